Background: an optimization exercise with open tools, aiming at small area and a short achievable clock period. Do not read the settings as production practice. Where RTL was checked, it was by simulation tests only, not by an equivalence proof against the original. The runs stand in the order in which they began. Some may have run side by side, so a run need not build on the results above it, and the first need not be the original design. Not every run is shown, and edits may drop behaviour that the tests do not exercise. Only the layout flow was run in run 1; the RTL was not checked for function there. Power and IR drop assume default switching activity.

$ cat design/flow/config.mk
export PLATFORM = sky130hd
export DESIGN_NAME = mem_stage_top
export DESIGN_NICKNAME = mem_stage_top
export VERILOG_FILES = /design/flow/design.v
export SDC_FILE = /design/flow/constraint.sdc
export NUM_CORES = 4
export LEC_CHECK = 0
export CAP_MARGIN = 20
export CELL_PAD_IN_SITES_DETAIL_PLACEMENT = 1
export CELL_PAD_IN_SITES_GLOBAL_PLACEMENT = 1
export CORE_MARGIN = 2
export CORE_UTILIZATION = 55
export CTS_CLUSTER_SIZE = 30
export PLACE_DENSITY = 0.65
export SETUP_SLACK_MARGIN = 3.0
export SLEW_MARGIN = 20
export SYNTH_MEMORY_MAX_BITS = 16384
$ cat design/flow/constraint.sdc
create_clock -name core_clock -period 7.0 [get_ports {clk}]
set_input_delay 1.4000 -clock core_clock [delete_from_list [all_inputs] [get_ports {clk}]]
set_output_delay 1.4000 -clock core_clock [all_outputs]
set_load 0.01 [all_outputs]
$ cat design/flow/design.v
package mem_stage_pkg;
    typedef enum logic [2:0]
    {
        sb = 3'd0,   
        sh = 3'd1,   
        sw = 3'd2    
    } store_funct3_t;
    typedef enum logic [2:0]
    {
        lb  = 3'd0,  
        lh  = 3'd1,  
        lw  = 3'd2,  
        lbu = 3'd4,  
        lhu = 3'd5   
    } load_funct3_t;
    typedef enum logic [1:0]
    {
        size_byte = 2'd0,
        size_half = 2'd1,
        size_word = 2'd2
    } access_size_t;
endpackage
import mem_stage_pkg::*;
module store_align
(
    input  mem_stage_pkg::access_size_t size,
    input  logic [1:0]                  offset,
    input  logic [32-1:0]        data_in,
    output logic [32-1:0]        lane_data,
    output logic [(32 / 8)-1:0]       byte_en
);
    assign lane_data[7:0]   = data_in[7:0];
    assign lane_data[15:8]  = (size == size_byte) ? data_in[7:0] : data_in[15:8];
    assign lane_data[23:16] = (size == size_word) ? data_in[23:16] : data_in[7:0];
    assign lane_data[31:24] = (size == size_byte) ? data_in[7:0] :
                              (size == size_half) ? data_in[15:8] : data_in[31:24];
    always_comb
    begin
        case (size)
            size_byte: byte_en = 4'b0001 << offset;
            size_half: byte_en = offset[1] ? 4'b1100 : 4'b0011;
            default:   byte_en = 4'b1111;
        endcase
    end
endmodule
import mem_stage_pkg::*;
module load_align
(
    input  logic                        ok,
    input  mem_stage_pkg::access_size_t size,
    input  logic [1:0]                  offset,
    input  logic                        is_signed,
    input  logic [32-1:0]        word_in,
    output logic [32-1:0]        data_out
);
    logic [3:0] lo_sel;                               
    logic       hi_lo, hi_hi, hi_ext;                 
    logic       up_word;                              
    logic [3:0] ext_b;                                
    logic [1:0] ext_h;                                
    logic       sign;
    always_comb
    begin
        for (int k = 0; k < 4; k++)
        begin
            lo_sel[k] = ok && (offset == 2'(k));
            ext_b[k]  = ok && (size == size_byte) && is_signed && (offset == 2'(k));
        end
        for (int k = 0; k < 2; k++)
            ext_h[k]  = ok && (size == size_half) && is_signed && (offset[1] == 1'(k));
        hi_lo   = ok && (size != size_byte) && !offset[1];
        hi_hi   = ok && (size != size_byte) && offset[1];
        hi_ext  = ok && (size == size_byte) && is_signed;
        up_word = ok && (size == size_word);
    end
    assign sign = (ext_b[0] & word_in[7])  | (ext_b[1] & word_in[15]) |
                  (ext_b[2] & word_in[23]) | (ext_b[3] & word_in[31]) |
                  (ext_h[0] & word_in[15]) | (ext_h[1] & word_in[31]);
    assign data_out[7:0]   = ({8{lo_sel[0]}} & word_in[7:0])   | ({8{lo_sel[1]}} & word_in[15:8]) |
                             ({8{lo_sel[2]}} & word_in[23:16]) | ({8{lo_sel[3]}} & word_in[31:24]);
    assign data_out[15:8]  = ({8{hi_lo}} & word_in[15:8]) | ({8{hi_hi}} & word_in[31:24]) |
                             ({8{hi_ext}} & {8{sign}});
    assign data_out[31:16] = ({16{up_word}} & word_in[31:16]) | {16{sign}};
endmodule
module data_ram
(
    input  logic             clk,
    input  logic [255:0]     rsel,     
    input  logic [1023:0]    wen,      
    input  logic [31:0]      wdata,    
    output logic [31:0]      rdata     
);
    logic [31:0] mem [256];
    for (genvar w = 0; w < 256; w++)
    begin : g_word
        for (genvar l = 0; l < 4; l++)
        begin : g_lane
            always_ff @(posedge clk)
            begin
                if (wen[4*w + l])
                    mem[w][8*l +: 8] <= wdata[8*l +: 8];
            end
        end
    end
    always_comb
    begin
        rdata = '0;
        for (int w = 0; w < 256; w++)
            rdata = rdata | ({32{rsel[w]}} & mem[w]);
    end
endmodule
import mem_stage_pkg::*;
module mem_ctrl
(
    input  logic                        req,
    input  logic                        is_store,
    input  logic [2:0]                  funct3,
    input  logic [9:0]                  addr,
    input  logic [(32 / 8)-1:0]       byte_en,
    output mem_stage_pkg::access_size_t size,
    output logic                        req_signed,
    output logic                        bad,
    output logic [255:0]                rsel,
    output logic [1023:0]               wen
);
    logic code_ok;                                    
    logic misaligned;
    logic we;
    always_comb
    begin
        size       = size_word;
        req_signed = 1'b0;
        code_ok    = 1'b1;
        if (is_store)
        begin
            case (funct3)
                sb:      size = size_byte;
                sh:      size = size_half;
                sw:      size = size_word;
                default: code_ok = 1'b0;
            endcase
        end
        else
        begin
            case (funct3)
                lb:
                begin
                    size       = size_byte;
                    req_signed = 1'b1;
                end
                lh:
                begin
                    size       = size_half;
                    req_signed = 1'b1;
                end
                lw:      size = size_word;
                lbu:     size = size_byte;
                lhu:     size = size_half;
                default: code_ok = 1'b0;
            endcase
        end
    end
    assign misaligned = ((size == size_half) && addr[0]) ||
                        ((size == size_word) && (addr[1:0] != 2'b00));
    assign bad        = misaligned || !code_ok;
    assign we         = req && is_store && !bad;      
    logic [15:0] hi, lo;
    logic [3:0]  we_lane;
    logic [15:0] lo_we [4];
    assign hi      = 16'd1 << addr[9:6];
    assign lo      = 16'd1 << addr[5:2];
    assign we_lane = {4{we}} & byte_en;
    for (genvar l = 0; l < 4; l++)
    begin : g_lo_we
        assign lo_we[l] = lo & {16{we_lane[l]}};
    end
    for (genvar w = 0; w < 256; w++)
    begin : g_sel
        assign rsel[w] = hi[w / 16] & lo[w % 16];
        for (genvar l = 0; l < 4; l++)
        begin : g_lane
            assign wen[4*w + l] = hi[w / 16] & lo_we[l][w % 16];
        end
    end
endmodule
import mem_stage_pkg::*;
module mem_stage_top
(
    input  logic                   clk,
    input  logic                   arst_n,
    input  logic                   req,
    input  logic                   is_store,
    input  logic [2:0]             funct3,
    input  logic [32-1:0] addr,
    input  logic [32-1:0]   wdata,
    output logic                   resp,
    output logic                   fault,
    output logic [32-1:0]   rdata
);
    mem_stage_pkg::access_size_t size;                
    logic                        req_signed;
    logic                        bad;                 
    logic                        load_ok;             
    logic [255:0]                rsel;
    logic [1023:0]               wen;
    logic [32-1:0]        lane_data;
    logic [(32 / 8)-1:0]       byte_en;
    logic [32-1:0]        ram_rdata;
    logic [32-1:0]        load_data;
    store_align u_store_align
    (
        .size      (size),
        .offset    (addr[1:0]),
        .data_in   (wdata),
        .lane_data (lane_data),
        .byte_en   (byte_en)
    );
    mem_ctrl u_mem_ctrl
    (
        .req        (req),
        .is_store   (is_store),
        .funct3     (funct3),
        .addr       (addr[9:0]),
        .byte_en    (byte_en),
        .size       (size),
        .req_signed (req_signed),
        .bad        (bad),
        .rsel       (rsel),
        .wen        (wen)
    );
    data_ram u_data_ram
    (
        .clk     (clk),
        .rsel    (rsel),
        .wen     (wen),
        .wdata   (lane_data),
        .rdata   (ram_rdata)
    );
    assign load_ok = req && !is_store && !bad;
    load_align u_load_align
    (
        .ok        (load_ok),
        .size      (size),
        .offset    (addr[1:0]),
        .is_signed (req_signed),
        .word_in   (ram_rdata),
        .data_out  (load_data)
    );
    always_ff @(posedge clk or negedge arst_n)
    begin
        if (!arst_n)
        begin
            resp  <= 1'b0;
            fault <= 1'b0;
            rdata <= '0;
        end
        else
        begin
            resp  <= req;
            fault <= req && bad;
            rdata <= load_data;
        end
    end
endmodule
$ cat design/flow/run.sh
#!/bin/bash
# synth_recipe.tcl (not shown) runs the flow's synth.tcl, then flattens the netlist and writes it again
# the make line also repeats each setting of config.mk as NAME=value (left out here)
make -C /OpenROAD-flow-scripts/flow DESIGN_CONFIG=/design/flow/config.mk WORK_HOME=/design/flow/orfs CLKGATE_MAP_FILE= SYNTH_SCRIPT=/design/flow/synth_recipe.tcl finish
==> run_results.csv, run 1 <==
group,metric,value,unit
floorplan,top_level_ports,105,
yosys,ys.flop_type,"edfxtp_1",
clock_network,cts_buffer_depth,4,
clock_network,root_buffer,"clkbuf_16",
yosys,netlist_instances,18000,
yosys,ys_seq_area_share,80.4,%
run_status,tool.error,"[ERROR GRT-0116] Global routing finished with congestion. Check the congestion regions in the DRC Viewer.",
yosys,synth-edff-count,8192,
global_routing,grt_pass1_wl,3560000,µm
global_routing,grt.overflow.total,13800,
place,numPortBuffers,82,
floorplan,die_y,751,µm
yosys,syn_area,307000,µm²
yosys,async_flop_share,0.413,%
clock_network,cts_sinks,8226,
yosys,avgSynthCellArea,17.0,µm²
run_status,lastStage,"5_1_grt",
floorplan,rows,274,
clock_network,cts_buffers,809,
yosys,syn_nets,18100,
place,gp_congestion,1.42,
global_routing,grt_start_max_net_pins,193,
run_status,outcome,"aborted with a tool error",
floorplan,start_util,55.2,%
place,dp_hpwl,1690000,µm
yosys,netlist-cell-type-count,77,
global_routing,grt_pass1_vias,298000,
floorplan,die_w,751,µm
place,place_area,341000,µm²
yosys,yosys_register_bits,8226,
yosys,yosys_warnings,7,
global_routing,grt.total_usage,97.2,%
clock_network,hold_buffers,0,
clock_network,h-tree-depth,6,
-- how the worst max path moves through the flow --
| stage | startpoint | end | slack, ns | cells after the start |
|---|---|---|---|---|
| after detailed placement | addr[5] | rdata[6]$_DFF_PN0_ | -0.35 | 14 |
| after CTS | addr[5] | rdata[10]$_DFF_PN0_ | 2.52 | 15 |
| after global placement | addr[2] | rdata[11]$_DFF_PN0_ | -0.33 | 15 |
| after floorplan | is_store | u_data_ram.mem[0][27]$_DFFE_PP_ | 2.03 | 5 |
-- cell families after synthesis --
kind of cell,count (synthesis),share of synthesized area [%]
DFF,8226,80.4
muxes,265,0.893
buffers and inverters,1212,1.59
and+or+nand+nor,4026,6.48
AOI/OAI and AO/OA,4289,10.7
-- per-stage QoR --
stage	TNS [ns]	setup slack [ns]	std cells
3_3_place_gp	-6.01	-0.332	26900
3_5_place_dp	-1.19	-0.349	27000
2_1_floorplan	0	2.03	18000
4_1_cts	0	2.52	28900
-- power by group through the flow --
stage | Combinational, mW | Clock [mW] | Sequential, mW
floorplan | 1.37 | 0 | 55.8
global placement | 4.46 | 0 | 55.7
detailed placement | 4.60 | 0 | 55.7
CTS | 5.01 | 43.2 | 54.6
-- metal layers --
layer	overflow	GRT usage (%)
met4	3024	95.6
met1	2587	96.7
met2	5716	102
met5	222	87.1
met3	2288	94.7
-- Yosys cell counts, types with 17 or more instances --
cell | number | area (µm²)
edfxtp_1 | 8192 | 246000
a22oi_1 | 2671 | 20100
nor2_1 | 1364 | 5120
clkbuf_1 | 848 | 3180
nand2_1 | 715 | 2680
and3_1 | 522 | 3270
nand3_1 | 376 | 1880
nand4_1 | 340 | 2130
o22ai_1 | 305 | 1910
a22o_1 | 301 | 2640
mux2i_1 | 212 | 2120
nor4_1 | 203 | 1270
a2111oi_0 | 201 | 1760
a222oi_1 | 184 | 1840
buf_2 | 184 | 921
nor3_1 | 182 | 911
buf_1 | 148 | 556
a21oi_1 | 138 | 691
a221oi_1 | 111 | 972
o21ai_0 | 89 | 445
or4_1 | 73 | 548
mux2_2 | 51 | 574
o211ai_1 | 47 | 353
o22a_1 | 46 | 403
a32oi_1 | 43 | 377
nand3b_1 | 39 | 293
dfrtp_1 | 34 | 851
a31oi_1 | 29 | 181
nor2b_1 | 23 | 144
and4_1 | 22 | 193
nor3b_1 | 22 | 165
nor4bb_1 | 19 | 190
a211oi_1 | 18 | 135
buf_4 | 18 | 135
o2111ai_1 | 17 | 149
-- timing repair --
item	CTS
setup buffers	450
endpoints found under the setup margin	6997
pin swaps	227
cloned	40
resized for setup	820
==> run 2, diff against run 1 <==
--- a/design/flow/design.v
+++ b/design/flow/design.v
@@ -50,15 +50,13 @@
     input  mem_stage_pkg::access_size_t size,
     input  logic [1:0]                  offset,
     input  logic                        is_signed,
-    input  logic [32-1:0]        word_in,
-    output logic [32-1:0]        data_out
-);
-    logic [3:0] lo_sel;                               
-    logic       hi_lo, hi_hi, hi_ext;                 
-    logic       up_word;                              
-    logic [3:0] ext_b;                                
-    logic [1:0] ext_h;                                
-    logic       sign;
+    output logic [3:0]                  lo_sel,       
+    output logic                        hl_sel,       
+    output logic                        hh_sel,       
+    output logic                        up_sel,       
+    output logic [3:0]                  ext_b,        
+    output logic [1:0]                  ext_h         
+);
     always_comb
     begin
         for (int k = 0; k < 4; k++)
@@ -68,46 +66,46 @@
         end
         for (int k = 0; k < 2; k++)
             ext_h[k]  = ok && (size == size_half) && is_signed && (offset[1] == 1'(k));
-        hi_lo   = ok && (size != size_byte) && !offset[1];
-        hi_hi   = ok && (size != size_byte) && offset[1];
-        hi_ext  = ok && (size == size_byte) && is_signed;
-        up_word = ok && (size == size_word);
-    end
-    assign sign = (ext_b[0] & word_in[7])  | (ext_b[1] & word_in[15]) |
-                  (ext_b[2] & word_in[23]) | (ext_b[3] & word_in[31]) |
-                  (ext_h[0] & word_in[15]) | (ext_h[1] & word_in[31]);
-    assign data_out[7:0]   = ({8{lo_sel[0]}} & word_in[7:0])   | ({8{lo_sel[1]}} & word_in[15:8]) |
-                             ({8{lo_sel[2]}} & word_in[23:16]) | ({8{lo_sel[3]}} & word_in[31:24]);
-    assign data_out[15:8]  = ({8{hi_lo}} & word_in[15:8]) | ({8{hi_hi}} & word_in[31:24]) |
-                             ({8{hi_ext}} & {8{sign}});
-    assign data_out[31:16] = ({16{up_word}} & word_in[31:16]) | {16{sign}};
+        hl_sel = ok && (size != size_byte) && !offset[1];
+        hh_sel = ok && (size != size_byte) && offset[1];
+        up_sel = ok && (size == size_word);
+    end
 endmodule
 module data_ram
 (
-    input  logic             clk,
-    input  logic [255:0]     rsel,     
-    input  logic [1023:0]    wen,      
-    input  logic [31:0]      wdata,    
-    output logic [31:0]      rdata     
-);
-    logic [31:0] mem [256];
-    for (genvar w = 0; w < 256; w++)
-    begin : g_word
-        for (genvar l = 0; l < 4; l++)
-        begin : g_lane
-            always_ff @(posedge clk)
-            begin
-                if (wen[4*w + l])
-                    mem[w][8*l +: 8] <= wdata[8*l +: 8];
-            end
-        end
-    end
-    always_comb
-    begin
-        rdata = '0;
-        for (int w = 0; w < 256; w++)
-            rdata = rdata | ({32{rsel[w]}} & mem[w]);
-    end
+    input  logic                   clk,
+    input  logic                   we,
+    input  logic [(32 / 8)-1:0]  byte_en,
+    input  logic [8-1:0] index,
+    input  logic [32-1:0]   wdata,
+    input  logic [3:0]             lo_sel,
+    input  logic                   hl_sel,
+    input  logic                   hh_sel,
+    input  logic                   up_sel,
+    input  logic [3:0]             ext_b,
+    input  logic [1:0]             ext_h,
+    output logic [32-1:0]   rdata
+);
+    localparam int DEPTH = 2 ** 8;
+    logic [32-1:0] word;
+    for (genvar i = 0; i < (32 / 8); i++)
+    begin : g_lane
+        logic [7:0] mem [DEPTH];
+        always_ff @(posedge clk)
+        begin
+            if (we && byte_en[i])
+                mem[index] <= wdata[8*i +: 8];
+        end
+        assign word[8*i +: 8] = mem[index];
+    end
+    logic ext_lo, ext_hi;                             
+    assign ext_lo = (ext_b[0] & word[7])  | (ext_b[1] & word[15]) |
+                    (ext_b[2] & word[23]) | (ext_b[3] & word[31]);
+    assign ext_hi = ext_lo | (ext_h[0] & word[15]) | (ext_h[1] & word[31]);
+    assign rdata[7:0]   = ({8{lo_sel[0]}} & word[7:0])   | ({8{lo_sel[1]}} & word[15:8]) |
+                          ({8{lo_sel[2]}} & word[23:16]) | ({8{lo_sel[3]}} & word[31:24]);
+    assign rdata[15:8]  = ({8{hl_sel}} & word[15:8]) | ({8{hh_sel}} & word[31:24]) | {8{ext_lo}};
+    assign rdata[31:16] = ({16{up_sel}} & word[31:16]) | {16{ext_hi}};
 endmodule
 import mem_stage_pkg::*;
 module mem_ctrl
@@ -116,16 +114,13 @@
     input  logic                        is_store,
     input  logic [2:0]                  funct3,
     input  logic [9:0]                  addr,
-    input  logic [(32 / 8)-1:0]       byte_en,
     output mem_stage_pkg::access_size_t size,
     output logic                        req_signed,
     output logic                        bad,
-    output logic [255:0]                rsel,
-    output logic [1023:0]               wen
+    output logic                        we
 );
     logic code_ok;                                    
     logic misaligned;
-    logic we;
     always_comb
     begin
         size       = size_word;
@@ -164,24 +159,6 @@
                         ((size == size_word) && (addr[1:0] != 2'b00));
     assign bad        = misaligned || !code_ok;
     assign we         = req && is_store && !bad;      
-    logic [15:0] hi, lo;
-    logic [3:0]  we_lane;
-    logic [15:0] lo_we [4];
-    assign hi      = 16'd1 << addr[9:6];
-    assign lo      = 16'd1 << addr[5:2];
-    assign we_lane = {4{we}} & byte_en;
-    for (genvar l = 0; l < 4; l++)
-    begin : g_lo_we
-        assign lo_we[l] = lo & {16{we_lane[l]}};
-    end
-    for (genvar w = 0; w < 256; w++)
-    begin : g_sel
-        assign rsel[w] = hi[w / 16] & lo[w % 16];
-        for (genvar l = 0; l < 4; l++)
-        begin : g_lane
-            assign wen[4*w + l] = hi[w / 16] & lo_we[l][w % 16];
-        end
-    end
 endmodule
 import mem_stage_pkg::*;
 module mem_stage_top
@@ -201,11 +178,13 @@
     logic                        req_signed;
     logic                        bad;                 
     logic                        load_ok;             
-    logic [255:0]                rsel;
-    logic [1023:0]               wen;
+    logic                        ram_we;
     logic [32-1:0]        lane_data;
     logic [(32 / 8)-1:0]       byte_en;
-    logic [32-1:0]        ram_rdata;
+    logic [3:0]                  lo_sel;
+    logic                        hl_sel, hh_sel, up_sel;
+    logic [3:0]                  ext_b;
+    logic [1:0]                  ext_h;
     logic [32-1:0]        load_data;
     store_align u_store_align
     (
@@ -221,20 +200,10 @@
         .is_store   (is_store),
         .funct3     (funct3),
         .addr       (addr[9:0]),
-        .byte_en    (byte_en),
         .size       (size),
         .req_signed (req_signed),
         .bad        (bad),
-        .rsel       (rsel),
-        .wen        (wen)
-    );
-    data_ram u_data_ram
-    (
-        .clk     (clk),
-        .rsel    (rsel),
-        .wen     (wen),
-        .wdata   (lane_data),
-        .rdata   (ram_rdata)
+        .we         (ram_we)
     );
     assign load_ok = req && !is_store && !bad;
     load_align u_load_align
@@ -243,8 +212,27 @@
         .size      (size),
         .offset    (addr[1:0]),
         .is_signed (req_signed),
-        .word_in   (ram_rdata),
-        .data_out  (load_data)
+        .lo_sel    (lo_sel),
+        .hl_sel    (hl_sel),
+        .hh_sel    (hh_sel),
+        .up_sel    (up_sel),
+        .ext_b     (ext_b),
+        .ext_h     (ext_h)
+    );
+    data_ram u_data_ram
+    (
+        .clk     (clk),
+        .we      (ram_we),
+        .byte_en (byte_en),
+        .index   (addr[9:2]),
+        .wdata   (lane_data),
+        .lo_sel  (lo_sel),
+        .hl_sel  (hl_sel),
+        .hh_sel  (hh_sel),
+        .up_sel  (up_sel),
+        .ext_b   (ext_b),
+        .ext_h   (ext_h),
+        .rdata   (load_data)
     );
     always_ff @(posedge clk or negedge arst_n)
     begin
==> design/flow/flow/run.sh (new file) <==
#!/bin/bash
# Standard layout, except that the RAM's read mux is mapped by hand (flow/data_ram_mapped.sv)
# instead of by ABC. Registers and everything else come from the standard synthesis script.
set -euo pipefail
python3 flow/splice.py design.v flow/data_ram_mapped.sv > design_mapped.v
bash standard.sh VERILOG_FILES=$PWD/design_mapped.v finish > standard.log 2>&1
==> design/flow/flow/data_ram_mapped.sv (new file) <==
// Generated by gen/gen_mapped.py. data_ram with its read path mapped by hand onto
// sky130_fd_sc_hd cells; same ports, same registers (the storage code is
// rtl/data_ram.sv's) and the same function as rtl/data_ram.sv.
module data_ram
(
    input  logic                   clk,
    input  logic                   we,
    input  logic [3:0]             byte_en,
    input  logic [7:0]             index,
    input  logic [31:0]            wdata,
    input  logic [3:0]             lo_sel,
    input  logic                   hl_sel,
    input  logic                   hh_sel,
    input  logic                   up_sel,
    input  logic [3:0]             ext_b,
    input  logic [1:0]             ext_h,
    output logic [31:0]            rdata
);

    localparam int DEPTH = 256;

    wire [31:0] word [256];

    for (genvar i = 0; i < 4; i++)
    begin : g_lane
        logic [7:0] mem [DEPTH];

        always_ff @(posedge clk)
        begin
            if (we && byte_en[i])
                mem[index] <= wdata[8*i +: 8];
        end

        for (genvar w = 0; w < 256; w++)
        begin : g_rd
            assign word[w][8*i +: 8] = mem[w];
        end
    end

    logic [15:0]  hi, lo;
    logic [255:0] rsel;
    assign hi = 16'd1 << index[7:4];
    assign lo = 16'd1 << index[3:0];
    for (genvar w = 0; w < 256; w++)
    begin : g_sel
        assign rsel[w] = hi[w / 16] & lo[w % 16];
    end

    wire [31:0] part [3];                      // The bit of the selected word is the OR of part[*].
    for (genvar b = 0; b < 32; b++)
    begin : g_mux
        wire [85:0] l1;
        wire [21:0] l2;
        wire [7:0] l3;
        sky130_fd_sc_hd__a222oi_1 u_l1_0 (.A1(rsel[0]), .A2(word[0][b]), .B1(rsel[1]), .B2(word[1][b]), .C1(rsel[2]), .C2(word[2][b]), .Y(l1[0]));
        sky130_fd_sc_hd__a222oi_1 u_l1_1 (.A1(rsel[3]), .A2(word[3][b]), .B1(rsel[4]), .B2(word[4][b]), .C1(rsel[5]), .C2(word[5][b]), .Y(l1[1]));
        sky130_fd_sc_hd__a222oi_1 u_l1_2 (.A1(rsel[6]), .A2(word[6][b]), .B1(rsel[7]), .B2(word[7][b]), .C1(rsel[8]), .C2(word[8][b]), .Y(l1[2]));
        sky130_fd_sc_hd__a222oi_1 u_l1_3 (.A1(rsel[9]), .A2(word[9][b]), .B1(rsel[10]), .B2(word[10][b]), .C1(rsel[11]), .C2(word[11][b]), .Y(l1[3]));
        sky130_fd_sc_hd__a222oi_1 u_l1_4 (.A1(rsel[12]), .A2(word[12][b]), .B1(rsel[13]), .B2(word[13][b]), .C1(rsel[14]), .C2(word[14][b]), .Y(l1[4]));
        sky130_fd_sc_hd__a222oi_1 u_l1_5 (.A1(rsel[15]), .A2(word[15][b]), .B1(rsel[16]), .B2(word[16][b]), .C1(rsel[17]), .C2(word[17][b]), .Y(l1[5]));
        sky130_fd_sc_hd__a222oi_1 u_l1_6 (.A1(rsel[18]), .A2(word[18][b]), .B1(rsel[19]), .B2(word[19][b]), .C1(rsel[20]), .C2(word[20][b]), .Y(l1[6]));
        sky130_fd_sc_hd__a222oi_1 u_l1_7 (.A1(rsel[21]), .A2(word[21][b]), .B1(rsel[22]), .B2(word[22][b]), .C1(rsel[23]), .C2(word[23][b]), .Y(l1[7]));
        sky130_fd_sc_hd__a222oi_1 u_l1_8 (.A1(rsel[24]), .A2(word[24][b]), .B1(rsel[25]), .B2(word[25][b]), .C1(rsel[26]), .C2(word[26][b]), .Y(l1[8]));
        sky130_fd_sc_hd__a222oi_1 u_l1_9 (.A1(rsel[27]), .A2(word[27][b]), .B1(rsel[28]), .B2(word[28][b]), .C1(rsel[29]), .C2(word[29][b]), .Y(l1[9]));
        sky130_fd_sc_hd__a222oi_1 u_l1_10 (.A1(rsel[30]), .A2(word[30][b]), .B1(rsel[31]), .B2(word[31][b]), .C1(rsel[32]), .C2(word[32][b]), .Y(l1[10]));
        sky130_fd_sc_hd__a222oi_1 u_l1_11 (.A1(rsel[33]), .A2(word[33][b]), .B1(rsel[34]), .B2(word[34][b]), .C1(rsel[35]), .C2(word[35][b]), .Y(l1[11]));
        sky130_fd_sc_hd__a222oi_1 u_l1_12 (.A1(rsel[36]), .A2(word[36][b]), .B1(rsel[37]), .B2(word[37][b]), .C1(rsel[38]), .C2(word[38][b]), .Y(l1[12]));
        sky130_fd_sc_hd__a222oi_1 u_l1_13 (.A1(rsel[39]), .A2(word[39][b]), .B1(rsel[40]), .B2(word[40][b]), .C1(rsel[41]), .C2(word[41][b]), .Y(l1[13]));
        sky130_fd_sc_hd__a222oi_1 u_l1_14 (.A1(rsel[42]), .A2(word[42][b]), .B1(rsel[43]), .B2(word[43][b]), .C1(rsel[44]), .C2(word[44][b]), .Y(l1[14]));
        sky130_fd_sc_hd__a222oi_1 u_l1_15 (.A1(rsel[45]), .A2(word[45][b]), .B1(rsel[46]), .B2(word[46][b]), .C1(rsel[47]), .C2(word[47][b]), .Y(l1[15]));
        sky130_fd_sc_hd__a222oi_1 u_l1_16 (.A1(rsel[48]), .A2(word[48][b]), .B1(rsel[49]), .B2(word[49][b]), .C1(rsel[50]), .C2(word[50][b]), .Y(l1[16]));
        sky130_fd_sc_hd__a222oi_1 u_l1_17 (.A1(rsel[51]), .A2(word[51][b]), .B1(rsel[52]), .B2(word[52][b]), .C1(rsel[53]), .C2(word[53][b]), .Y(l1[17]));
        sky130_fd_sc_hd__a222oi_1 u_l1_18 (.A1(rsel[54]), .A2(word[54][b]), .B1(rsel[55]), .B2(word[55][b]), .C1(rsel[56]), .C2(word[56][b]), .Y(l1[18]));
        sky130_fd_sc_hd__a222oi_1 u_l1_19 (.A1(rsel[57]), .A2(word[57][b]), .B1(rsel[58]), .B2(word[58][b]), .C1(rsel[59]), .C2(word[59][b]), .Y(l1[19]));
        sky130_fd_sc_hd__a222oi_1 u_l1_20 (.A1(rsel[60]), .A2(word[60][b]), .B1(rsel[61]), .B2(word[61][b]), .C1(rsel[62]), .C2(word[62][b]), .Y(l1[20]));
        sky130_fd_sc_hd__a222oi_1 u_l1_21 (.A1(rsel[63]), .A2(word[63][b]), .B1(rsel[64]), .B2(word[64][b]), .C1(rsel[65]), .C2(word[65][b]), .Y(l1[21]));
        sky130_fd_sc_hd__a222oi_1 u_l1_22 (.A1(rsel[66]), .A2(word[66][b]), .B1(rsel[67]), .B2(word[67][b]), .C1(rsel[68]), .C2(word[68][b]), .Y(l1[22]));
        sky130_fd_sc_hd__a222oi_1 u_l1_23 (.A1(rsel[69]), .A2(word[69][b]), .B1(rsel[70]), .B2(word[70][b]), .C1(rsel[71]), .C2(word[71][b]), .Y(l1[23]));
        sky130_fd_sc_hd__a222oi_1 u_l1_24 (.A1(rsel[72]), .A2(word[72][b]), .B1(rsel[73]), .B2(word[73][b]), .C1(rsel[74]), .C2(word[74][b]), .Y(l1[24]));
        sky130_fd_sc_hd__a222oi_1 u_l1_25 (.A1(rsel[75]), .A2(word[75][b]), .B1(rsel[76]), .B2(word[76][b]), .C1(rsel[77]), .C2(word[77][b]), .Y(l1[25]));
        sky130_fd_sc_hd__a222oi_1 u_l1_26 (.A1(rsel[78]), .A2(word[78][b]), .B1(rsel[79]), .B2(word[79][b]), .C1(rsel[80]), .C2(word[80][b]), .Y(l1[26]));
        sky130_fd_sc_hd__a222oi_1 u_l1_27 (.A1(rsel[81]), .A2(word[81][b]), .B1(rsel[82]), .B2(word[82][b]), .C1(rsel[83]), .C2(word[83][b]), .Y(l1[27]));
        sky130_fd_sc_hd__a222oi_1 u_l1_28 (.A1(rsel[84]), .A2(word[84][b]), .B1(rsel[85]), .B2(word[85][b]), .C1(rsel[86]), .C2(word[86][b]), .Y(l1[28]));
        sky130_fd_sc_hd__a222oi_1 u_l1_29 (.A1(rsel[87]), .A2(word[87][b]), .B1(rsel[88]), .B2(word[88][b]), .C1(rsel[89]), .C2(word[89][b]), .Y(l1[29]));
        sky130_fd_sc_hd__a222oi_1 u_l1_30 (.A1(rsel[90]), .A2(word[90][b]), .B1(rsel[91]), .B2(word[91][b]), .C1(rsel[92]), .C2(word[92][b]), .Y(l1[30]));
        sky130_fd_sc_hd__a222oi_1 u_l1_31 (.A1(rsel[93]), .A2(word[93][b]), .B1(rsel[94]), .B2(word[94][b]), .C1(rsel[95]), .C2(word[95][b]), .Y(l1[31]));
        sky130_fd_sc_hd__a222oi_1 u_l1_32 (.A1(rsel[96]), .A2(word[96][b]), .B1(rsel[97]), .B2(word[97][b]), .C1(rsel[98]), .C2(word[98][b]), .Y(l1[32]));
        sky130_fd_sc_hd__a222oi_1 u_l1_33 (.A1(rsel[99]), .A2(word[99][b]), .B1(rsel[100]), .B2(word[100][b]), .C1(rsel[101]), .C2(word[101][b]), .Y(l1[33]));
        sky130_fd_sc_hd__a222oi_1 u_l1_34 (.A1(rsel[102]), .A2(word[102][b]), .B1(rsel[103]), .B2(word[103][b]), .C1(rsel[104]), .C2(word[104][b]), .Y(l1[34]));
        sky130_fd_sc_hd__a222oi_1 u_l1_35 (.A1(rsel[105]), .A2(word[105][b]), .B1(rsel[106]), .B2(word[106][b]), .C1(rsel[107]), .C2(word[107][b]), .Y(l1[35]));
        sky130_fd_sc_hd__a222oi_1 u_l1_36 (.A1(rsel[108]), .A2(word[108][b]), .B1(rsel[109]), .B2(word[109][b]), .C1(rsel[110]), .C2(word[110][b]), .Y(l1[36]));
        sky130_fd_sc_hd__a222oi_1 u_l1_37 (.A1(rsel[111]), .A2(word[111][b]), .B1(rsel[112]), .B2(word[112][b]), .C1(rsel[113]), .C2(word[113][b]), .Y(l1[37]));
        sky130_fd_sc_hd__a222oi_1 u_l1_38 (.A1(rsel[114]), .A2(word[114][b]), .B1(rsel[115]), .B2(word[115][b]), .C1(rsel[116]), .C2(word[116][b]), .Y(l1[38]));
        sky130_fd_sc_hd__a222oi_1 u_l1_39 (.A1(rsel[117]), .A2(word[117][b]), .B1(rsel[118]), .B2(word[118][b]), .C1(rsel[119]), .C2(word[119][b]), .Y(l1[39]));
        sky130_fd_sc_hd__a222oi_1 u_l1_40 (.A1(rsel[120]), .A2(word[120][b]), .B1(rsel[121]), .B2(word[121][b]), .C1(rsel[122]), .C2(word[122][b]), .Y(l1[40]));
        sky130_fd_sc_hd__a222oi_1 u_l1_41 (.A1(rsel[123]), .A2(word[123][b]), .B1(rsel[124]), .B2(word[124][b]), .C1(rsel[125]), .C2(word[125][b]), .Y(l1[41]));
        sky130_fd_sc_hd__a222oi_1 u_l1_42 (.A1(rsel[126]), .A2(word[126][b]), .B1(rsel[127]), .B2(word[127][b]), .C1(rsel[128]), .C2(word[128][b]), .Y(l1[42]));
        sky130_fd_sc_hd__a222oi_1 u_l1_43 (.A1(rsel[129]), .A2(word[129][b]), .B1(rsel[130]), .B2(word[130][b]), .C1(rsel[131]), .C2(word[131][b]), .Y(l1[43]));
        sky130_fd_sc_hd__a222oi_1 u_l1_44 (.A1(rsel[132]), .A2(word[132][b]), .B1(rsel[133]), .B2(word[133][b]), .C1(rsel[134]), .C2(word[134][b]), .Y(l1[44]));
        sky130_fd_sc_hd__a222oi_1 u_l1_45 (.A1(rsel[135]), .A2(word[135][b]), .B1(rsel[136]), .B2(word[136][b]), .C1(rsel[137]), .C2(word[137][b]), .Y(l1[45]));
        sky130_fd_sc_hd__a222oi_1 u_l1_46 (.A1(rsel[138]), .A2(word[138][b]), .B1(rsel[139]), .B2(word[139][b]), .C1(rsel[140]), .C2(word[140][b]), .Y(l1[46]));
        sky130_fd_sc_hd__a222oi_1 u_l1_47 (.A1(rsel[141]), .A2(word[141][b]), .B1(rsel[142]), .B2(word[142][b]), .C1(rsel[143]), .C2(word[143][b]), .Y(l1[47]));
        sky130_fd_sc_hd__a222oi_1 u_l1_48 (.A1(rsel[144]), .A2(word[144][b]), .B1(rsel[145]), .B2(word[145][b]), .C1(rsel[146]), .C2(word[146][b]), .Y(l1[48]));
        sky130_fd_sc_hd__a222oi_1 u_l1_49 (.A1(rsel[147]), .A2(word[147][b]), .B1(rsel[148]), .B2(word[148][b]), .C1(rsel[149]), .C2(word[149][b]), .Y(l1[49]));
        sky130_fd_sc_hd__a222oi_1 u_l1_50 (.A1(rsel[150]), .A2(word[150][b]), .B1(rsel[151]), .B2(word[151][b]), .C1(rsel[152]), .C2(word[152][b]), .Y(l1[50]));
        sky130_fd_sc_hd__a222oi_1 u_l1_51 (.A1(rsel[153]), .A2(word[153][b]), .B1(rsel[154]), .B2(word[154][b]), .C1(rsel[155]), .C2(word[155][b]), .Y(l1[51]));
        sky130_fd_sc_hd__a222oi_1 u_l1_52 (.A1(rsel[156]), .A2(word[156][b]), .B1(rsel[157]), .B2(word[157][b]), .C1(rsel[158]), .C2(word[158][b]), .Y(l1[52]));
        sky130_fd_sc_hd__a222oi_1 u_l1_53 (.A1(rsel[159]), .A2(word[159][b]), .B1(rsel[160]), .B2(word[160][b]), .C1(rsel[161]), .C2(word[161][b]), .Y(l1[53]));
        sky130_fd_sc_hd__a222oi_1 u_l1_54 (.A1(rsel[162]), .A2(word[162][b]), .B1(rsel[163]), .B2(word[163][b]), .C1(rsel[164]), .C2(word[164][b]), .Y(l1[54]));
        sky130_fd_sc_hd__a222oi_1 u_l1_55 (.A1(rsel[165]), .A2(word[165][b]), .B1(rsel[166]), .B2(word[166][b]), .C1(rsel[167]), .C2(word[167][b]), .Y(l1[55]));
        sky130_fd_sc_hd__a222oi_1 u_l1_56 (.A1(rsel[168]), .A2(word[168][b]), .B1(rsel[169]), .B2(word[169][b]), .C1(rsel[170]), .C2(word[170][b]), .Y(l1[56]));
        sky130_fd_sc_hd__a222oi_1 u_l1_57 (.A1(rsel[171]), .A2(word[171][b]), .B1(rsel[172]), .B2(word[172][b]), .C1(rsel[173]), .C2(word[173][b]), .Y(l1[57]));
        sky130_fd_sc_hd__a222oi_1 u_l1_58 (.A1(rsel[174]), .A2(word[174][b]), .B1(rsel[175]), .B2(word[175][b]), .C1(rsel[176]), .C2(word[176][b]), .Y(l1[58]));
        sky130_fd_sc_hd__a222oi_1 u_l1_59 (.A1(rsel[177]), .A2(word[177][b]), .B1(rsel[178]), .B2(word[178][b]), .C1(rsel[179]), .C2(word[179][b]), .Y(l1[59]));
        sky130_fd_sc_hd__a222oi_1 u_l1_60 (.A1(rsel[180]), .A2(word[180][b]), .B1(rsel[181]), .B2(word[181][b]), .C1(rsel[182]), .C2(word[182][b]), .Y(l1[60]));
        sky130_fd_sc_hd__a222oi_1 u_l1_61 (.A1(rsel[183]), .A2(word[183][b]), .B1(rsel[184]), .B2(word[184][b]), .C1(rsel[185]), .C2(word[185][b]), .Y(l1[61]));
        sky130_fd_sc_hd__a222oi_1 u_l1_62 (.A1(rsel[186]), .A2(word[186][b]), .B1(rsel[187]), .B2(word[187][b]), .C1(rsel[188]), .C2(word[188][b]), .Y(l1[62]));
        sky130_fd_sc_hd__a222oi_1 u_l1_63 (.A1(rsel[189]), .A2(word[189][b]), .B1(rsel[190]), .B2(word[190][b]), .C1(rsel[191]), .C2(word[191][b]), .Y(l1[63]));
        sky130_fd_sc_hd__a222oi_1 u_l1_64 (.A1(rsel[192]), .A2(word[192][b]), .B1(rsel[193]), .B2(word[193][b]), .C1(rsel[194]), .C2(word[194][b]), .Y(l1[64]));
        sky130_fd_sc_hd__a222oi_1 u_l1_65 (.A1(rsel[195]), .A2(word[195][b]), .B1(rsel[196]), .B2(word[196][b]), .C1(rsel[197]), .C2(word[197][b]), .Y(l1[65]));
        sky130_fd_sc_hd__a222oi_1 u_l1_66 (.A1(rsel[198]), .A2(word[198][b]), .B1(rsel[199]), .B2(word[199][b]), .C1(rsel[200]), .C2(word[200][b]), .Y(l1[66]));
        sky130_fd_sc_hd__a222oi_1 u_l1_67 (.A1(rsel[201]), .A2(word[201][b]), .B1(rsel[202]), .B2(word[202][b]), .C1(rsel[203]), .C2(word[203][b]), .Y(l1[67]));
        sky130_fd_sc_hd__a222oi_1 u_l1_68 (.A1(rsel[204]), .A2(word[204][b]), .B1(rsel[205]), .B2(word[205][b]), .C1(rsel[206]), .C2(word[206][b]), .Y(l1[68]));
        sky130_fd_sc_hd__a222oi_1 u_l1_69 (.A1(rsel[207]), .A2(word[207][b]), .B1(rsel[208]), .B2(word[208][b]), .C1(rsel[209]), .C2(word[209][b]), .Y(l1[69]));
        sky130_fd_sc_hd__a222oi_1 u_l1_70 (.A1(rsel[210]), .A2(word[210][b]), .B1(rsel[211]), .B2(word[211][b]), .C1(rsel[212]), .C2(word[212][b]), .Y(l1[70]));
        sky130_fd_sc_hd__a222oi_1 u_l1_71 (.A1(rsel[213]), .A2(word[213][b]), .B1(rsel[214]), .B2(word[214][b]), .C1(rsel[215]), .C2(word[215][b]), .Y(l1[71]));
        sky130_fd_sc_hd__a222oi_1 u_l1_72 (.A1(rsel[216]), .A2(word[216][b]), .B1(rsel[217]), .B2(word[217][b]), .C1(rsel[218]), .C2(word[218][b]), .Y(l1[72]));
        sky130_fd_sc_hd__a222oi_1 u_l1_73 (.A1(rsel[219]), .A2(word[219][b]), .B1(rsel[220]), .B2(word[220][b]), .C1(rsel[221]), .C2(word[221][b]), .Y(l1[73]));
        sky130_fd_sc_hd__a222oi_1 u_l1_74 (.A1(rsel[222]), .A2(word[222][b]), .B1(rsel[223]), .B2(word[223][b]), .C1(rsel[224]), .C2(word[224][b]), .Y(l1[74]));
        sky130_fd_sc_hd__a222oi_1 u_l1_75 (.A1(rsel[225]), .A2(word[225][b]), .B1(rsel[226]), .B2(word[226][b]), .C1(rsel[227]), .C2(word[227][b]), .Y(l1[75]));
        sky130_fd_sc_hd__a222oi_1 u_l1_76 (.A1(rsel[228]), .A2(word[228][b]), .B1(rsel[229]), .B2(word[229][b]), .C1(rsel[230]), .C2(word[230][b]), .Y(l1[76]));
        sky130_fd_sc_hd__a222oi_1 u_l1_77 (.A1(rsel[231]), .A2(word[231][b]), .B1(rsel[232]), .B2(word[232][b]), .C1(rsel[233]), .C2(word[233][b]), .Y(l1[77]));
        sky130_fd_sc_hd__a222oi_1 u_l1_78 (.A1(rsel[234]), .A2(word[234][b]), .B1(rsel[235]), .B2(word[235][b]), .C1(rsel[236]), .C2(word[236][b]), .Y(l1[78]));
        sky130_fd_sc_hd__a222oi_1 u_l1_79 (.A1(rsel[237]), .A2(word[237][b]), .B1(rsel[238]), .B2(word[238][b]), .C1(rsel[239]), .C2(word[239][b]), .Y(l1[79]));
        sky130_fd_sc_hd__a222oi_1 u_l1_80 (.A1(rsel[240]), .A2(word[240][b]), .B1(rsel[241]), .B2(word[241][b]), .C1(rsel[242]), .C2(word[242][b]), .Y(l1[80]));
        sky130_fd_sc_hd__a222oi_1 u_l1_81 (.A1(rsel[243]), .A2(word[243][b]), .B1(rsel[244]), .B2(word[244][b]), .C1(rsel[245]), .C2(word[245][b]), .Y(l1[81]));
        sky130_fd_sc_hd__a222oi_1 u_l1_82 (.A1(rsel[246]), .A2(word[246][b]), .B1(rsel[247]), .B2(word[247][b]), .C1(rsel[248]), .C2(word[248][b]), .Y(l1[82]));
        sky130_fd_sc_hd__a222oi_1 u_l1_83 (.A1(rsel[249]), .A2(word[249][b]), .B1(rsel[250]), .B2(word[250][b]), .C1(rsel[251]), .C2(word[251][b]), .Y(l1[83]));
        sky130_fd_sc_hd__a22oi_1 u_l1_84 (.A1(rsel[252]), .A2(word[252][b]), .B1(rsel[253]), .B2(word[253][b]), .Y(l1[84]));
        sky130_fd_sc_hd__a22oi_1 u_l1_85 (.A1(rsel[254]), .A2(word[254][b]), .B1(rsel[255]), .B2(word[255][b]), .Y(l1[85]));
        sky130_fd_sc_hd__nand4_1 u_l2_0 (.A(l1[0]), .B(l1[1]), .C(l1[2]), .D(l1[3]), .Y(l2[0]));
        sky130_fd_sc_hd__nand4_1 u_l2_1 (.A(l1[4]), .B(l1[5]), .C(l1[6]), .D(l1[7]), .Y(l2[1]));
        sky130_fd_sc_hd__nand4_1 u_l2_2 (.A(l1[8]), .B(l1[9]), .C(l1[10]), .D(l1[11]), .Y(l2[2]));
        sky130_fd_sc_hd__nand4_1 u_l2_3 (.A(l1[12]), .B(l1[13]), .C(l1[14]), .D(l1[15]), .Y(l2[3]));
        sky130_fd_sc_hd__nand4_1 u_l2_4 (.A(l1[16]), .B(l1[17]), .C(l1[18]), .D(l1[19]), .Y(l2[4]));
        sky130_fd_sc_hd__nand4_1 u_l2_5 (.A(l1[20]), .B(l1[21]), .C(l1[22]), .D(l1[23]), .Y(l2[5]));
        sky130_fd_sc_hd__nand4_1 u_l2_6 (.A(l1[24]), .B(l1[25]), .C(l1[26]), .D(l1[27]), .Y(l2[6]));
        sky130_fd_sc_hd__nand4_1 u_l2_7 (.A(l1[28]), .B(l1[29]), .C(l1[30]), .D(l1[31]), .Y(l2[7]));
        sky130_fd_sc_hd__nand4_1 u_l2_8 (.A(l1[32]), .B(l1[33]), .C(l1[34]), .D(l1[35]), .Y(l2[8]));
        sky130_fd_sc_hd__nand4_1 u_l2_9 (.A(l1[36]), .B(l1[37]), .C(l1[38]), .D(l1[39]), .Y(l2[9]));
        sky130_fd_sc_hd__nand4_1 u_l2_10 (.A(l1[40]), .B(l1[41]), .C(l1[42]), .D(l1[43]), .Y(l2[10]));
        sky130_fd_sc_hd__nand4_1 u_l2_11 (.A(l1[44]), .B(l1[45]), .C(l1[46]), .D(l1[47]), .Y(l2[11]));
        sky130_fd_sc_hd__nand4_1 u_l2_12 (.A(l1[48]), .B(l1[49]), .C(l1[50]), .D(l1[51]), .Y(l2[12]));
        sky130_fd_sc_hd__nand4_1 u_l2_13 (.A(l1[52]), .B(l1[53]), .C(l1[54]), .D(l1[55]), .Y(l2[13]));
        sky130_fd_sc_hd__nand4_1 u_l2_14 (.A(l1[56]), .B(l1[57]), .C(l1[58]), .D(l1[59]), .Y(l2[14]));
        sky130_fd_sc_hd__nand4_1 u_l2_15 (.A(l1[60]), .B(l1[61]), .C(l1[62]), .D(l1[63]), .Y(l2[15]));
        sky130_fd_sc_hd__nand4_1 u_l2_16 (.A(l1[64]), .B(l1[65]), .C(l1[66]), .D(l1[67]), .Y(l2[16]));
        sky130_fd_sc_hd__nand4_1 u_l2_17 (.A(l1[68]), .B(l1[69]), .C(l1[70]), .D(l1[71]), .Y(l2[17]));
        sky130_fd_sc_hd__nand4_1 u_l2_18 (.A(l1[72]), .B(l1[73]), .C(l1[74]), .D(l1[75]), .Y(l2[18]));
        sky130_fd_sc_hd__nand4_1 u_l2_19 (.A(l1[76]), .B(l1[77]), .C(l1[78]), .D(l1[79]), .Y(l2[19]));
        sky130_fd_sc_hd__nand3_1 u_l2_20 (.A(l1[80]), .B(l1[81]), .C(l1[82]), .Y(l2[20]));
        sky130_fd_sc_hd__nand3_1 u_l2_21 (.A(l1[83]), .B(l1[84]), .C(l1[85]), .Y(l2[21]));
        sky130_fd_sc_hd__nor3_1 u_l3_0 (.A(l2[0]), .B(l2[1]), .C(l2[2]), .Y(l3[0]));
        sky130_fd_sc_hd__nor3_1 u_l3_1 (.A(l2[3]), .B(l2[4]), .C(l2[5]), .Y(l3[1]));
        sky130_fd_sc_hd__nor3_1 u_l3_2 (.A(l2[6]), .B(l2[7]), .C(l2[8]), .Y(l3[2]));
        sky130_fd_sc_hd__nor3_1 u_l3_3 (.A(l2[9]), .B(l2[10]), .C(l2[11]), .Y(l3[3]));
        sky130_fd_sc_hd__nor3_1 u_l3_4 (.A(l2[12]), .B(l2[13]), .C(l2[14]), .Y(l3[4]));
        sky130_fd_sc_hd__nor3_1 u_l3_5 (.A(l2[15]), .B(l2[16]), .C(l2[17]), .Y(l3[5]));
        sky130_fd_sc_hd__nor2_1 u_l3_6 (.A(l2[18]), .B(l2[19]), .Y(l3[6]));
        sky130_fd_sc_hd__nor2_1 u_l3_7 (.A(l2[20]), .B(l2[21]), .Y(l3[7]));
        sky130_fd_sc_hd__nand3_1 u_l4_0 (.A(l3[0]), .B(l3[1]), .C(l3[2]), .Y(part[0][b]));
        sky130_fd_sc_hd__nand3_1 u_l4_1 (.A(l3[3]), .B(l3[4]), .C(l3[5]), .Y(part[1][b]));
        sky130_fd_sc_hd__nand2_1 u_l4_2 (.A(l3[6]), .B(l3[7]), .Y(part[2][b]));
    end

    // Sign bits: ext_lo for lb, ext_hi for lb or lh, kept active-low.
    wire ext_lo_n, ext_hi_n;
    wire [3:0] xl_t;
    sky130_fd_sc_hd__o31ai_1 u_xl_0 (.A1(part[0][7]), .A2(part[1][7]), .A3(part[2][7]), .B1(ext_b[0]), .Y(xl_t[0]));
    sky130_fd_sc_hd__o31ai_1 u_xl_1 (.A1(part[0][15]), .A2(part[1][15]), .A3(part[2][15]), .B1(ext_b[1]), .Y(xl_t[1]));
    sky130_fd_sc_hd__o31ai_1 u_xl_2 (.A1(part[0][23]), .A2(part[1][23]), .A3(part[2][23]), .B1(ext_b[2]), .Y(xl_t[2]));
    sky130_fd_sc_hd__o31ai_1 u_xl_3 (.A1(part[0][31]), .A2(part[1][31]), .A3(part[2][31]), .B1(ext_b[3]), .Y(xl_t[3]));
    wire [1:0] xh_t;
    sky130_fd_sc_hd__o31ai_1 u_xh_0 (.A1(part[0][15]), .A2(part[1][15]), .A3(part[2][15]), .B1(ext_h[0]), .Y(xh_t[0]));
    sky130_fd_sc_hd__o31ai_1 u_xh_1 (.A1(part[0][31]), .A2(part[1][31]), .A3(part[2][31]), .B1(ext_h[1]), .Y(xh_t[1]));
    sky130_fd_sc_hd__and4_1 u_xlo (.A(xl_t[0]), .B(xl_t[1]), .C(xl_t[2]), .D(xl_t[3]), .X(ext_lo_n));
    sky130_fd_sc_hd__and3_1 u_xhi (.A(ext_lo_n), .B(xh_t[0]), .C(xh_t[1]), .X(ext_hi_n));

    wire [3:0] o0_t;
    sky130_fd_sc_hd__o31ai_1 u_o0_0 (.A1(part[0][0]), .A2(part[1][0]), .A3(part[2][0]), .B1(lo_sel[0]), .Y(o0_t[0]));
    sky130_fd_sc_hd__o31ai_1 u_o0_1 (.A1(part[0][8]), .A2(part[1][8]), .A3(part[2][8]), .B1(lo_sel[1]), .Y(o0_t[1]));
    sky130_fd_sc_hd__o31ai_1 u_o0_2 (.A1(part[0][16]), .A2(part[1][16]), .A3(part[2][16]), .B1(lo_sel[2]), .Y(o0_t[2]));
    sky130_fd_sc_hd__o31ai_1 u_o0_3 (.A1(part[0][24]), .A2(part[1][24]), .A3(part[2][24]), .B1(lo_sel[3]), .Y(o0_t[3]));
    sky130_fd_sc_hd__nand4_1 u_o0 (.A(o0_t[0]), .B(o0_t[1]), .C(o0_t[2]), .D(o0_t[3]), .Y(rdata[0]));
    wire [3:0] o1_t;
    sky130_fd_sc_hd__o31ai_1 u_o1_0 (.A1(part[0][1]), .A2(part[1][1]), .A3(part[2][1]), .B1(lo_sel[0]), .Y(o1_t[0]));
    sky130_fd_sc_hd__o31ai_1 u_o1_1 (.A1(part[0][9]), .A2(part[1][9]), .A3(part[2][9]), .B1(lo_sel[1]), .Y(o1_t[1]));
    sky130_fd_sc_hd__o31ai_1 u_o1_2 (.A1(part[0][17]), .A2(part[1][17]), .A3(part[2][17]), .B1(lo_sel[2]), .Y(o1_t[2]));
    sky130_fd_sc_hd__o31ai_1 u_o1_3 (.A1(part[0][25]), .A2(part[1][25]), .A3(part[2][25]), .B1(lo_sel[3]), .Y(o1_t[3]));
    sky130_fd_sc_hd__nand4_1 u_o1 (.A(o1_t[0]), .B(o1_t[1]), .C(o1_t[2]), .D(o1_t[3]), .Y(rdata[1]));
    wire [3:0] o2_t;
    sky130_fd_sc_hd__o31ai_1 u_o2_0 (.A1(part[0][2]), .A2(part[1][2]), .A3(part[2][2]), .B1(lo_sel[0]), .Y(o2_t[0]));
    sky130_fd_sc_hd__o31ai_1 u_o2_1 (.A1(part[0][10]), .A2(part[1][10]), .A3(part[2][10]), .B1(lo_sel[1]), .Y(o2_t[1]));
    sky130_fd_sc_hd__o31ai_1 u_o2_2 (.A1(part[0][18]), .A2(part[1][18]), .A3(part[2][18]), .B1(lo_sel[2]), .Y(o2_t[2]));
    sky130_fd_sc_hd__o31ai_1 u_o2_3 (.A1(part[0][26]), .A2(part[1][26]), .A3(part[2][26]), .B1(lo_sel[3]), .Y(o2_t[3]));
    sky130_fd_sc_hd__nand4_1 u_o2 (.A(o2_t[0]), .B(o2_t[1]), .C(o2_t[2]), .D(o2_t[3]), .Y(rdata[2]));
    wire [3:0] o3_t;
    sky130_fd_sc_hd__o31ai_1 u_o3_0 (.A1(part[0][3]), .A2(part[1][3]), .A3(part[2][3]), .B1(lo_sel[0]), .Y(o3_t[0]));
    sky130_fd_sc_hd__o31ai_1 u_o3_1 (.A1(part[0][11]), .A2(part[1][11]), .A3(part[2][11]), .B1(lo_sel[1]), .Y(o3_t[1]));
    sky130_fd_sc_hd__o31ai_1 u_o3_2 (.A1(part[0][19]), .A2(part[1][19]), .A3(part[2][19]), .B1(lo_sel[2]), .Y(o3_t[2]));
    sky130_fd_sc_hd__o31ai_1 u_o3_3 (.A1(part[0][27]), .A2(part[1][27]), .A3(part[2][27]), .B1(lo_sel[3]), .Y(o3_t[3]));
    sky130_fd_sc_hd__nand4_1 u_o3 (.A(o3_t[0]), .B(o3_t[1]), .C(o3_t[2]), .D(o3_t[3]), .Y(rdata[3]));
    wire [3:0] o4_t;
    sky130_fd_sc_hd__o31ai_1 u_o4_0 (.A1(part[0][4]), .A2(part[1][4]), .A3(part[2][4]), .B1(lo_sel[0]), .Y(o4_t[0]));
    sky130_fd_sc_hd__o31ai_1 u_o4_1 (.A1(part[0][12]), .A2(part[1][12]), .A3(part[2][12]), .B1(lo_sel[1]), .Y(o4_t[1]));
    sky130_fd_sc_hd__o31ai_1 u_o4_2 (.A1(part[0][20]), .A2(part[1][20]), .A3(part[2][20]), .B1(lo_sel[2]), .Y(o4_t[2]));
    sky130_fd_sc_hd__o31ai_1 u_o4_3 (.A1(part[0][28]), .A2(part[1][28]), .A3(part[2][28]), .B1(lo_sel[3]), .Y(o4_t[3]));
    sky130_fd_sc_hd__nand4_1 u_o4 (.A(o4_t[0]), .B(o4_t[1]), .C(o4_t[2]), .D(o4_t[3]), .Y(rdata[4]));
    wire [3:0] o5_t;
    sky130_fd_sc_hd__o31ai_1 u_o5_0 (.A1(part[0][5]), .A2(part[1][5]), .A3(part[2][5]), .B1(lo_sel[0]), .Y(o5_t[0]));
    sky130_fd_sc_hd__o31ai_1 u_o5_1 (.A1(part[0][13]), .A2(part[1][13]), .A3(part[2][13]), .B1(lo_sel[1]), .Y(o5_t[1]));
    sky130_fd_sc_hd__o31ai_1 u_o5_2 (.A1(part[0][21]), .A2(part[1][21]), .A3(part[2][21]), .B1(lo_sel[2]), .Y(o5_t[2]));
    sky130_fd_sc_hd__o31ai_1 u_o5_3 (.A1(part[0][29]), .A2(part[1][29]), .A3(part[2][29]), .B1(lo_sel[3]), .Y(o5_t[3]));
    sky130_fd_sc_hd__nand4_1 u_o5 (.A(o5_t[0]), .B(o5_t[1]), .C(o5_t[2]), .D(o5_t[3]), .Y(rdata[5]));
    wire [3:0] o6_t;
    sky130_fd_sc_hd__o31ai_1 u_o6_0 (.A1(part[0][6]), .A2(part[1][6]), .A3(part[2][6]), .B1(lo_sel[0]), .Y(o6_t[0]));
    sky130_fd_sc_hd__o31ai_1 u_o6_1 (.A1(part[0][14]), .A2(part[1][14]), .A3(part[2][14]), .B1(lo_sel[1]), .Y(o6_t[1]));
    sky130_fd_sc_hd__o31ai_1 u_o6_2 (.A1(part[0][22]), .A2(part[1][22]), .A3(part[2][22]), .B1(lo_sel[2]), .Y(o6_t[2]));
    sky130_fd_sc_hd__o31ai_1 u_o6_3 (.A1(part[0][30]), .A2(part[1][30]), .A3(part[2][30]), .B1(lo_sel[3]), .Y(o6_t[3]));
    sky130_fd_sc_hd__nand4_1 u_o6 (.A(o6_t[0]), .B(o6_t[1]), .C(o6_t[2]), .D(o6_t[3]), .Y(rdata[6]));
    wire [3:0] o7_t;
    sky130_fd_sc_hd__o31ai_1 u_o7_0 (.A1(part[0][7]), .A2(part[1][7]), .A3(part[2][7]), .B1(lo_sel[0]), .Y(o7_t[0]));
    sky130_fd_sc_hd__o31ai_1 u_o7_1 (.A1(part[0][15]), .A2(part[1][15]), .A3(part[2][15]), .B1(lo_sel[1]), .Y(o7_t[1]));
    sky130_fd_sc_hd__o31ai_1 u_o7_2 (.A1(part[0][23]), .A2(part[1][23]), .A3(part[2][23]), .B1(lo_sel[2]), .Y(o7_t[2]));
    sky130_fd_sc_hd__o31ai_1 u_o7_3 (.A1(part[0][31]), .A2(part[1][31]), .A3(part[2][31]), .B1(lo_sel[3]), .Y(o7_t[3]));
    sky130_fd_sc_hd__nand4_1 u_o7 (.A(o7_t[0]), .B(o7_t[1]), .C(o7_t[2]), .D(o7_t[3]), .Y(rdata[7]));
    wire [1:0] o8_t;
    sky130_fd_sc_hd__o31ai_1 u_o8_0 (.A1(part[0][8]), .A2(part[1][8]), .A3(part[2][8]), .B1(hl_sel), .Y(o8_t[0]));
    sky130_fd_sc_hd__o31ai_1 u_o8_1 (.A1(part[0][24]), .A2(part[1][24]), .A3(part[2][24]), .B1(hh_sel), .Y(o8_t[1]));
    sky130_fd_sc_hd__nand3_1 u_o8 (.A(o8_t[0]), .B(o8_t[1]), .C(ext_lo_n), .Y(rdata[8]));
    wire [1:0] o9_t;
    sky130_fd_sc_hd__o31ai_1 u_o9_0 (.A1(part[0][9]), .A2(part[1][9]), .A3(part[2][9]), .B1(hl_sel), .Y(o9_t[0]));
    sky130_fd_sc_hd__o31ai_1 u_o9_1 (.A1(part[0][25]), .A2(part[1][25]), .A3(part[2][25]), .B1(hh_sel), .Y(o9_t[1]));
    sky130_fd_sc_hd__nand3_1 u_o9 (.A(o9_t[0]), .B(o9_t[1]), .C(ext_lo_n), .Y(rdata[9]));
    wire [1:0] o10_t;
    sky130_fd_sc_hd__o31ai_1 u_o10_0 (.A1(part[0][10]), .A2(part[1][10]), .A3(part[2][10]), .B1(hl_sel), .Y(o10_t[0]));
    sky130_fd_sc_hd__o31ai_1 u_o10_1 (.A1(part[0][26]), .A2(part[1][26]), .A3(part[2][26]), .B1(hh_sel), .Y(o10_t[1]));
    sky130_fd_sc_hd__nand3_1 u_o10 (.A(o10_t[0]), .B(o10_t[1]), .C(ext_lo_n), .Y(rdata[10]));
    wire [1:0] o11_t;
    sky130_fd_sc_hd__o31ai_1 u_o11_0 (.A1(part[0][11]), .A2(part[1][11]), .A3(part[2][11]), .B1(hl_sel), .Y(o11_t[0]));
    sky130_fd_sc_hd__o31ai_1 u_o11_1 (.A1(part[0][27]), .A2(part[1][27]), .A3(part[2][27]), .B1(hh_sel), .Y(o11_t[1]));
    sky130_fd_sc_hd__nand3_1 u_o11 (.A(o11_t[0]), .B(o11_t[1]), .C(ext_lo_n), .Y(rdata[11]));
    wire [1:0] o12_t;
    sky130_fd_sc_hd__o31ai_1 u_o12_0 (.A1(part[0][12]), .A2(part[1][12]), .A3(part[2][12]), .B1(hl_sel), .Y(o12_t[0]));
    sky130_fd_sc_hd__o31ai_1 u_o12_1 (.A1(part[0][28]), .A2(part[1][28]), .A3(part[2][28]), .B1(hh_sel), .Y(o12_t[1]));
    sky130_fd_sc_hd__nand3_1 u_o12 (.A(o12_t[0]), .B(o12_t[1]), .C(ext_lo_n), .Y(rdata[12]));
    wire [1:0] o13_t;
    sky130_fd_sc_hd__o31ai_1 u_o13_0 (.A1(part[0][13]), .A2(part[1][13]), .A3(part[2][13]), .B1(hl_sel), .Y(o13_t[0]));
    sky130_fd_sc_hd__o31ai_1 u_o13_1 (.A1(part[0][29]), .A2(part[1][29]), .A3(part[2][29]), .B1(hh_sel), .Y(o13_t[1]));
    sky130_fd_sc_hd__nand3_1 u_o13 (.A(o13_t[0]), .B(o13_t[1]), .C(ext_lo_n), .Y(rdata[13]));
    wire [1:0] o14_t;
    sky130_fd_sc_hd__o31ai_1 u_o14_0 (.A1(part[0][14]), .A2(part[1][14]), .A3(part[2][14]), .B1(hl_sel), .Y(o14_t[0]));
    sky130_fd_sc_hd__o31ai_1 u_o14_1 (.A1(part[0][30]), .A2(part[1][30]), .A3(part[2][30]), .B1(hh_sel), .Y(o14_t[1]));
    sky130_fd_sc_hd__nand3_1 u_o14 (.A(o14_t[0]), .B(o14_t[1]), .C(ext_lo_n), .Y(rdata[14]));
    wire [1:0] o15_t;
    sky130_fd_sc_hd__o31ai_1 u_o15_0 (.A1(part[0][15]), .A2(part[1][15]), .A3(part[2][15]), .B1(hl_sel), .Y(o15_t[0]));
    sky130_fd_sc_hd__o31ai_1 u_o15_1 (.A1(part[0][31]), .A2(part[1][31]), .A3(part[2][31]), .B1(hh_sel), .Y(o15_t[1]));
    sky130_fd_sc_hd__nand3_1 u_o15 (.A(o15_t[0]), .B(o15_t[1]), .C(ext_lo_n), .Y(rdata[15]));
    wire [0:0] o16_t;
    sky130_fd_sc_hd__o31ai_1 u_o16_0 (.A1(part[0][16]), .A2(part[1][16]), .A3(part[2][16]), .B1(up_sel), .Y(o16_t[0]));
    sky130_fd_sc_hd__nand2_1 u_o16 (.A(o16_t[0]), .B(ext_hi_n), .Y(rdata[16]));
    wire [0:0] o17_t;
    sky130_fd_sc_hd__o31ai_1 u_o17_0 (.A1(part[0][17]), .A2(part[1][17]), .A3(part[2][17]), .B1(up_sel), .Y(o17_t[0]));
    sky130_fd_sc_hd__nand2_1 u_o17 (.A(o17_t[0]), .B(ext_hi_n), .Y(rdata[17]));
    wire [0:0] o18_t;
    sky130_fd_sc_hd__o31ai_1 u_o18_0 (.A1(part[0][18]), .A2(part[1][18]), .A3(part[2][18]), .B1(up_sel), .Y(o18_t[0]));
    sky130_fd_sc_hd__nand2_1 u_o18 (.A(o18_t[0]), .B(ext_hi_n), .Y(rdata[18]));
    wire [0:0] o19_t;
    sky130_fd_sc_hd__o31ai_1 u_o19_0 (.A1(part[0][19]), .A2(part[1][19]), .A3(part[2][19]), .B1(up_sel), .Y(o19_t[0]));
    sky130_fd_sc_hd__nand2_1 u_o19 (.A(o19_t[0]), .B(ext_hi_n), .Y(rdata[19]));
    wire [0:0] o20_t;
    sky130_fd_sc_hd__o31ai_1 u_o20_0 (.A1(part[0][20]), .A2(part[1][20]), .A3(part[2][20]), .B1(up_sel), .Y(o20_t[0]));
    sky130_fd_sc_hd__nand2_1 u_o20 (.A(o20_t[0]), .B(ext_hi_n), .Y(rdata[20]));
    wire [0:0] o21_t;
    sky130_fd_sc_hd__o31ai_1 u_o21_0 (.A1(part[0][21]), .A2(part[1][21]), .A3(part[2][21]), .B1(up_sel), .Y(o21_t[0]));
    sky130_fd_sc_hd__nand2_1 u_o21 (.A(o21_t[0]), .B(ext_hi_n), .Y(rdata[21]));
    wire [0:0] o22_t;
    sky130_fd_sc_hd__o31ai_1 u_o22_0 (.A1(part[0][22]), .A2(part[1][22]), .A3(part[2][22]), .B1(up_sel), .Y(o22_t[0]));
    sky130_fd_sc_hd__nand2_1 u_o22 (.A(o22_t[0]), .B(ext_hi_n), .Y(rdata[22]));
    wire [0:0] o23_t;
    sky130_fd_sc_hd__o31ai_1 u_o23_0 (.A1(part[0][23]), .A2(part[1][23]), .A3(part[2][23]), .B1(up_sel), .Y(o23_t[0]));
    sky130_fd_sc_hd__nand2_1 u_o23 (.A(o23_t[0]), .B(ext_hi_n), .Y(rdata[23]));
    wire [0:0] o24_t;
    sky130_fd_sc_hd__o31ai_1 u_o24_0 (.A1(part[0][24]), .A2(part[1][24]), .A3(part[2][24]), .B1(up_sel), .Y(o24_t[0]));
    sky130_fd_sc_hd__nand2_1 u_o24 (.A(o24_t[0]), .B(ext_hi_n), .Y(rdata[24]));
    wire [0:0] o25_t;
    sky130_fd_sc_hd__o31ai_1 u_o25_0 (.A1(part[0][25]), .A2(part[1][25]), .A3(part[2][25]), .B1(up_sel), .Y(o25_t[0]));
    sky130_fd_sc_hd__nand2_1 u_o25 (.A(o25_t[0]), .B(ext_hi_n), .Y(rdata[25]));
    wire [0:0] o26_t;
    sky130_fd_sc_hd__o31ai_1 u_o26_0 (.A1(part[0][26]), .A2(part[1][26]), .A3(part[2][26]), .B1(up_sel), .Y(o26_t[0]));
    sky130_fd_sc_hd__nand2_1 u_o26 (.A(o26_t[0]), .B(ext_hi_n), .Y(rdata[26]));
    wire [0:0] o27_t;
    sky130_fd_sc_hd__o31ai_1 u_o27_0 (.A1(part[0][27]), .A2(part[1][27]), .A3(part[2][27]), .B1(up_sel), .Y(o27_t[0]));
    sky130_fd_sc_hd__nand2_1 u_o27 (.A(o27_t[0]), .B(ext_hi_n), .Y(rdata[27]));
    wire [0:0] o28_t;
    sky130_fd_sc_hd__o31ai_1 u_o28_0 (.A1(part[0][28]), .A2(part[1][28]), .A3(part[2][28]), .B1(up_sel), .Y(o28_t[0]));
    sky130_fd_sc_hd__nand2_1 u_o28 (.A(o28_t[0]), .B(ext_hi_n), .Y(rdata[28]));
    wire [0:0] o29_t;
    sky130_fd_sc_hd__o31ai_1 u_o29_0 (.A1(part[0][29]), .A2(part[1][29]), .A3(part[2][29]), .B1(up_sel), .Y(o29_t[0]));
    sky130_fd_sc_hd__nand2_1 u_o29 (.A(o29_t[0]), .B(ext_hi_n), .Y(rdata[29]));
    wire [0:0] o30_t;
    sky130_fd_sc_hd__o31ai_1 u_o30_0 (.A1(part[0][30]), .A2(part[1][30]), .A3(part[2][30]), .B1(up_sel), .Y(o30_t[0]));
    sky130_fd_sc_hd__nand2_1 u_o30 (.A(o30_t[0]), .B(ext_hi_n), .Y(rdata[30]));
    wire [0:0] o31_t;
    sky130_fd_sc_hd__o31ai_1 u_o31_0 (.A1(part[0][31]), .A2(part[1][31]), .A3(part[2][31]), .B1(up_sel), .Y(o31_t[0]));
    sky130_fd_sc_hd__nand2_1 u_o31 (.A(o31_t[0]), .B(ext_hi_n), .Y(rdata[31]));

endmodule
==> design/flow/flow/splice.py (new file) <==
#!/usr/bin/env python3
"""Replace module data_ram in design.v (argv[1]) by the hand-mapped one (argv[2]); print the result."""
import re, sys
src = open(sys.argv[1]).read()
m = re.search(r'^module data_ram\b.*?^endmodule\b', src, re.S | re.M)
if not m:
    sys.exit("data_ram not found")
sys.stdout.write(src[:m.start()] + open(sys.argv[2]).read() + src[m.end():])
==> design/flow/standard.sh (new file) <==
#!/bin/bash
# synth_recipe.tcl (not shown) runs the flow's synth.tcl, then flattens the netlist and writes it again
# the make line also repeats each setting of config.mk as NAME=value (left out here)
make -C /OpenROAD-flow-scripts/flow DESIGN_CONFIG=/design/flow/config.mk WORK_HOME=/design/flow/orfs CLKGATE_MAP_FILE= SYNTH_SCRIPT=/design/flow/synth_recipe.tcl "${@:-finish}"
--- a/design/flow/config.mk
+++ b/design/flow/config.mk
@@ -9,9 +9,13 @@
 export CELL_PAD_IN_SITES_DETAIL_PLACEMENT = 1
 export CELL_PAD_IN_SITES_GLOBAL_PLACEMENT = 1
 export CORE_MARGIN = 2
-export CORE_UTILIZATION = 55
-export CTS_CLUSTER_SIZE = 30
-export PLACE_DENSITY = 0.65
+export CORE_UTILIZATION = 50
+export CTS_BUF_LIST = sky130_fd_sc_hd__clkbuf_16
+export CTS_CLUSTER_DIAMETER = 100
+export CTS_CLUSTER_SIZE = 25
+export GPL_ROUTABILITY_DRIVEN = 1
+export PLACE_DENSITY = 0.6
 export SETUP_SLACK_MARGIN = 3.0
 export SLEW_MARGIN = 20
 export SYNTH_MEMORY_MAX_BITS = 16384
+export TNS_END_PERCENT = 10
removed: design/flow/run.sh
==> run 2 against run 1 <==
Against the previous run: now clean on timing, DRC and antenna; area after synthesis fell by 5.2%; synthesized cell count decreased by 22%.
==> run_results.csv, run 2 <==
group,metric,value,unit
run_status,outcome,"no timing/DRC/antenna violations",
global_routing,grt_start_max_net_pins,132,
cells_and_area,regArea,247000,µm²
yosys,synth_comb_area_leader,"compound AO/OA/AOI/OAI gates",
pwr,p_leak,99.1,nW
timing,slew_viol_final,0,
timing,worstMarginPinSlew,1.28,ns
worst_setup_path,worst_setup_path_start_kind,"input port",
yosys,yosys.area_share.adder,0,%
place,dp_hpwl,681000,µm
yosys,synth_common_cells,"8192 x edfxtp_1, 2688 x a222oi_1, 742 x nor2_1, 650 x nand4_1, 566 x nor3_1",
clock_network,clkTransAtPathRegs,0.11,ns
yosys,ys.flop_type,"edfxtp_1",
cells_and_area,final_net_count,15500,
routing,drc,0,
floorplan,start_util,50.1,%
global_routing,grt_pass1_wl,1390000,µm
floorplan,top_level_ports,105,
cells_and_area,reg_top3,"u_data_ram.g_lane.mem x8192, rdata x32",
yosys,yosysTopAreaCellShare,84.5,%
routing,wire_per_inst,44.3,µm
global_routing,grt_antenna_before_repair,88,
timing,rsz0062_at_grt,"yes",
timing,relSlewSlack,15.0,%
cells_and_area,area_delta_synth_final,12.8,%
timing,fin_worst_skew,0.0523,ns
clock_network,h-tree-depth,5,
yosys,yosys_register_bits,8226,
yosys,ys_seq_area_share,84.8,%
cells_and_area,layout-drive-gt1-share,17.9,%
yosys,syn_nets,14100,
cells_and_area,final_util,56.5,%
global_routing,grt.total_usage,34.0,%
min_path,hold_class,"in -> async",
routing,dr.pass1.iters,17,
routing,drt_iter0_drc,37900,
pwr,pwr-share-seq,66.2,%
floorplan,die-area,588000,µm²
pwr,vdd_ir_drop_max,256,µV
pwr,switchingPower,17.6,mW
routing,num_vias,171000,
clock_network,cts_buffer_depth,4,
flow_run,maxCapViolCount,0,
worst_setup_path,cp_max_fo,6,
clock_network,cts_buffers,367,
timing,hold_viol,0,
clock_network,cts_tree,"built",
worst_setup_path,end_kind,"register",
timing,fmax,0.214,GHz
global_routing,grt.overflow.total,0,
pwr,p_sw_share,21.4,%
place,gp_congestion,0.934,
worst_setup_path,worstSetupPathType,"in -> reg",
timing,finalCriticalPeriod,4.67,ns
pwr,p_per_area,251,nW/µm²
yosys,synthMuxAreaShare,0.0894,%
cells_and_area,top_register,"u_data_ram.g_lane.mem",
yosys,yosys_warnings,5,
yosys,synth_xor_area_share,0.00301,%
routing,avgViaCountPerCell,7.36,
cells_and_area,multi_input_area,48200,µm²
yosys,async_flop_share,0.413,%
clock_network,cts_sinks,8226,
yosys,netlist.top_cell.by_area,"edfxtp_1",
cells_and_area,mostFrequentLayoutCells,"8192 x edfxtp_1, 2688 x a222oi_1, 940 x buf_4",
place,numPortBuffers,82,
floorplan,die_y,767,µm
cells_and_area,largest_register_ffs,8192,
pwr,totalPowerFinal,82.4,mW
yosys,syn_area,291000,µm²
pwr,power.internal,64.7,mW
yosys,netlist-cell-type-count,57,
yosys,synth-edff-count,8192,
global_routing,grt_pass1_vias,165000,
clock_network,root_buffer,"clkbuf_16",
floorplan,core_area,581000,µm²
yosys,synth_most_common_cell,"edfxtp_1",
yosys,synth_compound_area_share,9.71,%
floorplan,die_w,767,µm
worst_setup_path,cp.required,7.96,ns
yosys,netlist_instances,14000,
yosys,yosys.area_share.simple,4.80,%
worst_setup_path,worstPathArrival,5.63,ns
pwr,combPwrFrac,4.3,%
timing,setup_viol,0,
routing,wirelength,1030000,µm
cells_and_area,final_common_cell,"edfxtp_1",
yosys,ys_top_cells_by_area,"edfxtp_1 85%, a222oi_1 9.2%, nand4_1 1.4%, nor3_1 0.97%, nor2_1 0.96%",
floorplan,rows,280,
routing,ant_nets,0,
clock_network,clk_latency,1.08,ns
cells_and_area,nFillCells,49300,
timing,period_share,66.7,%
pwr,clkPwrFrac,29.5,%
yosys,avgSynthCellArea,20.7,µm²
==> run 2: changes by cell type after synthesis, sizes merged, moves of 310 or more <==
| cell | change |
|---|---|
| nor3 | +567 |
| clkbuf | -723 |
| a22oi | -2607 |
| nand2 | -601 |
| nor2 | -618 |
| and3 | -521 |
| nand4 | +310 |
| a222oi | +2504 |
==> run 2: kinds of logic (layout without fill, tap and decap cells) <==
group	count (synthesis)	after routing
and+or+nand+nor	2583	2585
AOI/OAI and AO/OA	2860	2860
DFF	8226	8226
other	0	26
buffers and inverters	331	1776
muxes	24	25
xor gates and xnor gates	1	1
==> run 2: final cells by class <==
class	count	area share, %
sequential	8226	75.2
multi-input combinational	5471	14.7
timing repair buffer	1352	4.17
tap	7755	2.96
clock buffer	374	2.85
clock inverter	47	0.0915
antenna	26	0.0198
inverter	3	0.00343
==> run 2: path summary, 6_finish.rpt <==
| kind | slack [ns] | cells after the start | to | from |
|---|---|---|---|---|
| max reg2reg | 3.17 | 10 | rdata[17]$_DFF_PN0_ | u_data_ram.g_lane[0].mem[204][7]$_DFFE_PP_ |
| min in group core_clock | 0.70 | 1 | u_data_ram.g_lane[0].mem[233][7]$_DFFE_PP_ | wdata[7] |
| min | 0.45 | 2 | rdata[24]$_DFF_PN0_ | arst_n |
| max in group asynchronous | 6.09 | 2 | fault$_DFF_PN0_ | arst_n |
| min reg2reg | 0.86 | 6 | rdata[6]$_DFF_PN0_ | u_data_ram.g_lane[0].mem[255][6]$_DFFE_PP_ |
| max | 2.33 | 17 | rdata[17]$_DFF_PN0_ | addr[5] |
==> run 2: through the flow <==
step	std cells	setup slack, ns	hold slack [ns]	TNS [ns]	cell area, µm²
after floorplan	14000	1.96	0.639	0	291000
after global placement	22500	-0.691	0.788	-14.03	310000
after detailed placement	22500	-0.497	0.810	-9.44	310000
after CTS	23100	2.73	0.385	0	325000
after global routing	23200	2.56	0.433	0	328000
final	23300	2.33	0.447	0	328000
==> run 2: repair_timing <==
item / 4_1_cts / 5_1_grt
pin swaps: 155 / 157
endpoints found under the setup margin: 8688 / 952
resized for setup: 583 / 236
gates cloned: 16 / 8
hold buffers: 0 / 0
setup buffers: 200 / 98
==> run 2: power groups by stage <==
stage | clock [mW] | combinational [mW] | sequential [mW]
after floorplan | 0 | 0.914 | 55.7
final | 24.3 | 3.53 | 54.5
after CTS | 24.5 | 3.35 | 54.5
after detailed placement | 0 | 3.14 | 55.6
after global routing | 25.8 | 3.54 | 54.5
after global placement | 0 | 3.00 | 55.6
==> run 2: metal layers <==
| metal | GRT usage, % | vias to the layer above | share of wire (%) |
|---|---|---|---|
| li1 | - | 66900 | - |
| met1 | 48.9 | 91300 | 38 |
| met2 | 51.5 | 11400 | 45 |
| met3 | 6.64 | 1449 | 12 |
| met4 | 14.3 | 18 | 4.9 |
| met5 | 0 | - | 0.012 |
==> run 2: worst max-delay path, stage by stage <==
cell and delay, ns:
buf_6 0.13, buf_8 0.14, buf_4 0.14, nand3_4 0.15
buf_16 0.17, buf_4 0.13, nor2_4 0.04, a222oi_1 0.68
nand4_1 0.44, nor3_4 0.66, buf_6 0.21, nand3_4 0.20
o31ai_2 0.33, and4_4 0.28, and3_4 0.25, clkbuf_16 0.17
nand2_1 0.06

==> port drivers added, routing unchanged <==
Ports are ideal in the flow. The routed layout listed here was re-timed in OpenROAD. Step 1, drivers: a clkbuf_16 drives clk and a buf_2 each remaining input, both assumed. Step 2 moves the port delays by t, midway between the first and last clock arrival at a register: inputs arrive t later, outputs are due t later. That takes back most of the time a late clock gives input paths. Three values: ideal ports, drivers, drivers and shift; two values: the first two.
run: run 2
shift t [ns]: 1.206
setup WS [ns]: 2.329 / 2.244 / 1.039
worst hold slack (ns): 0.447 / 0.322 / 0.862
worst slew at a driven data input, ns: 0.40
After both steps run 2 still meets setup and hold. For run 2, drivers alone change the setup slack by -0.085 ns; drivers and shift together by -1.290 ns.
